Source: an optimization exercise on an open RTL-to-GDS flow (aim: small area, a short achievable clock period and few clock cycles). Production flows keep margins and buffers that such runs may drop.
At most, simulation tests tie the RTL to the original design; equivalence was not proved.
Order is by start time. A run may have started before the one above it ended, and the first run may already hold edits.
Not every run is shown, and edits may drop behaviour that the tests do not exercise.
No functional check of the RTL was part of runs 2, 4 to 6 and 9.

==> flow/design.v <==
package paes_pkg;
  localparam int NUM_LEVELS  = 8;
  localparam int LEVEL_DEPTH = 16;
  localparam int ID_BITS     = 8;
  localparam int LVL_W  = (NUM_LEVELS > 1) ? $clog2(NUM_LEVELS) : 1;
  localparam int Q_W    = LVL_W + 1;
  localparam int NQ     = 2 ** Q_W;
  localparam int PTR_W  = $clog2(LEVEL_DEPTH);
  localparam int CNT_W  = $clog2(LEVEL_DEPTH + 1);
  localparam int ADDR_W = Q_W + PTR_W;
  localparam int MEM_DEPTH = 2 ** ADDR_W;
  localparam int CFG_W  = 4;
  localparam int PRIO_W = 3;
  localparam int PRI_IN_W = 4;
  localparam logic [CFG_W-1:0] LEVELS_RESET = CFG_W'(4);
  typedef enum logic {
    OP_ADD  = 1'b0,
    OP_TAKE = 1'b1
  } op_t;
  typedef enum logic [1:0] {
    ST_OK    = 2'd0,
    ST_FULL  = 2'd1,
    ST_RANGE = 2'd2,
    ST_EMPTY = 2'd3
  } status_t;
  typedef struct packed {
    logic             found;
    logic [LVL_W-1:0] level;
  } pick_t;
endpackage
import paes_pkg::*;
module paes_pick (
  input  logic [NUM_LEVELS-1:0] nonempty,
  input  logic [CFG_W:0]        levels,
  output paes_pkg::pick_t                 pick
);
  always_comb begin
    pick = '0;
    for (int l = 0; l < NUM_LEVELS; l++) begin
      if (nonempty[l] && ((CFG_W + 1)'(l) < levels)) begin
        pick.found = 1'b1;
        pick.level = LVL_W'(l);
      end
    end
  end
endmodule
module paes_ram #(
  parameter int WIDTH = 8,
  parameter int DEPTH = 256
) (
  input  logic                     clk,
  input  logic                     we,
  input  logic [$clog2(DEPTH)-1:0] waddr,
  input  logic [WIDTH-1:0]         wdata,
  input  logic                     re,
  input  logic [$clog2(DEPTH)-1:0] raddr,
  output logic [WIDTH-1:0]         rdata
);
  logic [WIDTH-1:0] mem [DEPTH];
  always_ff @(posedge clk) begin
    if (we) begin
      mem[waddr] <= wdata;
    end
    if (re) begin
      rdata <= mem[raddr];
    end
  end
endmodule
import paes_pkg::*;
module priority_active_expired_scheduler (
  input  logic                clk,
  input  logic                rst,
  input  logic                cfg_write,
  input  logic [CFG_W-1:0]    cfg_data,
  input  logic                req_valid,
  output logic                req_ready,
  input  logic                req_operation,
  input  logic [ID_BITS-1:0]  req_proc_id,
  input  logic [PRI_IN_W-1:0] req_dynamic_priority,
  input  logic [PRI_IN_W-1:0] req_static_prio,
  output logic                rsp_valid,
  input  logic                rsp_ready,
  output logic [1:0]          rsp_status,
  output logic [ID_BITS-1:0]  rsp_next_id,
  output logic [PRIO_W-1:0]   rsp_priority_now,
  output logic                rsp_banks_swapped
);
  logic [CFG_W-1:0] levels_in_use;
  logic [CFG_W:0]   levels_eff;
  logic             bank;
  logic [CNT_W-1:0] count [NQ];
  logic [PTR_W-1:0] head  [NQ];
  logic [PTR_W-1:0] tail  [NQ];
  logic               s1_valid;
  paes_pkg::status_t          s1_status;
  logic [ID_BITS-1:0] s1_id;
  logic [LVL_W-1:0]   s1_lvl;
  logic               s1_swapped;
  logic               s1_from_ram;
  logic               s1_adv;
  logic               acc;
  logic [NUM_LEVELS-1:0] ne0, ne1;
  paes_pkg::pick_t               pick0, pick1, pick_act, pick_oth;
  logic             expired;
  logic [PRI_IN_W-1:0] tgt_raw;
  logic             tgt_ok;
  logic [LVL_W-1:0] tgt_lvl;
  logic [Q_W-1:0]   qa;
  logic             add_full;
  logic             add_do;
  logic             pop_bank;
  logic             pop_found;
  logic [LVL_W-1:0] pop_lvl;
  logic [Q_W-1:0]   qp;
  logic             take_do;
  paes_pkg::status_t          st_next;
  logic [LVL_W-1:0]   lvl_next;
  logic [ID_BITS-1:0] ram_rdata;
  always_comb begin
    if (levels_in_use == '0) begin
      levels_eff = (CFG_W + 1)'(1);
    end else if ({1'b0, levels_in_use} > (CFG_W + 1)'(NUM_LEVELS)) begin
      levels_eff = (CFG_W + 1)'(NUM_LEVELS);
    end else begin
      levels_eff = {1'b0, levels_in_use};
    end
  end
  always_comb begin
    for (int l = 0; l < NUM_LEVELS; l++) begin
      ne0[l] = count[{1'b0, LVL_W'(l)}] != '0;
      ne1[l] = count[{1'b1, LVL_W'(l)}] != '0;
    end
  end
  paes_pick u_pick0 (.nonempty(ne0), .levels(levels_eff), .pick(pick0));
  paes_pick u_pick1 (.nonempty(ne1), .levels(levels_eff), .pick(pick1));
  assign pick_act = bank ? pick1 : pick0;
  assign pick_oth = bank ? pick0 : pick1;
  assign expired = req_dynamic_priority[PRI_IN_W-1];
  assign tgt_raw = expired ? (req_static_prio - PRI_IN_W'(1))
                           : req_dynamic_priority;
  assign tgt_ok  = !(expired && req_static_prio == '0)
                   && ({1'b0, tgt_raw} < levels_eff);
  assign tgt_lvl = tgt_raw[LVL_W-1:0];
  assign qa      = {bank ^ expired, tgt_lvl};
  assign add_full = count[qa] == CNT_W'(LEVEL_DEPTH);
  assign pop_bank  = pick_act.found ? bank : ~bank;
  assign pop_found = pick_act.found || pick_oth.found;
  assign pop_lvl   = pick_act.found ? pick_act.level : pick_oth.level;
  assign qp        = {pop_bank, pop_lvl};
  assign s1_adv    = !rsp_valid || rsp_ready;
  assign req_ready = !s1_valid || s1_adv;
  assign acc       = req_valid && req_ready;
  assign add_do    = acc && req_operation == OP_ADD && tgt_ok && !add_full;
  assign take_do   = acc && req_operation == OP_TAKE && pop_found;
  always_comb begin
    st_next  = ST_OK;
    lvl_next = '0;
    if (req_operation == OP_ADD) begin
      if (!tgt_ok) begin
        st_next = ST_RANGE;
      end else begin
        lvl_next = tgt_lvl;
        if (add_full) begin
          st_next = ST_FULL;
        end
      end
    end else if (pop_found) begin
      lvl_next = pop_lvl;
    end else begin
      st_next = ST_EMPTY;
    end
  end
  paes_ram #(
    .WIDTH (ID_BITS),
    .DEPTH (MEM_DEPTH)
  ) u_ram (
    .clk   (clk),
    .we    (add_do),
    .waddr ({qa, tail[qa]}),
    .wdata (req_proc_id),
    .re    (take_do),
    .raddr ({qp, head[qp]}),
    .rdata (ram_rdata)
  );
  always_ff @(posedge clk) begin
    if (rst) begin
      levels_in_use <= LEVELS_RESET;
    end else if (cfg_write) begin
      levels_in_use <= cfg_data;
    end
  end
  always_ff @(posedge clk) begin
    if (rst) begin
      bank <= 1'b0;
      for (int i = 0; i < NQ; i++) begin
        count[i] <= '0;
        head[i]  <= '0;
        tail[i]  <= '0;
      end
    end else begin
      if (acc && req_operation == OP_TAKE && !pick_act.found) begin
        bank <= ~bank;
      end
      if (add_do) begin
        count[qa] <= count[qa] + CNT_W'(1);
        tail[qa]  <= (tail[qa] == PTR_W'(LEVEL_DEPTH - 1)) ? '0 : tail[qa] + PTR_W'(1);
      end
      if (take_do) begin
        count[qp] <= count[qp] - CNT_W'(1);
        head[qp]  <= (head[qp] == PTR_W'(LEVEL_DEPTH - 1)) ? '0 : head[qp] + PTR_W'(1);
      end
    end
  end
  always_ff @(posedge clk) begin
    if (rst) begin
      s1_valid <= 1'b0;
    end else if (req_ready) begin
      s1_valid <= req_valid;
    end
  end
  always_ff @(posedge clk) begin
    if (acc) begin
      s1_status   <= st_next;
      s1_lvl      <= lvl_next;
      s1_id       <= (req_operation == OP_ADD) ? req_proc_id : '0;
      s1_swapped  <= (req_operation == OP_TAKE) && !pick_act.found;
      s1_from_ram <= take_do;
    end
  end
  always_ff @(posedge clk) begin
    if (rst) begin
      rsp_valid <= 1'b0;
    end else if (s1_adv) begin
      rsp_valid <= s1_valid;
    end
  end
  always_ff @(posedge clk) begin
    if (s1_adv && s1_valid) begin
      rsp_status        <= s1_status;
      rsp_next_id       <= s1_from_ram ? ram_rdata : s1_id;
      rsp_priority_now  <= PRIO_W'({{PRIO_W{1'b0}}, s1_lvl});
      rsp_banks_swapped <= s1_swapped;
    end
  end
endmodule
==> flow/run.sh <==
#!/bin/bash
# synth_recipe.tcl (not shown) runs the flow's synth.tcl, then flattens the netlist and writes it again
# the make line also repeats each setting of config.mk as NAME=value (left out here)
make -C /OpenROAD-flow-scripts/flow DESIGN_CONFIG=/design/flow/config.mk WORK_HOME=/design/flow/orfs CLKGATE_MAP_FILE= SYNTH_SCRIPT=/design/flow/synth_recipe.tcl finish
==> flow/config.mk <==
export PLATFORM = sky130hd
export DESIGN_NAME = priority_active_expired_scheduler
export DESIGN_NICKNAME = priority_active_expired_scheduler
export VERILOG_FILES = /design/flow/design.v
export SDC_FILE = /design/flow/constraint.sdc
export NUM_CORES = 4
export LEC_CHECK = 0
export CAP_MARGIN = 20
export CORE_MARGIN = 2
export CORE_UTILIZATION = 40
export SLEW_MARGIN = 20
==> flow/constraint.sdc <==
create_clock -name core_clock -period 7.5 [get_ports {clk}]
set_input_delay 1.5000 -clock core_clock [delete_from_list [all_inputs] [get_ports {clk}]]
set_output_delay 1.5000 -clock core_clock [all_outputs]
set_load 0.01 [all_outputs]
==> results.json, run 1 <==
{
  "tns_ns": 0,
  "io_buffers": 41,
  "ys_async_sr_fraction_pct": 0,
  "cts_resized": 0,
  "required_ns": 8.15,
  "cts_max_path_buffers": 3,
  "period_share_pct": 95.2,
  "drc_errors": 0,
  "htree_levels": 4,
  "gp_congestion": 0.982,
  "final_common_cell": "edfxtp_1",
  "antenna_found_initial": 27,
  "crit_path_end_kind": "flip-flop",
  "skew_ns": 0.0513,
  "ys.flop_type": "edfxtp_1",
  "cts_inserted_buffers": 226,
  "postLayoutCoreUtil_pct": 45.8,
  "dp_hpwl_um": 202000,
  "synth_edf_count": 2293,
  "yosysUniqueCellTypes": 88,
  "num_vias": 65400,
  "critical_path_class": "reg2reg",
  "yosys-top-cells-area": "edfxtp_1 72%, nand2_1 7.9%, nand3_1 3.7%",
  "rr_worst_depth": 22,
  "timing.rr.end": "u_ram.rdata[3]",
  "core_area_mm2": 0.238,
  "clock_sinks": 2300,
  "dp_slack_ns": 0.388,
  "rsz0062_at_grt": "false",
  "cts_root_buf": "clkbuf_16",
  "setup_viol": 0,
  "setup.worst_path.start_class": "flip-flop",
  "clkTransAtPathRegs_ns": 0.06,
  "ioPinCount": 42,
  "clk-insertion-delay-late_ns": 0.91,
  "min_to": "rsp_status[0]",
  "worst_slew_pin_slew_ns": 1.19,
  "fin_crit_ns": 7.14,
  "ant_nets": 0,
  "grt_pass1_wl_um": 454000,
  "grt_overflow": 0,
  "syn_inst": 7467,
  "fin_nets": 7657,
  "drtIter0Drc": 9905,
  "fin_area_mm2": 0.109,
  "die_height_um": 493,
  "grt_pass1_vias": 61700,
  "grt_start_max_net_pins": 146,
  "drt_first_pass_iters": 8,
  "max-cap-violations": 0,
  "status": "timing/DRC/antenna clean",
  "yosysTopAreaCellShare_pct": 72.1,
  "synth_fp_nets": 7506,
  "hold_path_depth": 0,
  "fin_ws_ns": 0.360,
  "start_util_pct": 40.2,
  "final_cell_mix": "2293 x edfxtp_1, 2009 x nand2_1, 713 x nand3_1",
  "vias_per_cell": 5.95,
  "track_usage_pct": 25.8,
  "wl_per_cell_um": 29.2,
  "postCtsSetupBuffers": 0,
  "syn_to_final_growth_pct": 14.0,
  "yosys_warnings": 3,
  "final_hold_viol_count": 0,
  "die_area_mm2": 0.243,
  "hold_class": "reg2reg",
  "wl_um": 321000,
  "synth_seq_area_share_pct": 72.2,
  "ys_seq_elements": 2300,
  "cp.arrival_ns": 7.79,
  "synth_area_mm2": 0.0955,
  "cts_tree": "done",
  "syn_area_per_cell_um2": 12.8,
  "post_dp_cell_area_mm2": 0.101,
  "hold_start": "s1_status[0]",
  "worstReg2RegStart": "count[14][0]",
  "cp_max_fo": 28,
  "drv_slew": 0,
  "yosys.area.top_type": "edfxtp_1",
  "postCtsHoldBufs": 0,
  "clock.fmax_mhz": 140,
  "drive_above_1_share_pct": 10.5,
  "placementRows": 179,
  "r2r_slack_ns": 0.36,
  "maxSlewHeadroom_pct": 20.4,
  "die-width_um": 493
}
-- worst max path at each step --
stage | endpoint | from
after floorplan | u_ram.mem[144][0] | req_dynamic_priority[3]
after global placement | count[14][2] | req_static_prio[0]
after detailed placement | u_ram.mem[124][4] | req_dynamic_priority[3]
after CTS | u_ram.rdata[3] | count[14][0]
after global routing | u_ram.rdata[2] | count[14][0]
final | u_ram.rdata[3] | count[14][0]
-- registers in the layout (all words and copies together), names as in the netlist, 4 cells and up --
signal and count:
s1_id 8, count 80, u_ram.mem 2048, u_ram.rdata 8
rsp_next_id 8, head 64, tail 64, levels_in_use 4
-- worst max-delay path, cell delays in order (launching register included) --
cell and delay [ns]:
edfxtp_1 0.43, or4_1 0.62, o21a_1 0.27, nor4_4 0.55, a31oi_4 0.36, o21bai_1 0.41, nand2_2 0.26, o311ai_1 0.58
a21o_4 0.26, inv_8 0.05, buf_12 0.18, buf_12 0.20, buf_4 0.27, nand2_1 0.09, and3_1 0.18, a311oi_1 0.05
o21ai_0 0.48, o311ai_0 0.34, buf_4 0.24, nor4_1 0.48, buf_4 0.22, nand4_1 0.10, buf_4 0.20
-- cells by family after synthesis --
logic type,share of synthesized area [%]
AOI/OAI and AO/OA,5.32
and+or+nand+nor,16.7
muxes,2.89
xor gates and xnor gates,0.101
adders and majority gates,0.170
buffers and inverters,2.56
DFF,72.2
-- through the flow --
| step | hold slack (ns) | cells |
|---|---|---|
| 2_1_floorplan | 0.400 | 7467 |
| 3_3_place_gp | 0.409 | 10600 |
| 3_5_place_dp | 0.405 | 10600 |
| 4_1_cts | 0.420 | 11000 |
| 5_1_grt | 0.425 | 11000 |
| 6_report | 0.419 | 11000 |
-- metal layers --
layer	track usage [%]	up-vias	routed length (µm)
li1	-	27800	-
met1	35.1	32600	124000
met2	38.8	4272	142000
met3	6.73	677	39200
met4	11.5	26	15000
met5	0	-	178
-- cell usage after synthesis (10+ instances only) --
library cell,n
a211oi_1,21
a21oi_1,107
a221oi_1,18
a22oi_1,10
a311oi_1,174
a31oi_1,64
a32oi_1,42
and3_1,186
buf_1,43
buf_2,252
buf_4,48
clkbuf_1,143
edfxtp_1,2293
ha_1,13
inv_1,21
mux2_2,12
mux2i_1,177
mux4_2,38
nand2_1,2011
nand2b_1,52
nand3_1,713
nand4_1,58
nor2_1,541
nor2b_1,26
nor3_1,39
nor4_1,18
o2111ai_1,11
o211ai_1,22
o21a_1,13
o21ai_0,78
o22ai_1,27
or3_1,12
or4_1,16
-- cell type report --
| class | instances | area (µm²) |
|---|---|---|
| Tap cell | 3167 | 3960 |
| Timing Repair Buffer | 412 | 3930 |
| Antenna cell | 9 | 22.5 |
| Fill cell | 21000 | 129000 |
| Multi-Input combinational cell | 4653 | 24300 |
| Clock buffer | 273 | 5870 |
| Sequential cell | 2300 | 69000 |
| Clock inverter | 150 | 1720 |
| Inverter | 25 | 118 |
Testbench counts, summed over its fixed seeds: cycles 19,248.
Power of run 1 is not shown: the default activity estimate is doubtful for this run.
==> run 2: changes to the inputs <==
==> flow/design.v (replaced) <==
package paes_pkg;
  localparam int NUM_LEVELS  = 8;
  localparam int LEVEL_DEPTH = 16;
  localparam int ID_BITS     = 8;
  localparam int LVL_W  = (NUM_LEVELS > 1) ? $clog2(NUM_LEVELS) : 1;
  localparam int Q_W    = LVL_W + 1;
  localparam int NQ     = 2 ** Q_W;
  localparam int PTR_W  = $clog2(LEVEL_DEPTH);
  localparam int CNT_W  = $clog2(LEVEL_DEPTH + 1);
  localparam int ADDR_W = Q_W + PTR_W;
  localparam int MEM_DEPTH = 2 ** ADDR_W;
  localparam int CFG_W  = 4;
  localparam int PRIO_W = 3;
  localparam int PRI_IN_W = 4;
  localparam logic [CFG_W-1:0] LEVELS_RESET = CFG_W'(4);
  typedef enum logic {
    OP_ADD  = 1'b0,
    OP_TAKE = 1'b1
  } op_t;
  typedef enum logic [1:0] {
    ST_OK    = 2'd0,
    ST_FULL  = 2'd1,
    ST_RANGE = 2'd2,
    ST_EMPTY = 2'd3
  } status_t;
  typedef struct packed {
    logic             found;
    logic [LVL_W-1:0] level;
  } pick_t;
endpackage
import paes_pkg::*;
module paes_pick (
  input  logic [NUM_LEVELS-1:0] nonempty,
  input  logic [NUM_LEVELS-1:0] mask,
  output logic [NUM_LEVELS-1:0] onehot,
  output logic                  found
);
  logic [NUM_LEVELS-1:0] v;
  logic [NUM_LEVELS-1:0] above;
  assign v = nonempty & mask;
  always_comb begin
    above[NUM_LEVELS-1] = 1'b0;
    for (int l = NUM_LEVELS - 2; l >= 0; l--) begin
      above[l] = above[l+1] | v[l+1];
    end
  end
  assign onehot = v & ~above;
  assign found  = |v;
endmodule
import paes_pkg::*;
module paes_ram #(
  parameter int WIDTH = 8,
  parameter int DEPTH = 16
) (
  input  logic                     clk,
  input  logic                     we,
  input  logic [WIDTH-1:0]         wdata,
  input  logic [$clog2(DEPTH)-1:0] ridx,
  output logic [WIDTH-1:0]         rdata
);
  logic [WIDTH*DEPTH-1:0] mem;
  always_ff @(posedge clk) begin
    if (we) begin
      mem <= {mem[WIDTH*(DEPTH-1)-1:0], wdata};
    end
  end
  assign rdata = mem[ridx*WIDTH +: WIDTH];
endmodule
import paes_pkg::*;
module priority_active_expired_scheduler (
  input  logic                clk,
  input  logic                rst,
  input  logic                cfg_write,
  input  logic [CFG_W-1:0]    cfg_data,
  input  logic                req_valid,
  output logic                req_ready,
  input  logic                req_operation,
  input  logic [ID_BITS-1:0]  req_proc_id,
  input  logic [PRI_IN_W-1:0] req_dynamic_priority,
  input  logic [PRI_IN_W-1:0] req_static_prio,
  output logic                rsp_valid,
  input  logic                rsp_ready,
  output logic [1:0]          rsp_status,
  output logic [ID_BITS-1:0]  rsp_next_id,
  output logic [PRIO_W-1:0]   rsp_priority_now,
  output logic                rsp_banks_swapped
);
  localparam int REQ_W = 1 + ID_BITS + 2 * PRI_IN_W;
  logic [LVL_W-1:0]      lm1;      
  logic [NUM_LEVELS-1:0] mask;     
  always_ff @(posedge clk) begin
    if (rst) begin
      lm1 <= LVL_W'(LEVELS_RESET - 1);
    end else if (cfg_write) begin
      if (cfg_data == '0) begin
        lm1 <= '0;
      end else if (cfg_data > CFG_W'(NUM_LEVELS)) begin
        lm1 <= LVL_W'(NUM_LEVELS - 1);
      end else begin
        lm1 <= LVL_W'(cfg_data - CFG_W'(1));
      end
    end
  end
  always_comb begin
    for (int l = 0; l < NUM_LEVELS; l++) begin
      mask[l] = LVL_W'(l) <= lm1;
    end
  end
  logic             stall;
  logic             acc;
  logic             i_valid, s_valid;
  logic [REQ_W-1:0] i_req, s_req, req_bus;
  assign stall     = rsp_valid && !rsp_ready;
  assign req_ready = !s_valid;
  assign acc       = req_valid && req_ready;
  assign req_bus   = {req_operation, req_proc_id, req_dynamic_priority, req_static_prio};
  always_ff @(posedge clk) begin
    if (rst) begin
      i_valid <= 1'b0;
      s_valid <= 1'b0;
    end else begin
      if (!i_valid || !stall) begin
        i_valid <= s_valid || acc;
      end
      s_valid <= s_valid ? stall : (acc && i_valid && stall);
    end
  end
  always_ff @(posedge clk) begin
    if (!i_valid || !stall) begin
      i_req <= s_valid ? s_req : req_bus;
    end
    if (!s_valid) begin
      s_req <= req_bus;
    end
  end
  logic                i_take;
  logic [ID_BITS-1:0]  i_id;
  logic [PRI_IN_W-1:0] i_dyn, i_stat;
  assign {i_take, i_id, i_dyn, i_stat} = i_req;
  logic                  go;
  logic                  bank;
  logic [CNT_W-1:0]      count [NQ];
  logic [NQ-1:0]         ne, full;
  logic [NQ-1:0]         inc, pop;
  assign go = i_valid && !stall;
  always_comb begin
    for (int q = 0; q < NQ; q++) begin
      ne[q]   = count[q] != '0;
      full[q] = count[q][CNT_W-1];
    end
  end
  logic             expired;
  logic [PRI_IN_W-1:0] stat_m1;
  logic [LVL_W-1:0] a_lvl;
  logic             a_ok;
  logic [Q_W-1:0]   qa;
  logic             a_full;
  assign expired = i_dyn[PRI_IN_W-1];
  assign stat_m1 = i_stat - PRI_IN_W'(1);
  assign a_lvl   = expired ? stat_m1[LVL_W-1:0] : i_dyn[LVL_W-1:0];
  assign a_ok    = !(expired && stat_m1[PRI_IN_W-1]) && mask[a_lvl];
  assign qa      = {bank ^ expired, a_lvl};
  assign a_full  = full[qa];
  always_comb begin
    for (int q = 0; q < NQ; q++) begin
      inc[q] = go && !i_take && a_ok && (qa == Q_W'(q)) && !full[q];
    end
  end
  logic [NUM_LEVELS-1:0] oh0, oh1;
  logic                  found0, found1;
  logic                  use1;
  logic [LVL_W-1:0]      t_lvl;
  logic                  t_swap;
  paes_pick u_pick0 (.nonempty(ne[NUM_LEVELS-1:0]),  .mask(mask), .onehot(oh0), .found(found0));
  paes_pick u_pick1 (.nonempty(ne[NQ-1:NUM_LEVELS]), .mask(mask), .onehot(oh1), .found(found1));
  assign pop[NUM_LEVELS-1:0]  = (go && i_take && (!bank || !found1)) ? oh0 : '0;
  assign pop[NQ-1:NUM_LEVELS] = (go && i_take && ( bank || !found0)) ? oh1 : '0;
  assign use1   = bank ? found1 : !found0;
  assign t_swap = bank ? !found1 : !found0;
  always_comb begin
    t_lvl = '0;
    for (int l = 0; l < NUM_LEVELS; l++) begin
      if (use1 ? oh1[l] : oh0[l]) begin
        t_lvl = t_lvl | LVL_W'(l);
      end
    end
  end
  always_ff @(posedge clk) begin
    if (rst) begin
      bank <= 1'b0;
      for (int q = 0; q < NQ; q++) begin
        count[q] <= '0;
      end
    end else begin
      if (go && i_take && t_swap) begin
        bank <= ~bank;
      end
      for (int q = 0; q < NQ; q++) begin
        if (pop[q]) begin
          count[q] <= count[q] - CNT_W'(1);
        end else if (inc[q]) begin
          count[q] <= count[q] + CNT_W'(1);
        end
      end
    end
  end
  logic               r_valid;
  logic [1:0]         r_st;
  logic [LVL_W-1:0]   r_lvl;
  logic               r_sw;
  logic               r_tf;       
  logic               r_qb;       
  logic [ID_BITS-1:0] w_id;       
  logic               w_en;       
  logic [Q_W-1:0]     w_q;
  always_ff @(posedge clk) begin
    if (rst) begin
      r_valid <= 1'b0;
      w_en    <= 1'b0;
    end else begin
      if (!stall) begin
        r_valid <= i_valid;
      end
      w_en <= |inc;
    end
  end
  always_ff @(posedge clk) begin
    w_q <= qa;
    if (!stall) begin
      w_id <= i_take ? '0 : i_id;
      r_qb <= use1;
      if (i_take) begin
        r_st  <= (found0 || found1) ? ST_OK : ST_EMPTY;
        r_lvl <= t_lvl;
        r_sw  <= t_swap;
        r_tf  <= found0 || found1;
      end else begin
        r_st  <= !a_ok ? ST_RANGE : a_full ? ST_FULL : ST_OK;
        r_lvl <= a_ok ? a_lvl : '0;
        r_sw  <= 1'b0;
        r_tf  <= 1'b0;
      end
    end
  end
  logic [ID_BITS-1:0] hd [NQ];
  logic [ID_BITS-1:0] rd;
  for (genvar q = 0; q < NQ; q++) begin : g_q
    paes_ram #(
      .WIDTH (ID_BITS),
      .DEPTH (LEVEL_DEPTH)
    ) u_ram (
      .clk   (clk),
      .we    (w_en && w_q == Q_W'(q)),
      .wdata (w_id),
      .ridx  (count[q][PTR_W-1:0]),
      .rdata (hd[q])
    );
  end
  assign rd = hd[{r_qb, r_lvl}];
  always_ff @(posedge clk) begin
    if (rst) begin
      rsp_valid <= 1'b0;
    end else if (!stall) begin
      rsp_valid <= r_valid;
    end
  end
  always_ff @(posedge clk) begin
    if (!stall) begin
      rsp_status        <= r_st;
      rsp_next_id       <= r_tf ? rd : w_id;
      rsp_priority_now  <= r_lvl;
      rsp_banks_swapped <= r_sw;
    end
  end
endmodule
==> run 2 against run 1 <==
Effect of this change: still clean on timing, DRC and antenna; register-to-register slack better by 2.3 ns; worst hold slack worse by 0.0074 ns; wire length is 37% lower; via count is 32% lower; final area is 9.2% lower; clock-buffer cell count is 2 lower; clock skew is 0.0047 ns higher; sequential cell count is 95 lower; cell count is 30% lower; maximum frequency is 45% higher; sequential share of layout area is 2.5 points higher; highest routed layer unchanged.
==> results.json, run 2 <==
{
  "grt_start_max_net_pins": 97,
  "worst_slew_pin_slew_ns": 1.27,
  "drt_first_pass_iters": 8,
  "post_dp_cell_area_mm2": 0.0920,
  "ant_nets": 0,
  "ioPinCount": 42,
  "final_common_cell": "edfxtp_1",
  "placementRows": 171,
  "htree_levels": 4,
  "critical_path_class": "in2reg",
  "die-width_um": 472,
  "tns_ns": 0,
  "gp_congestion": 0.921,
  "top_regs": "g_q.u_ram.mem x2048, count x80",
  "drtIter0Drc": 5033,
  "synth_seq_area_share_pct": 74.3,
  "clock.fmax_mhz": 204,
  "hold_class": "reg2reg",
  "largest-register": "g_q.u_ram.mem",
  "postCtsHoldBufs": 0,
  "final_hold_viol_count": 0,
  "stdcell_count": 7697,
  "endpoint": "count[5][4]",
  "drc_errors": 0,
  "yosysTopAreaCellShare_pct": 71.8,
  "drive_above_1_share_pct": 20.8,
  "grt_pass1_wl_um": 300000,
  "rsz0062_at_grt": "false",
  "postLayoutCoreUtil_pct": 45.4,
  "io_buffers": 41,
  "cp.arrival_ns": 5.59,
  "fin_area_mm2": 0.0989,
  "ys_seq_elements": 2205,
  "core_area_mm2": 0.218,
  "clock_sinks": 2205,
  "yosysMostFrequentCell": "edfxtp_1",
  "worstPathCellList": "clkdlybuf4s50_1 -> nor2b_1 -> inv_2 -> buf_4 -> nand3_1 -> nor2_1 -> a41o_1 -> nand2_1 -> inv_1 -> ha_1 -> a21o_1 -> a21oi_1 -> nor3_1 -> a311oi_1 -> a311oi_1",
  "max-cap-violations": 0,
  "fin_crit_ns": 4.91,
  "period_share_pct": 65.5,
  "syn_to_final_growth_pct": 12.8,
  "grt_pass1_vias": 43900,
  "clkTransAtPathRegs_ns": 0.07,
  "critPathMaxStageDelay_ns": 0.73,
  "wl_um": 202000,
  "setup_viol": 0,
  "cts_inserted_buffers": 219,
  "drv_slew": 0,
  "postCtsSetupBuffers": 0,
  "fin_nets": 4736,
  "synth_edf_count": 2095,
  "r2r_slack_ns": 2.66,
  "rr_worst_depth": 15,
  "skew_ns": 0.0559,
  "dp_hpwl_um": 127000,
  "ys_async_sr_fraction_pct": 0,
  "yosys.area.top_type": "edfxtp_1",
  "largest_register_ffs": 2048,
  "syn_inst": 4474,
  "required_ns": 8.18,
  "status": "timing/DRC/antenna clean",
  "cts_tree": "done",
  "synth_fp_nets": 4566,
  "grt_overflow": 0,
  "start_util_pct": 40.3,
  "cp_max_fo": 34,
  "num_vias": 44300,
  "yosys-top-cells-area": "edfxtp_1 72%, mux4_2 12%, mux2i_1 2.9%",
  "cts_max_path_buffers": 3,
  "maxSlewHeadroom_pct": 14.9,
  "cts_resized": 0,
  "ys.flop_type": "edfxtp_1",
  "cp_slowest_cell": "a41o_1",
  "yosys_warnings": 6,
  "track_usage_pct": 17.9,
  "die_height_um": 472,
  "cts_root_buf": "clkbuf_16",
  "wl_per_cell_um": 26.2,
  "timing.rr.end": "count[10][4]",
  "vias_per_cell": 5.75,
  "yosysUniqueCellTypes": 85,
  "die_area_mm2": 0.223,
  "setup.worst_path.start_class": "primary input",
  "clk-insertion-delay-late_ns": 0.86,
  "synthTopCellsByCount": "2095 x edfxtp_1, 464 x mux4_2, 256 x mux2i_1, 151 x nor2_1, 130 x a21oi_1",
  "syn_area_per_cell_um2": 19.6,
  "startpoint": "rsp_ready",
  "synth_area_mm2": 0.0877,
  "final_cell_mix": "2095 x edfxtp_1, 464 x mux4_2, 256 x mux2i_1",
  "crit_path_end_kind": "flip-flop",
  "worstReg2RegStart": "count[2][2]",
  "antenna_found_initial": 14,
  "crit_path_frequent_cell": "a311oi_1",
  "placed_cells": 7277
}
[run 2: final cells by class]
type                    instances  area [µm²]
fillers                     18200      119000
flip-flops and latches       2205       65100
multi-input cells            1966       21500
clock buffers                 271        5780
well taps                    2854        3570
repair buffers                174        1420
clock inverters               135        1090
inverters                      78         305
diodes                         14        35.0
[run 2: routing by layer]
layer  share of wire (%)  track usage, %
met5              0.0059               0
met4                 2.8            5.49
met3                 7.4            3.37
met2                  45            26.3
met1                  45            27.0
[run 2: per-stage QoR]
| stage | setup slack (ns) | hold slack, ns |
|---|---|---|
| floorplan | 0.689 | 0.400 |
| CTS | 2.67 | 0.410 |
| detailed placement | 1.76 | 0.407 |
| finish | 2.59 | 0.412 |
| global route | 2.30 | 0.416 |
| global placement | 1.84 | 0.407 |
[run 2: worst max-delay path: cells and delay by family]
family	cells	cell delay [ns]
AND/OR/NAND/NOR	5	0.96
adder cells (fa/ha/maj)	1	0.29
buffers and inverters	4	1.29
AO/OA/AOI/OAI	5	1.50
[run 2: how the worst min path moves through the flow]
stage	cells past startpoint	slack [ns]	start	endpoint
6_report	0	0.41	g_q[3].u_ram.mem[90]	g_q[3].u_ram.mem[98]
5_1_grt	0	0.42	g_q[2].u_ram.mem[99]	g_q[2].u_ram.mem[107]
4_1_cts	0	0.41	g_q[3].u_ram.mem[90]	g_q[3].u_ram.mem[98]
3_5_place_dp	0	0.41	r_st[0]	rsp_status[0]
3_3_place_gp	0	0.41	r_st[1]	rsp_status[1]
2_1_floorplan	0	0.40	r_sw	rsp_banks_swapped
[run 2: kinds of logic (layout without fill, tap and decap cells)]
logic type      Yosys count  after routing  synth area share, %
other cells               0             14                    0
flops                  2205           2205                 74.3
compound gates          433            433                 3.39
fa+ha+maj                66             66                 1.08
mux                     766            766                 15.4
xor+xnor                 38             38                0.380
buf+inv                 303            658                 1.40
simple gates            663            663                 4.05
Power of run 2 is not shown: the default activity estimate is doubtful for this run.
==> run 3: changes to the inputs <==
--- a/flow/design.v
+++ b/flow/design.v
@@ -137,15 +137,12 @@
   logic [ID_BITS-1:0]  i_id;
   logic [PRI_IN_W-1:0] i_dyn, i_stat;
   assign {i_take, i_id, i_dyn, i_stat} = i_req;
-  logic                  go;
   logic                  bank;
   logic [CNT_W-1:0]      count [NQ];
-  logic [NQ-1:0]         ne, full;
+  logic [NQ-1:0]         ne, full;    
   logic [NQ-1:0]         inc, pop;
-  assign go = i_valid && !stall;
   always_comb begin
     for (int q = 0; q < NQ; q++) begin
-      ne[q]   = count[q] != '0;
       full[q] = count[q][CNT_W-1];
     end
   end
@@ -163,7 +160,7 @@
   assign a_full  = full[qa];
   always_comb begin
     for (int q = 0; q < NQ; q++) begin
-      inc[q] = go && !i_take && a_ok && (qa == Q_W'(q)) && !full[q];
+      inc[q] = i_valid && !i_take && a_ok && (qa == Q_W'(q)) && !full[q];
     end
   end
   logic [NUM_LEVELS-1:0] oh0, oh1;
@@ -173,8 +170,8 @@
   logic                  t_swap;
   paes_pick u_pick0 (.nonempty(ne[NUM_LEVELS-1:0]),  .mask(mask), .onehot(oh0), .found(found0));
   paes_pick u_pick1 (.nonempty(ne[NQ-1:NUM_LEVELS]), .mask(mask), .onehot(oh1), .found(found1));
-  assign pop[NUM_LEVELS-1:0]  = (go && i_take && (!bank || !found1)) ? oh0 : '0;
-  assign pop[NQ-1:NUM_LEVELS] = (go && i_take && ( bank || !found0)) ? oh1 : '0;
+  assign pop[NUM_LEVELS-1:0]  = (i_valid && i_take && (!bank || !found1)) ? oh0 : '0;
+  assign pop[NQ-1:NUM_LEVELS] = (i_valid && i_take && ( bank || !found0)) ? oh1 : '0;
   assign use1   = bank ? found1 : !found0;
   assign t_swap = bank ? !found1 : !found0;
   always_comb begin
@@ -190,16 +187,19 @@
       bank <= 1'b0;
       for (int q = 0; q < NQ; q++) begin
         count[q] <= '0;
-      end
-    end else begin
-      if (go && i_take && t_swap) begin
+        ne[q]    <= 1'b0;
+      end
+    end else if (!stall) begin
+      if (i_valid && i_take && t_swap) begin
         bank <= ~bank;
       end
       for (int q = 0; q < NQ; q++) begin
         if (pop[q]) begin
           count[q] <= count[q] - CNT_W'(1);
+          ne[q]    <= count[q] != CNT_W'(1);
         end else if (inc[q]) begin
           count[q] <= count[q] + CNT_W'(1);
+          ne[q]    <= 1'b1;
         end
       end
     end
@@ -221,7 +221,7 @@
       if (!stall) begin
         r_valid <= i_valid;
       end
-      w_en <= |inc;
+      w_en <= !stall && (|inc);
     end
   end
   always_ff @(posedge clk) begin
--- a/flow/config.mk
+++ b/flow/config.mk
@@ -8,4 +8,5 @@
 export CAP_MARGIN = 20
 export CORE_MARGIN = 2
 export CORE_UTILIZATION = 40
+export SETUP_SLACK_MARGIN = 4.3
 export SLEW_MARGIN = 20
==> run 3 against run 2 <==
Effect of this change: still clean; maximum frequency up 48%; first-iteration DRC count up 39%; non-clock buffer count up 41; critical path type is now reg2reg.
==> results.json, run 3 <==
{
  "status": "timing/DRC/antenna clean",
  "top_regs": "g_q.u_ram.mem x2048, count x80",
  "critical_path_class": "reg2reg",
  "synth_fp_nets": 4362,
  "cts_inserted_buffers": 219,
  "cp_max_fo": 9,
  "largest-register": "g_q.u_ram.mem",
  "worst_slew_pin_slew_ns": 1.16,
  "endpoint": "rsp_next_id[4]",
  "rr_worst_depth": 7,
  "cp.arrival_ns": 3.90,
  "cts_tree": "done",
  "start_util_pct": 40.2,
  "synth_area_mm2": 0.0871,
  "track_usage_pct": 20.5,
  "ant_nets": 0,
  "final_hold_viol_count": 0,
  "num_vias": 45200,
  "yosys.area.top_type": "edfxtp_1",
  "ys_async_sr_fraction_pct": 0,
  "final_common_cell": "edfxtp_1",
  "yosysUniqueCellTypes": 91,
  "drv_slew": 0,
  "hold_class": "reg2reg",
  "ioPinCount": 42,
  "cts_root_buf": "clkbuf_16",
  "die_area_mm2": 0.222,
  "antenna_found_initial": 15,
  "synth_seq_area_share_pct": 75.1,
  "timing.rr.end": "rsp_next_id[4]",
  "wl_um": 232000,
  "worstReg2RegStart": "count[8][2]",
  "cts_max_path_buffers": 3,
  "fin_nets": 4564,
  "yosysTopAreaCellShare_pct": 72.2,
  "grt_start_max_net_pins": 91,
  "io_buffers": 41,
  "drive_above_1_share_pct": 26.3,
  "synth_edf_count": 2095,
  "synthTopCellsByCount": "2095 x edfxtp_1, 524 x mux4_2, 159 x nor2_1, 147 x clkbuf_1, 126 x dfxtp_1",
  "core_area_mm2": 0.217,
  "die-width_um": 471,
  "vias_per_cell": 5.98,
  "yosys_warnings": 6,
  "startpoint": "count[8][2]",
  "placed_cells": 7055,
  "drt_first_pass_iters": 8,
  "clkTransAtPathRegs_ns": 0.07,
  "syn_to_final_growth_pct": 14.2,
  "final_cell_mix": "2095 x edfxtp_1, 524 x mux4_2, 221 x clkbuf_16",
  "die_height_um": 471,
  "setup.worst_path.start_class": "flip-flop",
  "syn_area_per_cell_um2": 20.3,
  "crit_path_end_kind": "flip-flop",
  "placementRows": 171,
  "htree_levels": 4,
  "tns_ns": 0,
  "period_share_pct": 44.2,
  "drtIter0Drc": 7003,
  "stdcell_count": 7550,
  "ys.flop_type": "edfxtp_1",
  "hold_start": "g_q[15].u_ram.mem[23]",
  "clock_sinks": 2221,
  "ys_seq_elements": 2221,
  "grt_pass1_wl_um": 327000,
  "rsz0062_at_grt": "true",
  "required_ns": 8.08,
  "r2r_slack_ns": 4.18,
  "skew_ns": 0.0558,
  "largest_register_ffs": 2048,
  "max-cap-violations": 0,
  "maxSlewHeadroom_pct": 22.8,
  "setup_viol": 0,
  "fin_crit_ns": 3.32,
  "yosys-top-cells-area": "edfxtp_1 72%, mux4_2 14%, dfxtp_1 2.9%",
  "clk-insertion-delay-late_ns": 0.87,
  "clock.fmax_mhz": 302,
  "gp_congestion": 0.969,
  "syn_inst": 4286,
  "grt_overflow": 0,
  "yosysMostFrequentCell": "edfxtp_1",
  "grt_pass1_vias": 43400,
  "wl_per_cell_um": 30.7,
  "dp_hpwl_um": 153000,
  "drc_errors": 0
}
-- run 3: changes by cell type after synthesis, moves of 18 or more --
| cell | delta |
|---|---|
| a21oi_1 | -58 |
| clkbuf_1 | +19 |
| mux2i_1 | -170 |
| a21o_1 | -18 |
| nand3_1 | -34 |
| a32oi_1 | +19 |
| nand2_1 | -58 |
| o22ai_1 | +18 |
| nor3b_1 | -31 |
| mux4_2 | +60 |
| a22oi_1 | +61 |
-- run 3: logic make-up (layout without fill, tap and decap cells) --
| kind of cell | Yosys count | count (layout) | share of synthesized area [%] |
|---|---|---|---|
| muxes | 657 | 657 | 15.1 |
| adders and majority gates | 50 | 50 | 0.718 |
| DFF | 2221 | 2221 | 75.1 |
| AOI/OAI and AO/OA | 422 | 423 | 3.50 |
| and+or+nand+nor | 591 | 594 | 3.76 |
| buffers and inverters | 305 | 691 | 1.39 |
| xor gates and xnor gates | 40 | 40 | 0.402 |
| other | 0 | 20 | 0 |
-- run 3: layout make-up --
| class | count | area [µm²] |
|---|---|---|
| multi-input cells | 1764 | 21100 |
| flip-flops and latches | 2221 | 65500 |
| well taps | 2854 | 3570 |
| diodes | 20 | 50.0 |
| clock inverters | 138 | 1320 |
| clock buffers | 271 | 5760 |
| repair buffers | 215 | 1970 |
| fillers | 18200 | 117000 |
| inverters | 67 | 260 |
-- run 3: worst min-delay path by stage --
| stage | to | cells past startpoint |
|---|---|---|
| 5_1_grt | g_q[15].u_ram.mem[31] | 0 |
| 3_5_place_dp | rsp_status[0] | 0 |
| 6_report | g_q[15].u_ram.mem[31] | 0 |
| 3_3_place_gp | rsp_banks_swapped | 0 |
| 4_1_cts | g_q[14].u_ram.mem[49] | 0 |
| 2_1_floorplan | rsp_banks_swapped | 0 |
-- run 3: timing repair --
item | 4_1_cts | 5_1_grt
setup buffers | 42 | 18
hold endpoints to repair | 0 | 0
endpoints found under the setup margin | 377 | 469
gates cloned | 1 | 4
resized for setup | 155 | 50
pin swaps | 10 | 7
hold buffers | 0 | 0
-- run 3: critical path: stages (launching register included) --
cell and delay, ns:
dfxtp_1 0.63, nor2_1 0.30, and2_1 0.50, a22oi_2 0.36, nand4_1 0.24, or4_4 0.60, a211oi_4 0.29, a31oi_1 0.12
-- run 3: metal layers --
| metal | vias to the layer above | GRT usage (%) | part of all wire (%) |
|---|---|---|---|
| met5 | - | 0 | 0.016 |
| met4 | 4 | 9.36 | 5.1 |
| met3 | 470 | 5.65 | 11 |
| met2 | 2551 | 29.8 | 44 |
| met1 | 23800 | 28.9 | 40 |
| li1 | 18400 | - | - |
-- run 3: per-stage QoR --
stage | hold WS [ns] | util, % | instance area (µm²) | setup slack [ns]
global placement | 0.408 | 42.0 | 91200 | 2.99
global route | 0.434 | 45.9 | 99500 | 4.17
CTS | 0.405 | 45.7 | 99100 | 4.13
detailed placement | 0.405 | 42.0 | 91200 | 2.89
finish | 0.414 | 45.9 | 99600 | 4.18
floorplan | 0.400 | - | 87300 | 3.19
Testbench counts for the RTL of run 3, summed over its fixed seeds: cycles 19,272.
Power of run 3 is not shown: the default activity estimate is doubtful for this run.
==> run 4: changes to the inputs <==
--- a/flow/design.v
+++ b/flow/design.v
@@ -85,7 +85,7 @@
   output logic [PRIO_W-1:0]   rsp_priority_now,
   output logic                rsp_banks_swapped
 );
-  localparam int REQ_W = 1 + ID_BITS + 2 * PRI_IN_W;
+  localparam int REQ_W = 1 + ID_BITS + 1 + NUM_LEVELS;
   logic [LVL_W-1:0]      lm1;      
   logic [NUM_LEVELS-1:0] mask;     
   always_ff @(posedge clk) begin
@@ -106,23 +106,39 @@
       mask[l] = LVL_W'(l) <= lm1;
     end
   end
-  logic             stall;
-  logic             acc;
-  logic             i_valid, s_valid;
-  logic [REQ_W-1:0] i_req, s_req, req_bus;
+  logic                  stall;
+  logic                  acc;
+  logic                  i_valid, s_valid, s_free;
+  logic [REQ_W-1:0]      i_req, s_req, req_bus;
+  logic                  n_expired;
+  logic [PRI_IN_W-1:0]   n_stat_m1;
+  logic [LVL_W-1:0]      n_lvl;
+  logic                  n_ok;
+  logic [NUM_LEVELS-1:0] n_lvl_oh;
   assign stall     = rsp_valid && !rsp_ready;
-  assign req_ready = !s_valid;
-  assign acc       = req_valid && req_ready;
-  assign req_bus   = {req_operation, req_proc_id, req_dynamic_priority, req_static_prio};
+  assign req_ready = s_free;
+  assign acc       = req_valid && s_free;
+  assign n_expired = req_dynamic_priority[PRI_IN_W-1];
+  assign n_stat_m1 = req_static_prio - PRI_IN_W'(1);
+  assign n_lvl     = n_expired ? n_stat_m1[LVL_W-1:0] : req_dynamic_priority[LVL_W-1:0];
+  assign n_ok      = !(n_expired && n_stat_m1[PRI_IN_W-1]) && mask[n_lvl];
+  always_comb begin
+    for (int l = 0; l < NUM_LEVELS; l++) begin
+      n_lvl_oh[l] = n_ok && (n_lvl == LVL_W'(l));
+    end
+  end
+  assign req_bus = {req_operation, req_proc_id, n_expired, n_lvl_oh};
   always_ff @(posedge clk) begin
     if (rst) begin
       i_valid <= 1'b0;
       s_valid <= 1'b0;
+      s_free  <= 1'b1;
     end else begin
       if (!i_valid || !stall) begin
         i_valid <= s_valid || acc;
       end
       s_valid <= s_valid ? stall : (acc && i_valid && stall);
+      s_free  <= s_valid ? !stall : !(acc && i_valid && stall);
     end
   end
   always_ff @(posedge clk) begin
@@ -133,10 +149,11 @@
       s_req <= req_bus;
     end
   end
-  logic                i_take;
-  logic [ID_BITS-1:0]  i_id;
-  logic [PRI_IN_W-1:0] i_dyn, i_stat;
-  assign {i_take, i_id, i_dyn, i_stat} = i_req;
+  logic                  i_take;
+  logic [ID_BITS-1:0]    i_id;
+  logic                  i_expired;
+  logic [NUM_LEVELS-1:0] i_lvl_oh;
+  assign {i_take, i_id, i_expired, i_lvl_oh} = i_req;
   logic                  bank;
   logic [CNT_W-1:0]      count [NQ];
   logic [NQ-1:0]         ne, full;    
@@ -146,21 +163,26 @@
       full[q] = count[q][CNT_W-1];
     end
   end
-  logic             expired;
-  logic [PRI_IN_W-1:0] stat_m1;
-  logic [LVL_W-1:0] a_lvl;
-  logic             a_ok;
-  logic [Q_W-1:0]   qa;
-  logic             a_full;
-  assign expired = i_dyn[PRI_IN_W-1];
-  assign stat_m1 = i_stat - PRI_IN_W'(1);
-  assign a_lvl   = expired ? stat_m1[LVL_W-1:0] : i_dyn[LVL_W-1:0];
-  assign a_ok    = !(expired && stat_m1[PRI_IN_W-1]) && mask[a_lvl];
-  assign qa      = {bank ^ expired, a_lvl};
-  assign a_full  = full[qa];
+  logic                  a_bank;
+  logic [NUM_LEVELS-1:0] a_full_lvl;
+  logic                  a_ok, a_full;
+  logic [LVL_W-1:0]      a_lvl;
+  assign a_bank     = bank ^ i_expired;
+  assign a_full_lvl = a_bank ? full[NQ-1:NUM_LEVELS] : full[NUM_LEVELS-1:0];
+  assign a_ok       = |i_lvl_oh;
+  assign a_full     = |(i_lvl_oh & a_full_lvl);
   always_comb begin
     for (int q = 0; q < NQ; q++) begin
-      inc[q] = i_valid && !i_take && a_ok && (qa == Q_W'(q)) && !full[q];
+      inc[q] = i_valid && !i_take && i_lvl_oh[q % NUM_LEVELS]
+               && (a_bank == (q >= NUM_LEVELS)) && !full[q];
+    end
+  end
+  always_comb begin
+    a_lvl = '0;
+    for (int l = 0; l < NUM_LEVELS; l++) begin
+      if (i_lvl_oh[l]) begin
+        a_lvl = a_lvl | LVL_W'(l);
+      end
     end
   end
   logic [NUM_LEVELS-1:0] oh0, oh1;
@@ -208,37 +230,33 @@
   logic [1:0]         r_st;
   logic [LVL_W-1:0]   r_lvl;
   logic               r_sw;
-  logic               r_tf;       
-  logic               r_qb;       
+  logic [NQ-1:0]      r_pop;      
   logic [ID_BITS-1:0] w_id;       
-  logic               w_en;       
-  logic [Q_W-1:0]     w_q;
+  logic [NQ-1:0]      w_en;       
   always_ff @(posedge clk) begin
     if (rst) begin
       r_valid <= 1'b0;
-      w_en    <= 1'b0;
+      r_pop   <= '0;
+      w_en    <= '0;
     end else begin
       if (!stall) begin
         r_valid <= i_valid;
-      end
-      w_en <= !stall && (|inc);
-    end
-  end
-  always_ff @(posedge clk) begin
-    w_q <= qa;
+        r_pop   <= pop;
+      end
+      w_en <= stall ? '0 : inc;
+    end
+  end
+  always_ff @(posedge clk) begin
     if (!stall) begin
       w_id <= i_take ? '0 : i_id;
-      r_qb <= use1;
       if (i_take) begin
         r_st  <= (found0 || found1) ? ST_OK : ST_EMPTY;
         r_lvl <= t_lvl;
         r_sw  <= t_swap;
-        r_tf  <= found0 || found1;
       end else begin
         r_st  <= !a_ok ? ST_RANGE : a_full ? ST_FULL : ST_OK;
-        r_lvl <= a_ok ? a_lvl : '0;
+        r_lvl <= a_lvl;
         r_sw  <= 1'b0;
-        r_tf  <= 1'b0;
       end
     end
   end
@@ -250,13 +268,18 @@
       .DEPTH (LEVEL_DEPTH)
     ) u_ram (
       .clk   (clk),
-      .we    (w_en && w_q == Q_W'(q)),
+      .we    (w_en[q]),
       .wdata (w_id),
       .ridx  (count[q][PTR_W-1:0]),
       .rdata (hd[q])
     );
   end
-  assign rd = hd[{r_qb, r_lvl}];
+  always_comb begin
+    rd = '0;
+    for (int q = 0; q < NQ; q++) begin
+      rd = rd | (hd[q] & {ID_BITS{r_pop[q]}});
+    end
+  end
   always_ff @(posedge clk) begin
     if (rst) begin
       rsp_valid <= 1'b0;
@@ -264,12 +287,18 @@
       rsp_valid <= r_valid;
     end
   end
+  localparam int RSP_W = 2 + ID_BITS + PRIO_W + 1;
+  logic [RSP_W-1:0] rsp_q, rsp_h, rsp_n;
+  assign rsp_n = {r_st, rd | w_id, r_lvl, r_sw};
   always_ff @(posedge clk) begin
     if (!stall) begin
-      rsp_status        <= r_st;
-      rsp_next_id       <= r_tf ? rd : w_id;
-      rsp_priority_now  <= r_lvl;
-      rsp_banks_swapped <= r_sw;
-    end
-  end
+      rsp_h <= rsp_n;
+    end
+    if (rst) begin
+      rsp_q <= '0;
+    end else begin
+      rsp_q <= stall ? rsp_h : rsp_n;
+    end
+  end
+  assign {rsp_status, rsp_next_id, rsp_priority_now, rsp_banks_swapped} = rsp_q;
 endmodule
--- a/flow/config.mk
+++ b/flow/config.mk
@@ -8,5 +8,7 @@
 export CAP_MARGIN = 20
 export CORE_MARGIN = 2
 export CORE_UTILIZATION = 40
-export SETUP_SLACK_MARGIN = 4.3
+export CTS_CLUSTER_DIAMETER = 60
+export CTS_CLUSTER_SIZE = 25
+export SETUP_SLACK_MARGIN = 4.5
 export SLEW_MARGIN = 20
==> run 4 against run 3 <==
Effect of this change: maximum frequency up 5.4%; wire length is 14% higher; register-to-register slack better by 0.17 ns; highest routed layer unchanged; still clean.
==> results.json, run 4 <==
{
  "setup.worst_path.start_class": "flip-flop",
  "cts_tree": "done",
  "cts_max_path_buffers": 3,
  "status": "timing/DRC/antenna clean",
  "synth_edf_count": 2080,
  "stdcell_count": 8058,
  "ys_seq_elements": 2263,
  "grt_overflow": 0,
  "die_area_mm2": 0.226,
  "core_area_mm2": 0.222,
  "timing.rr.end": "rsp_q[11]",
  "yosys.area.top_type": "edfxtp_1",
  "drv_slew": 0,
  "cts_inserted_buffers": 148,
  "top_regs": "g_q.u_ram.mem x2048, count x80",
  "grt_pass1_vias": 45200,
  "yosysUniqueCellTypes": 91,
  "synthTopCellsByCount": "2080 x edfxtp_1, 375 x mux4_2, 309 x mux2i_1, 223 x nor2_1, 183 x dfxtp_1",
  "postCtsHoldBufs": 0,
  "start_util_pct": 40.1,
  "yosysMostFrequentCell": "edfxtp_1",
  "startpoint": "count[15][0]",
  "worst_slew_pin_slew_ns": 1.21,
  "max-cap-violations": 0,
  "ioPinCount": 42,
  "cts_root_buf": "clkbuf_16",
  "drive_above_1_share_pct": 22.8,
  "syn_area_per_cell_um2": 18.5,
  "drt_first_pass_iters": 9,
  "clk-insertion-delay-late_ns": 0.89,
  "cp.arrival_ns": 3.86,
  "critical_path_class": "reg2reg",
  "fin_crit_ns": 3.15,
  "syn_inst": 4817,
  "final_cell_mix": "2080 x edfxtp_1, 375 x mux4_2, 285 x mux2i_1",
  "num_vias": 48500,
  "clock.fmax_mhz": 318,
  "crit_path_end_kind": "flip-flop",
  "period_share_pct": 41.9,
  "cp_max_fo": 6,
  "grt_pass1_wl_um": 361000,
  "synth_seq_area_share_pct": 74.4,
  "gp_congestion": 1.01,
  "yosys_warnings": 6,
  "yosys-top-cells-area": "edfxtp_1 70%, mux4_2 9.5%, dfxtp_1 4.1%",
  "hold_path_depth": 0,
  "placementRows": 173,
  "syn_to_final_growth_pct": 13.2,
  "hold_start": "g_q[1].u_ram.mem[91]",
  "drc_errors": 0,
  "rsz0062_at_grt": "true",
  "largest-register": "g_q.u_ram.mem",
  "die_height_um": 475,
  "hold_class": "reg2reg",
  "hold_slack_ns": 0.403,
  "setup_viol": 0,
  "drtIter0Drc": 7489,
  "required_ns": 8.22,
  "yosysTopAreaCellShare_pct": 70.2,
  "placed_cells": 7683,
  "die-width_um": 475,
  "wl_um": 265000,
  "track_usage_pct": 22.9,
  "final_common_cell": "edfxtp_1",
  "clock_sinks": 2263,
  "rr_worst_depth": 8,
  "clkTransAtPathRegs_ns": 0.10,
  "fin_nets": 5021,
  "ys.flop_type": "edfxtp_1",
  "min_to": "g_q[1].u_ram.mem[99]",
  "dp_slack_ns": 2.57,
  "dp_hpwl_um": 184000,
  "synth_fp_nets": 4893,
  "tns_ns": 0,
  "fillers": 19000,
  "wl_per_cell_um": 32.9,
  "vias_per_cell": 6.02,
  "maxSlewHeadroom_pct": 19.3,
  "antenna_found_initial": 28,
  "io_buffers": 41,
  "grt_start_max_net_pins": 93,
  "worstReg2RegStart": "count[15][0]",
  "final_hold_viol_count": 0,
  "r2r_slack_ns": 4.35,
  "htree_levels": 4,
  "fin_ws_ns": 4.35,
  "synth_area_mm2": 0.0889,
  "ys_async_sr_fraction_pct": 0,
  "ant_nets": 0,
  "skew_ns": 0.0749,
  "largest_register_ffs": 2048
}
[run 4: worst max-delay path, stage by stage, from the launching register on]
cell	delay [ns]
dfxtp_4	0.39
buf_12	0.13
mux4_2	0.53
a22oi_2	0.46
nand4_1	0.38
or4_4	0.57
nor4_1	0.22
a21oi_1	0.12
and2_1	0.16
[run 4: how the worst max path moves through the flow]
stage | endpoint | slack [ns] | cells past startpoint
after CTS | rsp_q[10] | 4.36 | 8
after floorplan | i_req[0] | 4.51 | 7
after global placement | count[10][4] | 2.63 | 10
final | rsp_q[11] | 4.35 | 8
after detailed placement | count[10][4] | 2.57 | 10
after global routing | rsp_q[11] | 4.36 | 8
[run 4: kinds of logic (layout without fill, tap and decap cells)]
logic type | count (synthesis) | count (layout) | share of synthesized area, %
flops | 2263 | 2263 | 74.4
fa+ha+maj | 51 | 51 | 0.715
xor+xnor | 67 | 67 | 0.660
mux | 726 | 726 | 13.5
simple gates | 863 | 864 | 5.15
other cells | 0 | 14 | 0
buf+inv | 316 | 567 | 1.47
compound gates | 531 | 531 | 4.14
[run 4: timing repair]
action / 4_1_cts / 5_1_grt
pin swaps: 22 / 38
gates cloned: 1 / 12
setup buffers: 23 / 51
gates resized for setup: 309 / 106
endpoints found under the setup margin: 204 / 58
[run 4: area by class of cell]
type | count | area, µm² | area share, %
Tap cell | 2975 | 3720 | 3.70
Multi-Input combinational cell | 2239 | 22500 | 22.4
Clock inverter | 114 | 1470 | 1.46
Inverter | 57 | 244 | 0.242
Timing Repair Buffer | 236 | 2500 | 2.48
Sequential cell | 2263 | 66300 | 65.9
Antenna cell | 14 | 35.0 | 0.0348
Clock buffer | 160 | 3840 | 3.82
[run 4: layer usage]
layer	vias up	GRT usage, %	routed length [µm]
li1	19900	-	-
met1	25500	33.4	107000
met2	2699	32.8	115000
met3	497	4.64	27400
met4	8	11.1	14900
met5	-	0	64
[run 4: metrics by stage]
step / utilization, % / cell area, µm²
2_1_floorplan: - / 89000
3_3_place_gp: 41.9 / 92900
3_5_place_dp: 41.9 / 92900
4_1_cts: 44.9 / 99500
5_1_grt: 45.4 / 101000
6_report: 45.4 / 101000
Power of run 4 is not shown: the default activity estimate is doubtful for this run.
==> run 5: changes to the inputs <==
--- a/flow/design.v
+++ b/flow/design.v
@@ -86,24 +86,18 @@
   output logic                rsp_banks_swapped
 );
   localparam int REQ_W = 1 + ID_BITS + 1 + NUM_LEVELS;
-  logic [LVL_W-1:0]      lm1;      
-  logic [NUM_LEVELS-1:0] mask;     
+  logic [NUM_LEVELS-1:0] mask;
+  logic [NUM_LEVELS-1:0] cfg_mask;
+  always_comb begin
+    for (int l = 0; l < NUM_LEVELS; l++) begin
+      cfg_mask[l] = (l == 0) || (cfg_data > CFG_W'(l));
+    end
+  end
   always_ff @(posedge clk) begin
     if (rst) begin
-      lm1 <= LVL_W'(LEVELS_RESET - 1);
+      mask <= NUM_LEVELS'((1 << LEVELS_RESET) - 1);
     end else if (cfg_write) begin
-      if (cfg_data == '0) begin
-        lm1 <= '0;
-      end else if (cfg_data > CFG_W'(NUM_LEVELS)) begin
-        lm1 <= LVL_W'(NUM_LEVELS - 1);
-      end else begin
-        lm1 <= LVL_W'(cfg_data - CFG_W'(1));
-      end
-    end
-  end
-  always_comb begin
-    for (int l = 0; l < NUM_LEVELS; l++) begin
-      mask[l] = LVL_W'(l) <= lm1;
+      mask <= cfg_mask;
     end
   end
   logic                  stall;
@@ -190,8 +184,8 @@
   logic                  use1;
   logic [LVL_W-1:0]      t_lvl;
   logic                  t_swap;
-  paes_pick u_pick0 (.nonempty(ne[NUM_LEVELS-1:0]),  .mask(mask), .onehot(oh0), .found(found0));
-  paes_pick u_pick1 (.nonempty(ne[NQ-1:NUM_LEVELS]), .mask(mask), .onehot(oh1), .found(found1));
+  paes_pick u_pick0 (.nonempty(ne[NUM_LEVELS-1:0]),  .mask('1), .onehot(oh0), .found(found0));
+  paes_pick u_pick1 (.nonempty(ne[NQ-1:NUM_LEVELS]), .mask('1), .onehot(oh1), .found(found1));
   assign pop[NUM_LEVELS-1:0]  = (i_valid && i_take && (!bank || !found1)) ? oh0 : '0;
   assign pop[NQ-1:NUM_LEVELS] = (i_valid && i_take && ( bank || !found0)) ? oh1 : '0;
   assign use1   = bank ? found1 : !found0;
@@ -211,6 +205,10 @@
         count[q] <= '0;
         ne[q]    <= 1'b0;
       end
+    end else if (cfg_write) begin
+      for (int q = 0; q < NQ; q++) begin
+        ne[q] <= (count[q] != '0) && cfg_mask[q % NUM_LEVELS];
+      end
     end else if (!stall) begin
       if (i_valid && i_take && t_swap) begin
         bank <= ~bank;
--- a/flow/config.mk
+++ b/flow/config.mk
@@ -10,5 +10,5 @@
 export CORE_UTILIZATION = 40
 export CTS_CLUSTER_DIAMETER = 60
 export CTS_CLUSTER_SIZE = 25
-export SETUP_SLACK_MARGIN = 4.5
+export SETUP_SLACK_MARGIN = 4.8
 export SLEW_MARGIN = 20
==> run 5 against run 4 <==
Effect of this change: still clean; setup slack better by 0.19 ns; via count is 7.3% higher; worst hold slack better by 0.017 ns; non-clock buffer count is 147 higher; utilization is 1.5 points higher; sequential share of layout area is 2.2 points lower; register-to-register slack better by 0.19 ns; clock skew is 0.033 ns lower; critical path depth is 2 lower; global-route usage is 3.1 points higher; clock-buffer cell count is 3 higher; die area is 0.64% higher; critical endpoint is now rsp_q[10].
==> results.json, run 5 <==
{
  "post_dp_cell_area_mm2": 0.0937,
  "track_usage_pct": 26.0,
  "max-cap-violations": 0,
  "grt_start_max_net_pins": 89,
  "fin_area_mm2": 0.104,
  "cts_max_path_buffers": 3,
  "yosysUniqueCellTypes": 88,
  "status": "timing/DRC/antenna clean",
  "drv_slew": 0,
  "syn_to_final_growth_pct": 16.6,
  "ys_async_sr_fraction_pct": 0,
  "fin_ws_ns": 4.54,
  "grt_overflow": 0,
  "drc_errors": 0,
  "yosys-top-cells-area": "edfxtp_1 70%, mux4_2 7.0%, mux2i_1 5.6%",
  "fin_crit_ns": 2.96,
  "yosysTopAreaCellShare_pct": 69.8,
  "largest_register_ffs": 2048,
  "largest-register": "g_q.u_ram.mem",
  "syn_area_per_cell_um2": 17.8,
  "clkTransAtPathRegs_ns": 0.10,
  "wl_um": 303000,
  "hold_class": "reg2reg",
  "critical_path_class": "reg2reg",
  "r2r_slack_ns": 4.54,
  "final_cell_mix": "2080 x edfxtp_1, 432 x mux2i_1, 278 x mux4_2",
  "synthTopCellsByCount": "2080 x edfxtp_1, 499 x mux2i_1, 278 x mux4_2, 204 x nor2_1, 197 x o22ai_1",
  "postCtsHoldBufs": 0,
  "placementRows": 173,
  "period_share_pct": 39.4,
  "synth_seq_area_share_pct": 74.0,
  "grt_pass1_wl_um": 408000,
  "cts_inserted_buffers": 157,
  "final_common_cell": "edfxtp_1",
  "ant_nets": 0,
  "cp_max_fo": 14,
  "rsz0062_at_grt": "true",
  "tns_ns": 0,
  "num_vias": 52100,
  "rr_worst_depth": 6,
  "setup_viol": 0,
  "final_hold_viol_count": 0,
  "endpoint": "rsp_q[10]",
  "wl_per_cell_um": 36.0,
  "die-width_um": 477,
  "dp_hpwl_um": 210000,
  "cts_tree": "done",
  "gp_congestion": 1.04,
  "ys.flop_type": "edfxtp_1",
  "setup.worst_path.start_class": "flip-flop",
  "stdcell_count": 8418,
  "yosys_warnings": 6,
  "placed_cells": 7889,
  "fin_nets": 5387,
  "worstReg2RegStart": "count[2][2]",
  "die_area_mm2": 0.228,
  "synth_fp_nets": 5117,
  "ioPinCount": 42,
  "syn_inst": 5026,
  "synth_edf_count": 2080,
  "skew_ns": 0.0420,
  "start_util_pct": 40.3,
  "required_ns": 8.20,
  "crit_path_end_kind": "flip-flop",
  "clock_sinks": 2267,
  "worst_slew_pin_slew_ns": 1.15,
  "maxSlewHeadroom_pct": 23.3,
  "dp_slack_ns": 3.03,
  "clock.fmax_mhz": 338,
  "vias_per_cell": 6.18,
  "ys_seq_elements": 2267,
  "startpoint": "count[2][2]",
  "hold_start": "g_q[9].u_ram.mem[13]",
  "timing.rr.end": "rsp_q[10]",
  "grt_pass1_vias": 48300,
  "cp.arrival_ns": 3.66,
  "cts_root_buf": "clkbuf_16",
  "top_regs": "g_q.u_ram.mem x2048, count x80",
  "htree_levels": 4,
  "yosys.area.top_type": "edfxtp_1",
  "fillers": 18600,
  "drt_first_pass_iters": 6,
  "io_buffers": 41,
  "drive_above_1_share_pct": 25.2,
  "antenna_found_initial": 29,
  "core_area_mm2": 0.222,
  "die_height_um": 477,
  "synth_area_mm2": 0.0895,
  "yosysMostFrequentCell": "edfxtp_1",
  "drtIter0Drc": 8333,
  "clk-insertion-delay-late_ns": 0.86
}
==> run 5: worst min-delay path by stage <==
stage | to | cells after the start | slack, ns
2_1_floorplan | rsp_h[0] | 2 | 0.41
3_3_place_gp | rsp_h[1] | 2 | 0.42
3_5_place_dp | rsp_h[12] | 2 | 0.43
4_1_cts | g_q[0].u_ram.mem[83] | 0 | 0.41
5_1_grt | g_q[0].u_ram.mem[83] | 0 | 0.42
6_report | g_q[9].u_ram.mem[21] | 0 | 0.42
==> run 5: stage by stage <==
step,hold WS (ns),utilization [%]
floorplan,0.410,-
finish,0.420,46.9
CTS,0.412,46.5
global placement,0.418,42.1
global route,0.424,46.9
detailed placement,0.425,42.1
==> run 5: repair_timing <==
action | 4_1_cts | 5_1_grt
setup buffers | 150 | 49
pin swaps | 65 | 33
endpoints found under the setup margin | 209 | 64
gates cloned | 20 | 3
resized for setup | 555 | 84
==> run 5: metal layers <==
| metal | vias up | track usage (%) | wire length, µm |
|---|---|---|---|
| met2 | 3142 | 37.2 | 131000 |
| met5 | - | 0 | 105 |
| met3 | 595 | 6.60 | 33200 |
| li1 | 21000 | - | - |
| met4 | 18 | 13.0 | 18000 |
| met1 | 27300 | 36.7 | 121000 |
==> run 5: worst max-delay path: stages, from the launching register on <==
cell and delay [ns]:
dfxtp_1 0.74, and3b_2 0.47, a22oi_2 0.47, o211ai_1 0.35
a31oi_4 0.39, nor4b_4 0.29, a211oi_1 0.11
==> run 5: area by class of cell <==
type	instances	area (µm²)	share of cell area (%)
diodes	15	37.5	0.0360
clock buffers	163	4040	3.87
clock inverters	128	1700	1.63
inverters	53	244	0.234
multi-input cells	2432	23800	22.8
flip-flops and latches	2267	66400	63.7
well taps	2975	3720	3.57
repair buffers	383	4360	4.18
repair inverters	2	17.5	0.0168
==> run 5: logic make-up (layout without fill, tap and decap cells) <==
logic type	Yosys count	in the layout	share of synthesized area, %
buf+inv	328	729	1.52
simple gates	884	885	5.45
compound gates	606	606	4.44
flops	2267	2267	74.0
fa+ha+maj	65	65	0.909
xor+xnor	45	45	0.440
mux	831	831	13.3
other cells	0	15	0
Power of run 5 is not shown: the default activity estimate is doubtful for this run.
==> run 6: changes to the inputs <==
--- a/flow/config.mk
+++ b/flow/config.mk
@@ -12,3 +12,4 @@
 export CTS_CLUSTER_SIZE = 25
 export SETUP_SLACK_MARGIN = 4.8
 export SLEW_MARGIN = 20
+export TNS_END_PERCENT = 5
==> run 6 against run 5 <==
Effect of this change: setup slack worse by 0.054 ns; sequential share of layout area is 0.69 points higher; cell count is 0.58% lower; clock-buffer cell count is 4 higher; worst hold slack better by 0.0068 ns; critical path depth is 1 higher; maximum frequency is 1.8% lower; register-to-register slack worse by 0.05 ns; via count hardly changed; utilization is 0.52 points lower; clock skew is 0.0012 ns higher; sequential cell count stayed put; critical path type unchanged; highest routed layer unchanged.
==> results.json, run 6 <==
{
  "drv_slew": 0,
  "io_buffers": 41,
  "dp_hpwl_um": 205000,
  "cts_tree": "done",
  "grt_overflow": 0,
  "cp_max_fo": 19,
  "largest-register": "g_q.u_ram.mem",
  "clkTransAtPathRegs_ns": 0.09,
  "synth_fp_nets": 5117,
  "synthTopCellsByCount": "2080 x edfxtp_1, 499 x mux2i_1, 278 x mux4_2, 204 x nor2_1, 197 x o22ai_1",
  "synth_edf_count": 2080,
  "tns_ns": 0,
  "hold_path_depth": 0,
  "cp.arrival_ns": 3.68,
  "wl_um": 296000,
  "ys_seq_elements": 2267,
  "fin_nets": 5343,
  "status": "timing/DRC/antenna clean",
  "synth_area_mm2": 0.0895,
  "worst_slew_pin_slew_ns": 1.28,
  "cts_root_buf": "clkbuf_16",
  "setup_viol": 0,
  "clock.fmax_mhz": 332,
  "placementRows": 173,
  "maxSlewHeadroom_pct": 14.2,
  "clock_sinks": 2267,
  "largest_register_ffs": 2048,
  "multiInputGateArea_mm2": 0.0235,
  "yosysTopAreaCellShare_pct": 69.8,
  "wl_per_cell_um": 35.4,
  "synth_seq_area_share_pct": 74.0,
  "htree_levels": 4,
  "antenna_found_initial": 23,
  "rr_worst_depth": 7,
  "required_ns": 8.17,
  "gp_congestion": 1.06,
  "core_area_mm2": 0.222,
  "final_hold_viol_count": 0,
  "stdcell_count": 8369,
  "min_to": "g_q[1].u_ram.mem[11]",
  "yosysMostFrequentCell": "edfxtp_1",
  "ant_nets": 0,
  "die_height_um": 477,
  "period_share_pct": 40.1,
  "r2r_slack_ns": 4.49,
  "syn_area_per_cell_um2": 17.8,
  "die_area_mm2": 0.228,
  "drt_first_pass_iters": 7,
  "placed_cells": 7881,
  "drtIter0Drc": 8935,
  "postCtsHoldBufs": 0,
  "yosys-top-cells-area": "edfxtp_1 70%, mux4_2 7.0%, mux2i_1 5.6%",
  "cts_max_path_buffers": 3,
  "drive_above_1_share_pct": 23.1,
  "drc_errors": 0,
  "start_util_pct": 40.3,
  "syn_inst": 5026,
  "yosys.area.top_type": "edfxtp_1",
  "yosys_warnings": 6,
  "rsz0062_at_grt": "true",
  "setup.worst_path.start_class": "flip-flop",
  "clk-insertion-delay-late_ns": 0.86,
  "hold_start": "g_q[1].u_ram.mem[3]",
  "hold_class": "reg2reg",
  "timing.rr.end": "rsp_q[10]",
  "ioPinCount": 42,
  "grt_pass1_vias": 48500,
  "final_cell_mix": "2080 x edfxtp_1, 439 x mux2i_1, 278 x mux4_2",
  "fin_crit_ns": 3.01,
  "grt_start_max_net_pins": 90,
  "worstReg2RegStart": "count[2][3]",
  "ys_async_sr_fraction_pct": 0,
  "grt_pass1_wl_um": 402000,
  "skew_ns": 0.0431,
  "track_usage_pct": 25.4,
  "num_vias": 52100,
  "cts_inserted_buffers": 152,
  "top_regs": "g_q.u_ram.mem x2048, count x80",
  "final_common_cell": "edfxtp_1",
  "ys.flop_type": "edfxtp_1",
  "yosysUniqueCellTypes": 88,
  "vias_per_cell": 6.22,
  "critical_path_class": "reg2reg",
  "ff_latch_area_mm2": 0.0664,
  "crit_path_end_kind": "flip-flop",
  "max-cap-violations": 0,
  "syn_to_final_growth_pct": 15.3,
  "fillers": 18700,
  "die-width_um": 477
}
run 6: cell counts after synthesis:
Identical to the previous run, type by type.
run 6: how the worst max path moves through the flow:
stage,start,to,slack [ns],cells past startpoint
floorplan,w_en[10],g_q[10].u_ram.mem[0],3.93,0
CTS,rsp_q[11],rsp_next_id[7],4.53,1
finish,count[2][3],rsp_q[10],4.49,7
detailed placement,rsp_ready,count[2][4],3.02,9
global placement,rsp_ready,count[2][4],3.03,9
global route,count[14][0],rsp_q[11],4.57,7
run 6: cell type report:
class | count | share of cell area [%]
Sequential cell | 2267 | 64.4
Clock inverter | 115 | 1.40
Clock buffer | 167 | 3.84
Timing Repair Buffer | 345 | 3.75
Tap cell | 2975 | 3.61
Inverter | 53 | 0.230
Multi-Input combinational cell | 2432 | 22.7
Antenna cell | 14 | 0.0340
Timing Repair inverter | 1 | 0.00485
run 6: routing by layer:
| layer | vias up | global-route usage, % | part of all wire (%) |
|---|---|---|---|
| met5 | - | 0 | 0.023 |
| met4 | 10 | 15.5 | 7.4 |
| met3 | 628 | 5.90 | 11 |
| met2 | 3425 | 36.1 | 43 |
| met1 | 27200 | 35.4 | 39 |
| li1 | 20800 | - | - |
run 6: logic make-up (layout without fill, tap and decap cells):
logic type | count (synthesis) | count (layout) | synth area share (%)
multiplexers | 831 | 831 | 13.3
buffers and inverters | 328 | 681 | 1.52
AND/OR/NAND/NOR | 884 | 885 | 5.45
XOR/XNOR | 45 | 45 | 0.440
flip-flops | 2267 | 2267 | 74.0
AO/OA/AOI/OAI | 606 | 606 | 4.44
other | 0 | 14 | 0
adder cells (fa/ha/maj) | 65 | 65 | 0.909
run 6: stage by stage:
step                area (µm²)  utilization, %  hold WS, ns  worst slack (ns)
CTS                     103000            46.2        0.427              4.53
floorplan                89500               -        0.410              3.93
finish                  103000            46.4        0.427              4.49
global placement         93400            42.0        0.422              3.03
global route            103000            46.4        0.440              4.57
detailed placement       93500            42.1        0.425              3.02
run 6: critical path: stages, from the launching register on:
cell      delay, ns
dfxtp_1        0.48
buf_8          0.24
mux4_2         0.39
a22oi_2        0.48
o211ai_1       0.32
a31oi_2        0.46
nor4b_4        0.31
a211oi_1       0.13
run 6: repair_timing:
item                                    in CTS  in global routing
gates resized for setup                    511                 45
pin swaps                                   53                  5
setup buffers                              158                 13
gates cloned                                17                  3
endpoints found under the setup margin     213                140
Power of run 6 is not shown: the default activity estimate is doubtful for this run.
==> run 7: changes to the inputs <==
--- a/flow/design.v
+++ b/flow/design.v
@@ -86,18 +86,24 @@
   output logic                rsp_banks_swapped
 );
   localparam int REQ_W = 1 + ID_BITS + 1 + NUM_LEVELS;
-  logic [NUM_LEVELS-1:0] mask;
-  logic [NUM_LEVELS-1:0] cfg_mask;
-  always_comb begin
-    for (int l = 0; l < NUM_LEVELS; l++) begin
-      cfg_mask[l] = (l == 0) || (cfg_data > CFG_W'(l));
-    end
-  end
+  logic [LVL_W-1:0]      lm1;      
+  logic [NUM_LEVELS-1:0] mask;     
   always_ff @(posedge clk) begin
     if (rst) begin
-      mask <= NUM_LEVELS'((1 << LEVELS_RESET) - 1);
+      lm1 <= LVL_W'(LEVELS_RESET - 1);
     end else if (cfg_write) begin
-      mask <= cfg_mask;
+      if (cfg_data == '0) begin
+        lm1 <= '0;
+      end else if (cfg_data > CFG_W'(NUM_LEVELS)) begin
+        lm1 <= LVL_W'(NUM_LEVELS - 1);
+      end else begin
+        lm1 <= LVL_W'(cfg_data - CFG_W'(1));
+      end
+    end
+  end
+  always_comb begin
+    for (int l = 0; l < NUM_LEVELS; l++) begin
+      mask[l] = LVL_W'(l) <= lm1;
     end
   end
   logic                  stall;
@@ -184,8 +190,8 @@
   logic                  use1;
   logic [LVL_W-1:0]      t_lvl;
   logic                  t_swap;
-  paes_pick u_pick0 (.nonempty(ne[NUM_LEVELS-1:0]),  .mask('1), .onehot(oh0), .found(found0));
-  paes_pick u_pick1 (.nonempty(ne[NQ-1:NUM_LEVELS]), .mask('1), .onehot(oh1), .found(found1));
+  paes_pick u_pick0 (.nonempty(ne[NUM_LEVELS-1:0]),  .mask(mask), .onehot(oh0), .found(found0));
+  paes_pick u_pick1 (.nonempty(ne[NQ-1:NUM_LEVELS]), .mask(mask), .onehot(oh1), .found(found1));
   assign pop[NUM_LEVELS-1:0]  = (i_valid && i_take && (!bank || !found1)) ? oh0 : '0;
   assign pop[NQ-1:NUM_LEVELS] = (i_valid && i_take && ( bank || !found0)) ? oh1 : '0;
   assign use1   = bank ? found1 : !found0;
@@ -205,10 +211,6 @@
         count[q] <= '0;
         ne[q]    <= 1'b0;
       end
-    end else if (cfg_write) begin
-      for (int q = 0; q < NQ; q++) begin
-        ne[q] <= (count[q] != '0) && cfg_mask[q % NUM_LEVELS];
-      end
     end else if (!stall) begin
       if (i_valid && i_take && t_swap) begin
         bank <= ~bank;
@@ -285,18 +287,12 @@
       rsp_valid <= r_valid;
     end
   end
-  localparam int RSP_W = 2 + ID_BITS + PRIO_W + 1;
-  logic [RSP_W-1:0] rsp_q, rsp_h, rsp_n;
-  assign rsp_n = {r_st, rd | w_id, r_lvl, r_sw};
   always_ff @(posedge clk) begin
     if (!stall) begin
-      rsp_h <= rsp_n;
-    end
-    if (rst) begin
-      rsp_q <= '0;
-    end else begin
-      rsp_q <= stall ? rsp_h : rsp_n;
+      rsp_status        <= r_st;
+      rsp_next_id       <= rd | w_id;
+      rsp_priority_now  <= r_lvl;
+      rsp_banks_swapped <= r_sw;
     end
   end
-  assign {rsp_status, rsp_next_id, rsp_priority_now, rsp_banks_swapped} = rsp_q;
 endmodule
--- a/flow/config.mk
+++ b/flow/config.mk
@@ -10,6 +10,5 @@
 export CORE_UTILIZATION = 40
 export CTS_CLUSTER_DIAMETER = 60
 export CTS_CLUSTER_SIZE = 25
-export SETUP_SLACK_MARGIN = 4.8
+export SETUP_SLACK_MARGIN = 4.5
 export SLEW_MARGIN = 20
-export TNS_END_PERCENT = 5
==> run 7 against run 6 <==
Effect of this change: sequential share of layout area grew 2.7 points; sequential cell count decreased by 18; final area shrank 4.4%; setup slack got worse by 0.096 ns; synthesized area down 1.5%; utilization fell by 1.4 points; first-iteration DRC count shrank 38%; highest routed layer unchanged; wire length is 34% lower; synthesized cell count shrank 16%.
==> results.json, run 7 <==
{
  "postCtsHoldBufs": 0,
  "period_share_pct": 41.4,
  "fin_nets": 4406,
  "largest-register": "g_q.u_ram.mem",
  "top_regs": "g_q.u_ram.mem x2048, count x80",
  "ys_async_sr_fraction_pct": 0,
  "tns_ns": 0,
  "final_cell_mix": "2094 x edfxtp_1, 596 x mux4_2, 155 x clkbuf_16",
  "ys.flop_type": "edfxtp_1",
  "num_vias": 42300,
  "synth_edf_count": 2094,
  "dp_hpwl_um": 118000,
  "crit_path_end_kind": "output port",
  "wl_per_cell_um": 26.5,
  "setup.worst_path.start_class": "flip-flop",
  "fin_crit_ns": 3.11,
  "ys_seq_elements": 2249,
  "cts_tree": "done",
  "cp_top_family": "flip-flops",
  "yosysMostFrequentCell": "edfxtp_1",
  "wl_um": 195000,
  "htree_levels": 4,
  "status": "timing/DRC/antenna clean",
  "cts_inserted_buffers": 150,
  "ant_nets": 0,
  "syn_to_final_growth_pct": 11.9,
  "drtIter0Drc": 5500,
  "max-cap-violations": 0,
  "skew_ns": 0.0445,
  "die_height_um": 473,
  "rsz0062_at_grt": "true",
  "syn_area_per_cell_um2": 20.8,
  "worst-path-buf-inv": 1,
  "critical_path_class": "reg2out",
  "io_buffers": 41,
  "track_usage_pct": 17.2,
  "synth_fp_nets": 4307,
  "drt_first_pass_iters": 6,
  "yosys-top-cells-area": "edfxtp_1 71%, mux4_2 15%, dfxtp_1 3.5%",
  "antenna_found_initial": 17,
  "setup_viol": 0,
  "grt_pass1_wl_um": 287000,
  "grt_pass1_vias": 41700,
  "drv_slew": 0,
  "critPathMaxStageDelay_ns": 0.56,
  "cp_slowest_cell": "edfxtp_1",
  "die-width_um": 473,
  "placementRows": 172,
  "clk-insertion-delay-late_ns": 0.83,
  "core_area_mm2": 0.219,
  "required_ns": 6.00,
  "yosysTopAreaCellShare_pct": 71.3,
  "cts_root_buf": "clkbuf_16",
  "hold_class": "reg2reg",
  "maxSlewHeadroom_pct": 30.4,
  "clock_sinks": 2249,
  "syn_inst": 4231,
  "final_common_cell": "edfxtp_1",
  "cp_max_fo": 1,
  "start_util_pct": 40.2,
  "yosysUniqueCellTypes": 63,
  "clock.fmax_mhz": 322,
  "vias_per_cell": 5.78,
  "cp.arrival_ns": 1.61,
  "drc_errors": 0,
  "worst_slew_pin_slew_ns": 1.04,
  "cts_max_path_buffers": 3,
  "ioPinCount": 42,
  "final_hold_viol_count": 0,
  "grt_overflow": 0,
  "grt_start_max_net_pins": 97,
  "largest_register_ffs": 2048,
  "synth_seq_area_share_pct": 74.9,
  "clkTransAtPathRegs_ns": 0.09,
  "worstPathCellList": "buf_2",
  "yosys.area.top_type": "edfxtp_1",
  "drive_above_1_share_pct": 27.0,
  "synthTopCellsByCount": "2094 x edfxtp_1, 596 x mux4_2, 155 x dfxtp_1, 148 x nor2_1, 147 x clkbuf_1",
  "gp_congestion": 0.859,
  "yosys_warnings": 6,
  "die_area_mm2": 0.224,
  "synth_area_mm2": 0.0882
}
[run 7: cell count changes after synthesis, moves of 23 or more]
cell	delta
mux2i_1	-410
a21oi_1	-32
nand2_1	-81
o2111ai_1	+24
nand4_1	-34
nor2_1	-56
nand4b_1	-36
mux4_2	+318
or3_1	-23
o22ai_1	-157
nor3_1	-42
nor4_1	-48
dfxtp_1	-32
[run 7: final timing paths]
check                           slack, ns  depth (start not counted)           from                   to
worst min-delay path                 0.43                          0       r_lvl[0]  rsp_priority_now[0]
worst min register to register       0.43                          0       r_lvl[0]  rsp_priority_now[0]
worst max register to register       4.52                          7         lm1[2]          count[5][3]
worst max-delay path                 4.39                          1  rsp_status[0]        rsp_status[0]
[run 7: layer usage]
layer	vias up	track usage, %	wire (µm)
li1	17900	-	-
met1	22600	25.6	85300
met2	1528	25.6	89400
met3	275	3.55	14600
met4	2	4.94	5130
met5	-	0	46
[run 7: what timing repair did]
action / in CTS / in global routing
resized for setup: 176 / 29
endpoints found under the setup margin: 147 / 59
cloned: 9 / 3
pin swaps: 7 / 7
setup buffers: 25 / 28
[run 7: area by class of cell]
cell class | count | area [µm²]
Fill cell | 18100 | 121000
Sequential cell | 2249 | 66100
Multi-Input combinational cell | 1688 | 21300
Clock buffer | 153 | 3830
Tap cell | 2871 | 3590
Timing Repair Buffer | 196 | 2070
Clock inverter | 120 | 1540
Inverter | 45 | 174
Antenna cell | 5 | 12.5
[run 7: logic make-up (layout without fill, tap and decap cells)]
family,count (synthesis),after routing,synth area share (%)
DFF,2249,2249,74.9
muxes,754,754,17.1
and+or+nand+nor,503,503,2.95
AOI/OAI and AO/OA,353,356,2.74
buffers and inverters,297,514,1.39
adders and majority gates,51,51,0.721
xor gates and xnor gates,24,24,0.238
other,0,5,0
[run 7: through the flow]
step	util (%)	instance area, µm²	setup WS [ns]	hold WS [ns]	std cells
after CTS	44.8	98200	4.31	0.428	7291
final	45.0	98600	4.39	0.428	7327
after floorplan	-	88200	4.51	0.400	4231
after global routing	45.0	98600	4.30	0.428	7322
after detailed placement	41.9	91900	3.19	0.407	6984
after global placement	41.9	91900	3.25	0.407	6984
[run 7: worst reg2reg max path: cells and delay by family (launching register included)]
family / cells / cell delay (ns)
AOI/OAI and AO/OA: 4 / 1.42
buffers and inverters: 1 / 0.21
DFF: 1 / 0.39
muxes: 1 / 0.38
and+or+nand+nor: 1 / 0.46
Testbench counts for the RTL of run 7, summed over its fixed seeds: cycles 19,272.
Power of run 7 is not shown: the default activity estimate is doubtful for this run.
==> run 8: changes to the inputs <==
--- a/flow/config.mk
+++ b/flow/config.mk
@@ -8,7 +8,8 @@
 export CAP_MARGIN = 20
 export CORE_MARGIN = 2
 export CORE_UTILIZATION = 40
-export CTS_CLUSTER_DIAMETER = 60
-export CTS_CLUSTER_SIZE = 25
+export CTS_BUF_LIST = sky130_fd_sc_hd__clkbuf_8
+export CTS_CLUSTER_DIAMETER = 50
+export CTS_CLUSTER_SIZE = 20
 export SETUP_SLACK_MARGIN = 4.5
 export SLEW_MARGIN = 20
==> run 8 against run 7 <==
Effect of this change: critical path depth is the same; die area unchanged; synthesized area stayed put; clock-buffer cell count increased by 45; critical endpoint is now rsp_next_id[3]; clock skew is 0.022 ns higher; cell count is 1.3% higher; worst hold slack lost 0.022 ns; synthesized cell count unchanged; maximum frequency shrank 4.5%; final area down 0.67%.
==> results.json, run 8 <==
{
  "grt_overflow": 0,
  "track_usage_pct": 17.3,
  "maxSlewHeadroom_pct": 30.6,
  "cts_root_buf": "clkbuf_8",
  "ioPinCount": 42,
  "cp_max_fo": 1,
  "fin_nets": 4447,
  "cp.arrival_ns": 1.75,
  "synth_edf_count": 2094,
  "dp_slack_ns": 3.19,
  "largest-register": "g_q.u_ram.mem",
  "grt_pass1_vias": 42100,
  "top_regs": "g_q.u_ram.mem x2048, count x80",
  "cp_slowest_cell": "edfxtp_1",
  "yosysTopAreaCellShare_pct": 71.3,
  "synth_area_mm2": 0.0882,
  "postCtsHoldBufs": 0,
  "grt_pass1_wl_um": 289000,
  "hold_class": "reg2reg",
  "critPathMaxStageDelay_ns": 0.55,
  "core_area_mm2": 0.219,
  "ys_async_sr_fraction_pct": 0,
  "yosys_warnings": 6,
  "synth_seq_area_share_pct": 74.9,
  "antenna_found_initial": 12,
  "drtIter0Drc": 5519,
  "clk-insertion-delay-late_ns": 1.03,
  "die_area_mm2": 0.224,
  "r2r_slack_ns": 4.53,
  "ant_nets": 0,
  "htree_levels": 4,
  "yosysMostFrequentCell": "edfxtp_1",
  "largest_register_ffs": 2048,
  "fin_ws_ns": 4.25,
  "placementRows": 172,
  "setup_viol": 0,
  "final_cell_mix": "2094 x edfxtp_1, 596 x mux4_2, 199 x clkbuf_8",
  "worstPathCellList": "buf_2",
  "status": "timing/DRC/antenna clean",
  "clock.fmax_mhz": 307,
  "rsz0062_at_grt": "true",
  "syn_inst": 4231,
  "fin_area_mm2": 0.0980,
  "dp_hpwl_um": 118000,
  "clock_sinks": 2249,
  "skew_ns": 0.0660,
  "die_height_um": 473,
  "syn_area_per_cell_um2": 20.8,
  "tns_ns": 0,
  "drive_above_1_share_pct": 28.2,
  "gp_congestion": 0.859,
  "vias_per_cell": 5.77,
  "num_vias": 42800,
  "required_ns": 6.00,
  "grt_start_max_net_pins": 97,
  "syn_to_final_growth_pct": 11.1,
  "setup.worst_path.start_class": "flip-flop",
  "crit_path_end_kind": "output port",
  "die-width_um": 473,
  "post_dp_cell_area_mm2": 0.0919,
  "drv_slew": 0,
  "yosysUniqueCellTypes": 63,
  "critical_path_class": "reg2out",
  "cp_top_family": "flip-flops",
  "worst-path-buf-inv": 1,
  "cts_inserted_buffers": 194,
  "cts_tree": "done",
  "start_util_pct": 40.2,
  "synth_fp_nets": 4307,
  "wl_per_cell_um": 26.4,
  "worst_slew_pin_slew_ns": 1.04,
  "period_share_pct": 43.4,
  "ys_seq_elements": 2249,
  "cts_max_path_buffers": 3,
  "final_common_cell": "edfxtp_1",
  "final_hold_viol_count": 0,
  "drc_errors": 0,
  "yosys.area.top_type": "edfxtp_1",
  "io_buffers": 41,
  "drt_first_pass_iters": 7,
  "clkTransAtPathRegs_ns": 0.11,
  "postLayoutCoreUtil_pct": 44.7,
  "yosys-top-cells-area": "edfxtp_1 71%, mux4_2 15%, dfxtp_1 3.5%",
  "wl_um": 196000,
  "max-cap-violations": 0,
  "ys.flop_type": "edfxtp_1",
  "fin_crit_ns": 3.25,
  "synthTopCellsByCount": "2094 x edfxtp_1, 596 x mux4_2, 155 x dfxtp_1, 148 x nor2_1, 147 x clkbuf_1"
}
## run 8: cell counts after synthesis
Identical to the previous run, type by type.
## run 8: cell type report
cell class	count	area (µm²)
inverter	45	176
clock inverter	169	1970
multi-input combinational	1688	21300
fill	18300	121000
sequential	2249	66100
timing repair buffer	193	2050
antenna	7	17.5
tap	2871	3590
clock buffer	198	2730
## run 8: through the flow
| step | std cells | hold slack (ns) |
|---|---|---|
| global placement | 6984 | 0.407 |
| finish | 7420 | 0.406 |
| floorplan | 4231 | 0.400 |
| detailed placement | 6984 | 0.407 |
| global route | 7416 | 0.407 |
| CTS | 7383 | 0.395 |
## run 8: repair_timing
| action | in CTS | in global routing |
|---|---|---|
| cloned | 7 | 5 |
| setup endpoints to repair | 116 | 61 |
| setup buffers | 25 | 25 |
| gates resized for setup | 180 | 36 |
| pin swaps | 9 | 7 |
## run 8: final timing paths
check / end / start / cells past startpoint
min: g_q[0].u_ram.mem[114] / g_q[0].u_ram.mem[106] / 0
max: rsp_next_id[3] / rsp_next_id[3] / 1
max reg2reg: rsp_next_id[3] / count[10][0] / 6
min reg2reg: g_q[0].u_ram.mem[114] / g_q[0].u_ram.mem[106] / 0
## run 8: metal layers
| metal | routed length, µm | vias to the layer above | share of wire (%) | global-route usage, % |
|---|---|---|---|---|
| li1 | - | 18000 | - | - |
| met1 | 87900 | 22900 | 45 | 26.1 |
| met2 | 89700 | 1596 | 46 | 25.6 |
| met3 | 13400 | 303 | 6.8 | 3.15 |
| met4 | 5070 | 2 | 2.6 | 4.90 |
| met5 | 13 | - | 0.0066 | 0 |
## run 8: cell families (layout without fill, tap and decap cells)
group | Yosys count | count (layout) | synth area share (%)
buffers and inverters | 297 | 605 | 1.39
other | 0 | 7 | 0
AOI/OAI and AO/OA | 353 | 356 | 2.74
adders and majority gates | 51 | 51 | 0.721
xor gates and xnor gates | 24 | 24 | 0.238
DFF | 2249 | 2249 | 74.9
and+or+nand+nor | 503 | 503 | 2.95
muxes | 754 | 754 | 17.1
Power of run 8 is not shown: the default activity estimate is doubtful for this run.
==> run 9: changes to the inputs <==
==> flow/design.v: back to that of run 5 <==
--- a/flow/config.mk
+++ b/flow/config.mk
@@ -8,8 +8,7 @@
 export CAP_MARGIN = 20
 export CORE_MARGIN = 2
 export CORE_UTILIZATION = 40
-export CTS_BUF_LIST = sky130_fd_sc_hd__clkbuf_8
-export CTS_CLUSTER_DIAMETER = 50
-export CTS_CLUSTER_SIZE = 20
+export CTS_CLUSTER_DIAMETER = 60
+export CTS_CLUSTER_SIZE = 25
 export SETUP_SLACK_MARGIN = 4.5
 export SLEW_MARGIN = 20
==> run 9 against run 8 <==
Effect of this change: still clean on timing, DRC and antenna; critical path depth up 5; first-iteration DRC count up 69%; setup slack better by 0.089 ns; via count up 21%; maximum frequency up 2.8%; sequential cell count up 18; cell count up 12%; die area up 1.5%; final area up 4.2%; sequential share of layout area down 2.5 points; utilization up 1.3 points; critical endpoint is now rsp_q[7].
==> results.json, run 9 <==
{
  "track_usage_pct": 25.3,
  "yosysTopAreaCellShare_pct": 69.8,
  "cts_inserted_buffers": 156,
  "cp_top_family": "simple AND/OR/NAND/NOR gates",
  "dp_hpwl_um": 206000,
  "largest-register": "g_q.u_ram.mem",
  "setup_viol": 0,
  "rsz0062_at_grt": "true",
  "drc_errors": 0,
  "synthXorXnorAreaFrac_pct": 0.440,
  "num_vias": 51700,
  "synth_area_mm2": 0.0895,
  "cts_max_path_buffers": 3,
  "ioPinCount": 42,
  "drv_slew": 0,
  "largest_register_ffs": 2048,
  "clock.fmax_mhz": 316,
  "synthSimpleGateAreaFrac_pct": 5.45,
  "synthTopCellsByCount": "2080 x edfxtp_1, 499 x mux2i_1, 278 x mux4_2, 204 x nor2_1, 197 x o22ai_1",
  "wl_per_cell_um": 35.6,
  "setup.worst_path.start_class": "flip-flop",
  "synthMuxAreaShare_pct": 13.3,
  "stdcell_count": 8322,
  "fin_ws_ns": 4.34,
  "maxSlewHeadroom_pct": 18.8,
  "top_regs": "g_q.u_ram.mem x2048, count x80",
  "required_ns": 8.20,
  "synth_edf_count": 2080,
  "hold_class": "reg2reg",
  "final_common_cell": "edfxtp_1",
  "cp_max_fo": 5,
  "clkTransAtPathRegs_ns": 0.09,
  "period_share_pct": 42.2,
  "fin_nets": 5290,
  "final_hold_viol_count": 0,
  "grt_pass1_wl_um": 399000,
  "yosys_warnings": 6,
  "critical_path_class": "reg2reg",
  "synth_compound_area_share_pct": 4.44,
  "yosys.area.top_type": "edfxtp_1",
  "tns_ns": 0,
  "synth_comb_area_leader": "multiplexers",
  "placementRows": 173,
  "die-width_um": 477,
  "cp_slowest_cell": "nand4_1",
  "ys_seq_elements": 2267,
  "fin_crit_ns": 3.16,
  "start_util_pct": 40.3,
  "syn_area_per_cell_um2": 17.8,
  "synth_seq_area_share_pct": 74.0,
  "drtIter0Drc": 9317,
  "antenna_found_initial": 27,
  "synth-adder-area-share_pct": 0.909,
  "grt_overflow": 0,
  "dp_slack_ns": 2.99,
  "cp.arrival_ns": 3.86,
  "status": "timing/DRC/antenna clean",
  "wl_um": 296000,
  "cts_root_buf": "clkbuf_16",
  "grt_pass1_vias": 47600,
  "worst_slew_pin_slew_ns": 1.22,
  "syn_inst": 5026,
  "skew_ns": 0.0386,
  "ys_async_sr_fraction_pct": 0,
  "placed_cells": 7885,
  "final_cell_mix": "2080 x edfxtp_1, 453 x mux2i_1, 278 x mux4_2",
  "drive_above_1_share_pct": 21.1,
  "crit_path_end_kind": "flip-flop",
  "clock_sinks": 2267,
  "yosys-top-cells-area": "edfxtp_1 70%, mux4_2 7.0%, mux2i_1 5.6%",
  "io_buffers": 41,
  "worst-path-buf-inv": 1,
  "yosysMostFrequentCell": "edfxtp_1",
  "worstPathCellList": "buf_12 -> mux4_2 -> nand4b_1 -> nand4_1 -> nor4_4 -> a211oi_1",
  "clk-insertion-delay-late_ns": 0.87,
  "die_area_mm2": 0.228,
  "max-cap-violations": 0,
  "core_area_mm2": 0.222,
  "critPathMaxStageDelay_ns": 0.69,
  "gp_congestion": 1.08,
  "ys.flop_type": "edfxtp_1",
  "die_height_um": 477,
  "syn_to_final_growth_pct": 14.1,
  "synth_fp_nets": 5117,
  "drt_first_pass_iters": 9,
  "grt_start_max_net_pins": 96,
  "ant_nets": 0,
  "cts_tree": "done",
  "htree_levels": 4,
  "vias_per_cell": 6.21,
  "yosysUniqueCellTypes": 88
}
==> run 9: cell types whose count changed after synthesis, sizes merged, moves of 36 or more <==
cell	delta
nor4	+49
nand2	+81
nand4b	+36
mux4	-318
mux2i	+410
nor2	+51
o22ai	+154
nor3	+45
==> run 9: final cells by class <==
class                           count  area, µm²
Fill cell                       18900     120000
Sequential cell                  2267      66400
Multi-Input combinational cell   2431      23000
Clock buffer                      167       3990
Tap cell                         2975       3720
Timing Repair Buffer              290       2940
Clock inverter                    125       1750
Inverter                           53        228
Antenna cell                       14       35.0
==> run 9: path summary, 6_finish.rpt <==
check                            start              endpoint  slack, ns  cells after the start
hold / removal    g_q[1].u_ram.mem[67]  g_q[1].u_ram.mem[75]       0.43                      0
setup reg to reg           count[7][0]              rsp_q[7]       4.34                      6
hold reg to reg   g_q[1].u_ram.mem[67]  g_q[1].u_ram.mem[75]       0.43                      0
setup / recovery           count[7][0]              rsp_q[7]       4.34                      6
==> run 9: repair_timing <==
item	4_1_cts	5_1_grt
endpoints found under the setup margin	102	47
hold buffers	0	0
setup buffers	80	40
cloned	4	4
gates resized for setup	286	91
pin swaps	20	8
==> run 9: routing by layer <==
metal	global-route usage (%)	up-vias	part of all wire, %
li1	-	20800	-
met1	35.8	26900	39
met2	35.0	3426	42
met3	6.84	659	13
met4	14.5	2	6.8
met5	0	-	0.0041
==> run 9: per-stage QoR <==
stage / util [%] / area, µm² / hold WS, ns
floorplan: - / 89600 / 0.410
global placement: 42.1 / 93500 / 0.420
detailed placement: 42.1 / 93500 / 0.424
CTS: 45.5 / 101000 / 0.430
global route: 45.9 / 102000 / 0.435
finish: 45.9 / 102000 / 0.428
==> run 9: cells by family (layout without fill, tap and decap cells) <==
group,count (synthesis),count (layout)
DFF,2267,2267
muxes,831,831
adders and majority gates,65,65
AOI/OAI and AO/OA,606,606
xor gates and xnor gates,45,45
buffers and inverters,328,635
and+or+nand+nor,884,884
other,0,14
==> run 9: worst reg2reg max path, stage by stage, from the launching register on <==
cell      delay, ns
dfxtp_1        0.36
buf_12         0.16
mux4_2         0.55
nand4b_1       0.59
nand4_1        0.70
nor4_4         0.51
a211oi_1       0.14
Power of run 9 is not shown: the default activity estimate is doubtful for this run.
==> run 10: changes to the inputs <==
==> flow/design.v: back to that of run 7 <==
--- a/flow/config.mk
+++ b/flow/config.mk
@@ -7,7 +7,7 @@
 export LEC_CHECK = 0
 export CAP_MARGIN = 20
 export CORE_MARGIN = 2
-export CORE_UTILIZATION = 40
+export CORE_UTILIZATION = 50
 export CTS_CLUSTER_DIAMETER = 60
 export CTS_CLUSTER_SIZE = 25
 export SETUP_SLACK_MARGIN = 4.5
==> run 10 against run 9 <==
Effect of this change: utilization is 9.7 points higher; first-iteration DRC count is 44% lower; clock skew is 0.0049 ns lower; sequential share of layout area is 2.6 points higher; clock-buffer cell count is 1 lower; synthesized cell count is 16% lower.
==> results.json, run 10 <==
{
  "final_hold_viol_count": 0,
  "worstPathCellList": "buf_6",
  "ioPinCount": 42,
  "die_height_um": 424,
  "gr-max-usage-layer": "met1",
  "post_dp_cell_area_mm2": 0.0912,
  "synth_fp_nets": 4307,
  "required_ns": 6.00,
  "wl_um": 191000,
  "fin_area_mm2": 0.0977,
  "period_share_pct": 41.0,
  "cp_slowest_cell": "edfxtp_1",
  "placementRows": 154,
  "synth_comb_area_leader": "multiplexers",
  "postLayoutCoreUtil_pct": 55.6,
  "grt_pass1_wl_um": 281000,
  "cp_max_fo": 1,
  "yosysUniqueCellTypes": 63,
  "cts_tree": "done",
  "largest_register_ffs": 2048,
  "crit_path_end_kind": "output port",
  "status": "timing/DRC/antenna clean",
  "gp_congestion": 0.879,
  "syn_area_per_cell_um2": 20.8,
  "cp_top_family": "flip-flops",
  "setup.worst_path.start_class": "flip-flop",
  "cts_max_path_buffers": 3,
  "synth_seq_area_share_pct": 74.9,
  "maxSlewHeadroom_pct": 24.2,
  "vias_per_cell": 6.23,
  "track_usage_pct": 21.1,
  "synthTopCellsByCount": "2094 x edfxtp_1, 596 x mux4_2, 155 x dfxtp_1, 148 x nor2_1, 147 x clkbuf_1",
  "use_met3_pct": 3.80,
  "ys_async_sr_fraction_pct": 0,
  "drc_errors": 0,
  "ys_seq_elements": 2249,
  "grt_overflow": 0,
  "dp_hpwl_um": 116000,
  "io_buffers": 41,
  "die_area_mm2": 0.180,
  "start_util_pct": 50.2,
  "syn_to_final_growth_pct": 10.8,
  "core_area_mm2": 0.176,
  "rsz0062_at_grt": "true",
  "drv_slew": 0,
  "synthSimpleGateAreaFrac_pct": 2.95,
  "setup_viol": 0,
  "fillers": 13200,
  "synth-adder-area-share_pct": 0.721,
  "htree_levels": 4,
  "ys.flop_type": "edfxtp_1",
  "clk-insertion-delay-late_ns": 0.82,
  "drtIter0Drc": 5224,
  "final_cell_mix": "2094 x edfxtp_1, 596 x mux4_2, 157 x clkbuf_16",
  "drt_first_pass_iters": 5,
  "clock_sinks": 2249,
  "critPathMaxStageDelay_ns": 0.55,
  "num_vias": 42200,
  "grt_use_met2_pct": 30.6,
  "yosysMostFrequentCell": "edfxtp_1",
  "skew_ns": 0.0337,
  "worst_slew_pin_slew_ns": 1.14,
  "ant_nets": 0,
  "hold_class": "reg2reg",
  "grt_pass1_vias": 41100,
  "synthXorXnorAreaFrac_pct": 0.238,
  "yosys.area.top_type": "edfxtp_1",
  "largest-register": "g_q.u_ram.mem",
  "yosysTopAreaCellShare_pct": 71.3,
  "max-cap-violations": 0,
  "grt_start_max_net_pins": 96,
  "synth_area_mm2": 0.0882,
  "worst-path-buf-inv": 1,
  "fin_crit_ns": 3.07,
  "cp.arrival_ns": 1.57,
  "tns_ns": 0,
  "antenna_found_initial": 16,
  "top_regs": "g_q.u_ram.mem x2048, count x80",
  "critical_path_class": "reg2out",
  "hold_slack_ns": 0.429,
  "yosys-top-cells-area": "edfxtp_1 71%, mux4_2 15%, dfxtp_1 3.5%",
  "syn_inst": 4231,
  "grt_use_met1_pct": 33.0,
  "clkTransAtPathRegs_ns": 0.09,
  "fin_nets": 4378,
  "synth_edf_count": 2094,
  "cts_root_buf": "clkbuf_16",
  "clock.fmax_mhz": 325,
  "drive_above_1_share_pct": 26.3,
  "yosys_warnings": 6,
  "die-width_um": 424,
  "wl_per_cell_um": 28.2,
  "synth_compound_area_share_pct": 2.74,
  "synthMuxAreaShare_pct": 17.1,
  "cts_inserted_buffers": 148,
  "final_common_cell": "edfxtp_1"
}
run 10: cell count changes after synthesis, sizes merged, moves of 32 or more:
cell / previous run / this run
a21oi: 119 / 87
dfxtp: 187 / 155
mux2i: 499 / 89
mux4: 278 / 596
nand2: 151 / 70
nand4: 68 / 33
nand4b: 41 / 5
nor2: 204 / 153
nor3: 80 / 35
nor4: 62 / 13
o22ai: 197 / 43
run 10: path summary, 6_finish.rpt:
| path | start | endpoint | slack (ns) | depth (start not counted) |
|---|---|---|---|---|
| worst min-delay path | r_st[1] | rsp_status[1] | 0.43 | 0 |
| worst max register to register | count[6][0] | rsp_next_id[2] | 4.45 | 6 |
| worst max-delay path | rsp_next_id[3] | rsp_next_id[3] | 4.43 | 1 |
| worst min register to register | r_st[1] | rsp_status[1] | 0.43 | 0 |
run 10: cells by family after synthesis:
kind of cell             after synthesis
AO/OA/AOI/OAI                        353
XOR/XNOR                              24
adder cells (fa/ha/maj)               51
buffers and inverters                297
flip-flops                          2249
multiplexers                         754
AND/OR/NAND/NOR                      503
run 10: through the flow:
step / setup slack [ns] / cells
after floorplan: 4.51 / 4231
after global placement: 3.34 / 6450
after detailed placement: 3.32 / 6450
after CTS: 4.35 / 6745
after global routing: 4.40 / 6770
final: 4.43 / 6776
run 10: cell type report:
| class | count | area (µm²) | area share [%] |
|---|---|---|---|
| sequential | 2249 | 66100 | 67.7 |
| inverter | 45 | 181 | 0.186 |
| multi-input combinational | 1687 | 21200 | 21.7 |
| clock inverter | 110 | 1430 | 1.46 |
| tap | 2340 | 2930 | 3.00 |
| clock buffer | 166 | 3920 | 4.01 |
| timing repair buffer | 171 | 1870 | 1.92 |
| antenna | 8 | 20.0 | 0.0205 |
run 10: routing by layer:
metal | wire length [µm] | vias up
li1 | - | 17900
met1 | 85300 | 22600
met2 | 87200 | 1495
met3 | 13800 | 238
met4 | 4820 | 0
met5 | 0 | -
run 10: timing repair:
item	CTS	global route
gates resized for setup	153	36
gates cloned	8	4
endpoints found under the setup margin	108	55
setup buffers	11	17
hold buffers	0	0
pin swaps	9	4
Testbench counts for the RTL of run 10, summed over its fixed seeds: cycles 19,272.
Power of run 10 is not shown: the default activity estimate is doubtful for this run.
==> run 11: changes to the inputs <==
==> flow/flow/run.sh (new file) <==
#!/bin/bash
set -euo pipefail
bash standard.sh finish \
  "CTS_ARGS=-sink_clustering_enable -repair_clock_nets -sink_clustering_size 25 -sink_clustering_max_diameter 60 -dont_use_dummy_load" \
  > standard.log 2>&1
==> flow/standard.sh (new file) <==
#!/bin/bash
# synth_recipe.tcl (not shown) runs the flow's synth.tcl, then flattens the netlist and writes it again
# the make line also repeats each setting of config.mk as NAME=value (left out here)
make -C /OpenROAD-flow-scripts/flow DESIGN_CONFIG=/design/flow/config.mk WORK_HOME=/design/flow/orfs CLKGATE_MAP_FILE= SYNTH_SCRIPT=/design/flow/synth_recipe.tcl "${@:-finish}"
--- a/flow/config.mk
+++ b/flow/config.mk
@@ -7,7 +7,7 @@
 export LEC_CHECK = 0
 export CAP_MARGIN = 20
 export CORE_MARGIN = 2
-export CORE_UTILIZATION = 50
+export CORE_UTILIZATION = 40
 export CTS_CLUSTER_DIAMETER = 60
 export CTS_CLUSTER_SIZE = 25
 export SETUP_SLACK_MARGIN = 4.5
removed: flow/run.sh
==> run 11 against run 10 <==
Effect of this change: critical path type unchanged; synthesized area is the same; die area up 25%; critical path depth did not move; synthesized cell count unchanged; largest cell class unchanged; wire length grew 1.6%; worst hold slack worse by 0.044 ns; setup slack about the same; via count shrank 0.41%; maximum frequency about the same.
==> results.json, run 11 <==
{
  "status": "timing/DRC/antenna clean",
  "worst_slew_pin_slew_ns": 1.03,
  "ys.flop_type": "edfxtp_1",
  "antenna_found_initial": 16,
  "die-width_um": 473,
  "synth_area_mm2": 0.0882,
  "synth_seq_area_share_pct": 74.9,
  "dp_hpwl_um": 118000,
  "grt_start_max_net_pins": 97,
  "rsz0062_at_grt": "true",
  "final_hold_viol_count": 0,
  "hold_path_depth": 0,
  "yosysTopAreaCellShare_pct": 71.3,
  "htree_levels": 4,
  "cts_inserted_buffers": 150,
  "syn_inst": 4231,
  "maxSlewHeadroom_pct": 31.4,
  "num_vias": 42000,
  "synth_edf_count": 2094,
  "cp.arrival_ns": 1.57,
  "clk-insertion-delay-late_ns": 0.82,
  "cp_slowest_cell": "edfxtp_1",
  "largest_register_ffs": 2048,
  "worstPathCellList": "buf_2",
  "worst-path-buf-inv": 1,
  "cp_max_fo": 1,
  "max-cap-violations": 0,
  "ant_nets": 0,
  "yosys-top-cells-area": "edfxtp_1 71%, mux4_2 15%, dfxtp_1 3.5%",
  "fin_crit_ns": 3.07,
  "ys_async_sr_fraction_pct": 0,
  "drt_first_pass_iters": 6,
  "clock.fmax_mhz": 326,
  "critPathMaxStageDelay_ns": 0.55,
  "grt_pass1_wl_um": 286000,
  "syn_to_final_growth_pct": 10.0,
  "vias_per_cell": 5.83,
  "hold_class": "reg2reg",
  "cts_tree": "done",
  "setup.worst_path.start_class": "flip-flop",
  "syn_area_per_cell_um2": 20.8,
  "yosys_warnings": 6,
  "top_regs": "g_q.u_ram.mem x2048, count x80",
  "cts_root_buf": "clkbuf_16",
  "period_share_pct": 41.0,
  "synthTopCellsByCount": "2094 x edfxtp_1, 596 x mux4_2, 155 x dfxtp_1, 148 x nor2_1, 147 x clkbuf_1",
  "yosys.area.top_type": "edfxtp_1",
  "skew_ns": 0.0912,
  "tns_ns": 0,
  "grt_overflow": 0,
  "drtIter0Drc": 5288,
  "die_height_um": 473,
  "setup_viol": 0,
  "track_usage_pct": 17.1,
  "largest-register": "g_q.u_ram.mem",
  "critical_path_class": "reg2out",
  "required_ns": 6.00,
  "clkTransAtPathRegs_ns": 0.09,
  "rr_worst_depth": 6,
  "fin_nets": 4403,
  "final_common_cell": "edfxtp_1",
  "crit_path_end_kind": "output port",
  "die_area_mm2": 0.224,
  "ys_seq_elements": 2249,
  "synth_fp_nets": 4307,
  "wl_per_cell_um": 27.0,
  "io_buffers": 41,
  "drv_slew": 0,
  "yosysMostFrequentCell": "edfxtp_1",
  "grt_pass1_vias": 41400,
  "cts_max_path_buffers": 3,
  "cp.depth": 1,
  "cp_top_family": "flip-flops",
  "ioPinCount": 42,
  "start_util_pct": 40.2,
  "drc_errors": 0,
  "wl_um": 194000,
  "placementRows": 172,
  "r2r_slack_ns": 4.50,
  "gp_congestion": 0.859,
  "clock_sinks": 2249,
  "final_cell_mix": "2094 x edfxtp_1, 596 x mux4_2, 153 x clkbuf_16",
  "yosysUniqueCellTypes": 63,
  "core_area_mm2": 0.219,
  "drive_above_1_share_pct": 24.9
}
## run 11: cell types whose count changed in the layout (fill, tap and decap cells not counted), sizes merged, moves of 7 or more
cell / previous run / this run
buf: 137 / 160
clkbuf: 171 / 153
clkinvlp: 7 / 0
bufinv: 9 / 0
inv: 96 / 45
clkinv: 43 / 0
## run 11: worst reg2reg max path: cells and delay by family, from the launching register on
| family | cells | cell delay [ns] |
|---|---|---|
| buffers and inverters | 1 | 0.17 |
| multiplexers | 2 | 1.08 |
| flip-flops | 1 | 0.39 |
| AND/OR/NAND/NOR | 2 | 0.71 |
| AO/OA/AOI/OAI | 1 | 0.41 |
## run 11: cell type report
| cell class | count | area (µm²) |
|---|---|---|
| Tap cell | 2871 | 3590 |
| Inverter | 45 | 176 |
| Timing Repair Buffer | 193 | 2040 |
| Antenna cell | 10 | 25.0 |
| Sequential cell | 2249 | 66100 |
| Fill cell | 18200 | 122000 |
| Multi-Input combinational cell | 1688 | 21300 |
| Clock buffer | 150 | 3750 |
## run 11: final timing paths
check                       start                    to
max reg2reg          count[13][0]        rsp_next_id[5]
min          g_q[7].u_ram.mem[45]  g_q[7].u_ram.mem[53]
max                rsp_next_id[3]        rsp_next_id[3]
min reg2reg  g_q[7].u_ram.mem[45]  g_q[7].u_ram.mem[53]
## run 11: per-stage QoR
step / hold slack, ns / util, % / std cells / area (µm²) / worst slack, ns
detailed placement: 0.407 / 41.9 / 6984 / 91900 / 3.19
global route: 0.388 / 44.2 / 7196 / 97000 / 4.33
finish: 0.385 / 44.2 / 7206 / 97000 / 4.43
CTS: 0.385 / 44.0 / 7169 / 96500 / 4.35
global placement: 0.407 / 41.9 / 6984 / 91900 / 3.25
floorplan: 0.400 / - / 4231 / 88200 / 4.51
## run 11: logic make-up after synthesis
group                    after synthesis  share of synthesized area, %
adder cells (fa/ha/maj)               51                         0.721
multiplexers                         754                          17.1
XOR/XNOR                              24                         0.238
buffers and inverters                297                          1.39
AO/OA/AOI/OAI                        353                          2.74
AND/OR/NAND/NOR                      503                          2.95
flip-flops                          2249                          74.9
## run 11: per-layer routing
| metal | wire [µm] | share of wire [%] | GRT usage [%] |
|---|---|---|---|
| met4 | 4980 | 2.6 | 4.71 |
| met1 | 84000 | 43 | 25.4 |
| met5 | 51 | 0.026 | 0 |
| met3 | 15800 | 8.1 | 3.63 |
| met2 | 89400 | 46 | 25.6 |
## run 11: timing repair
item                                    CTS  global route
hold buffers                              0             0
pin swaps                                 6             6
setup buffers                            28            23
resized for setup                       175            28
gates cloned                              7             4
endpoints found under the setup margin  149            66
Power of run 11 is not shown: the default activity estimate is doubtful for this run.
==> run 12: changes to the inputs <==
--- a/flow/config.mk
+++ b/flow/config.mk
@@ -10,5 +10,6 @@
 export CORE_UTILIZATION = 40
 export CTS_CLUSTER_DIAMETER = 60
 export CTS_CLUSTER_SIZE = 25
-export SETUP_SLACK_MARGIN = 4.5
+export SETUP_SLACK_MARGIN = 4.7
 export SLEW_MARGIN = 20
+export TNS_END_PERCENT = 5
==> run 12 against run 11 <==
Effect of this change: clock-buffer cell count decreased by 1; highest routed layer is now met4; utilization increased by 0.11 points; wire length increased by 0.52%; critical path type unchanged; non-clock buffer count increased by 14; largest cell class unchanged; first-iteration DRC count increased by 9.1%; still clean on timing, DRC and antenna; critical path depth unchanged; synthesized cell count unchanged.
==> results.json, run 12 <==
{
  "status": "timing/DRC/antenna clean",
  "synth_fp_nets": 4307,
  "cts_max_path_buffers": 3,
  "cp.depth": 1,
  "die_area_mm2": 0.224,
  "yosys_warnings": 6,
  "drv_slew": 0,
  "ys_async_sr_fraction_pct": 0,
  "syn_inst": 4231,
  "yosys-top-cells-area": "edfxtp_1 71%, mux4_2 15%, dfxtp_1 3.5%",
  "wl_um": 195000,
  "htree_levels": 4,
  "fin_nets": 4416,
  "ys.flop_type": "edfxtp_1",
  "ant_nets": 0,
  "ys_seq_elements": 2249,
  "required_ns": 6.00,
  "wl_per_cell_um": 27.0,
  "r2r_slack_ns": 4.45,
  "worstPathCellList": "buf_2",
  "setup.worst_path.start_class": "flip-flop",
  "setup_viol": 0,
  "clkTransAtPathRegs_ns": 0.09,
  "critical_path_class": "reg2out",
  "syn_to_final_growth_pct": 10.3,
  "grt_start_max_net_pins": 123,
  "top_regs": "g_q.u_ram.mem x2048, count x80",
  "stdcell_count": 7226,
  "die-width_um": 473,
  "min_to": "g_q[13].u_ram.mem[110]",
  "drive_above_1_share_pct": 25.3,
  "skew_ns": 0.0898,
  "multiInputGateArea_mm2": 0.0213,
  "track_usage_pct": 17.2,
  "start_util_pct": 40.2,
  "final_cell_mix": "2094 x edfxtp_1, 596 x mux4_2, 150 x clkbuf_16",
  "gp_congestion": 0.906,
  "cp_max_fo": 1,
  "clock_sinks": 2249,
  "die_height_um": 473,
  "worst_slew_pin_slew_ns": 1.08,
  "synthTopCellsByCount": "2094 x edfxtp_1, 596 x mux4_2, 155 x dfxtp_1, 148 x nor2_1, 147 x clkbuf_1",
  "cts_tree": "done",
  "period_share_pct": 40.7,
  "drt_first_pass_iters": 6,
  "critPathMaxStageDelay_ns": 0.58,
  "hold_slack_ns": 0.372,
  "rr_worst_depth": 7,
  "yosysUniqueCellTypes": 63,
  "yosysTopAreaCellShare_pct": 71.3,
  "num_vias": 42400,
  "clock.fmax_mhz": 328,
  "grt_pass1_vias": 41900,
  "placementRows": 172,
  "cp_top_family": "flip-flops",
  "drc_errors": 0,
  "drtIter0Drc": 5767,
  "core_area_mm2": 0.219,
  "largest_register_ffs": 2048,
  "placed_cells": 6978,
  "timing.rr.end": "rsp_next_id[5]",
  "worstReg2RegStart": "count[14][0]",
  "ff_latch_area_mm2": 0.0661,
  "worst-path-buf-inv": 1,
  "max-cap-violations": 0,
  "antenna_found_initial": 14,
  "syn_area_per_cell_um2": 20.8,
  "cts_root_buf": "clkbuf_16",
  "synth_area_mm2": 0.0882,
  "hold_start": "g_q[13].u_ram.mem[102]",
  "hold_class": "reg2reg",
  "io_buffers": 41,
  "fillers": 18300,
  "synth_seq_area_share_pct": 74.9,
  "cp.arrival_ns": 1.55,
  "largest-register": "g_q.u_ram.mem",
  "synth_edf_count": 2094,
  "grt_overflow": 0,
  "final_common_cell": "edfxtp_1",
  "rsz0062_at_grt": "true",
  "yosys.area.top_type": "edfxtp_1",
  "crit_path_end_kind": "output port",
  "fin_crit_ns": 3.05,
  "cts_inserted_buffers": 149,
  "dp_hpwl_um": 119000,
  "clk-insertion-delay-late_ns": 0.83,
  "yosysMostFrequentCell": "edfxtp_1",
  "hold_path_depth": 0,
  "cp_slowest_cell": "edfxtp_1",
  "tns_ns": 0,
  "maxSlewHeadroom_pct": 27.7,
  "vias_per_cell": 5.86,
  "grt_pass1_wl_um": 288000,
  "final_hold_viol_count": 0,
  "ioPinCount": 42
}
==> run 12: cells by family (layout without fill, tap and decap cells) <==
family          count (synthesis)  in the layout  share of synthesized area (%)
mux                           754            754                           17.1
simple gates                  503            503                           2.95
compound gates                353            355                           2.74
xor+xnor                       24             24                          0.238
buf+inv                       297            402                           1.39
fa+ha+maj                      51             51                          0.721
flops                        2249           2249                           74.9
other cells                     0             17                              0
==> run 12: timing repair <==
item,CTS,global route
pin swaps,14,4
endpoints found under the hold margin,0,0
cloned,11,2
gates resized for setup,193,13
endpoints found under the setup margin,170,146
hold buffers,0,0
setup buffers,51,17
==> run 12: worst max path at each step <==
stage	from	endpoint	slack [ns]
after global placement	count[5][0]	rsp_next_id[7]	2.84
final	rsp_next_id[2]	rsp_next_id[2]	4.45
after floorplan	w_en[10]	g_q[10].u_ram.mem[0]	3.93
after CTS	rsp_banks_swapped	rsp_banks_swapped	4.39
after global routing	count[9][0]	rsp_next_id[2]	4.38
after detailed placement	rsp_ready	count[14][2]	3.34
==> run 12: layer usage <==
| metal | vias to the layer above | track usage [%] | part of all wire [%] |
|---|---|---|---|
| li1 | 17700 | - | - |
| met5 | - | 0 | 0 |
| met1 | 22600 | 26.2 | 44 |
| met2 | 1671 | 25.2 | 45 |
| met3 | 321 | 3.05 | 7.4 |
| met4 | 0 | 5.39 | 3.0 |
==> run 12: worst register-to-register path, stage by stage, from the launching register on <==
cell	delay, ns
dfxtp_4	0.38
buf_12	0.13
buf_16	0.12
mux4_2	0.48
mux2i_1	0.63
o22ai_1	0.20
nor4_2	0.61
nand4b_1	0.15
==> run 12: metrics by stage <==
step                      util [%]  area, µm²  worst slack (ns)
after global routing          44.3      97200              4.38
final                         44.3      97300              4.45
after floorplan                  -      88200              3.93
after detailed placement      41.9      91900              3.34
after global placement        41.9      91900              2.84
after CTS                     44.2      96900              4.39
==> run 12: area by class of cell <==
type                            instances  share of cell area, %
Tap cell                             2871                   3.69
Clock buffer                          149                   3.83
Timing Repair Buffer                  207                   2.34
Timing Repair inverter                  1                0.00901
Inverter                               45                  0.190
Sequential cell                      2249                   68.0
Antenna cell                           17                 0.0437
Multi-Input combinational cell       1687                   21.9
Power of run 12 is not shown: the default activity estimate is doubtful for this run.
==> run 13: changes to the inputs <==
==> flow/flow/run.sh (replaced) <==
#!/bin/bash
set -euo pipefail
bash standard.sh finish \
  "CTS_ARGS=-sink_clustering_enable -repair_clock_nets -sink_clustering_size 30 -sink_clustering_max_diameter 70 -dont_use_dummy_load" \
  > standard.log 2>&1
--- a/flow/config.mk
+++ b/flow/config.mk
@@ -8,8 +8,8 @@
 export CAP_MARGIN = 20
 export CORE_MARGIN = 2
 export CORE_UTILIZATION = 40
-export CTS_CLUSTER_DIAMETER = 60
-export CTS_CLUSTER_SIZE = 25
-export SETUP_SLACK_MARGIN = 4.7
+export CTS_CLUSTER_DIAMETER = 70
+export CTS_CLUSTER_SIZE = 30
+export SETUP_SLACK_MARGIN = 4.5
 export SLEW_MARGIN = 20
 export TNS_END_PERCENT = 5
==> run 13 against run 12 <==
Effect of this change: maximum frequency shrank 1.8%; global-route usage shrank 0.51 points; final area shrank 1.6%; cell count shrank 1.1%; clock skew shrank 0.017 ns; sequential cell count is the same; synthesized cell count is the same; setup slack lost 0.055 ns; highest routed layer unchanged; worst hold slack gained 0.0069 ns; utilization shrank 0.72 points; die area is the same.
==> results.json, run 13 <==
{
  "wl_per_cell_um": 26.7,
  "yosysUniqueCellTypes": 63,
  "ioPinCount": 42,
  "cts_inserted_buffers": 113,
  "clock.fmax_mhz": 322,
  "cp_slowest_cell": "edfxtp_1",
  "fin_crit_ns": 3.11,
  "final_hold_viol_count": 0,
  "clk-insertion-delay-late_ns": 0.80,
  "setup_viol": 0,
  "placementRows": 172,
  "synth_seq_area_share_pct": 74.9,
  "synth_edf_count": 2094,
  "drc_errors": 0,
  "antenna_found_initial": 13,
  "grt_overflow": 0,
  "top_regs": "g_q.u_ram.mem x2048, count x80",
  "core_area_mm2": 0.219,
  "ys_async_sr_fraction_pct": 0,
  "yosys.area.top_type": "edfxtp_1",
  "grt_start_max_net_pins": 100,
  "worst_slew_pin_slew_ns": 1.06,
  "fin_nets": 4339,
  "syn_inst": 4231,
  "drive_above_1_share_pct": 23.2,
  "largest_register_ffs": 2048,
  "synth_compound_area_share_pct": 2.74,
  "num_vias": 41700,
  "skew_ns": 0.0727,
  "worstPathCellList": "clkdlybuf4s15_1",
  "yosys-top-cells-area": "edfxtp_1 71%, mux4_2 15%, dfxtp_1 3.5%",
  "setup.worst_path.start_class": "flip-flop",
  "fillers": 18400,
  "ys.flop_type": "edfxtp_1",
  "drv_slew": 0,
  "yosys_warnings": 6,
  "synthXorXnorAreaFrac_pct": 0.238,
  "required_ns": 6.00,
  "clock_sinks": 2249,
  "synthTopCellsByCount": "2094 x edfxtp_1, 596 x mux4_2, 155 x dfxtp_1, 148 x nor2_1, 147 x clkbuf_1",
  "cts_max_path_buffers": 3,
  "yosysTopAreaCellShare_pct": 71.3,
  "synthMuxAreaShare_pct": 17.1,
  "track_usage_pct": 16.7,
  "cts_tree": "done",
  "drt_first_pass_iters": 6,
  "cp_max_fo": 2,
  "wl_um": 191000,
  "vias_per_cell": 5.84,
  "synth_fp_nets": 4307,
  "clkTransAtPathRegs_ns": 0.10,
  "crit_path_end_kind": "output port",
  "synth_area_mm2": 0.0882,
  "stdcell_count": 7143,
  "tns_ns": 0,
  "dp_hpwl_um": 118000,
  "max-cap-violations": 0,
  "maxSlewHeadroom_pct": 29.6,
  "yosysMostFrequentCell": "edfxtp_1",
  "grt_pass1_wl_um": 280000,
  "worst-path-buf-inv": 1,
  "gp_congestion": 0.877,
  "status": "timing/DRC/antenna clean",
  "synth_comb_area_leader": "multiplexers",
  "period_share_pct": 41.4,
  "hold_class": "reg2reg",
  "synth-adder-area-share_pct": 0.721,
  "die_height_um": 473,
  "die-width_um": 473,
  "synthSimpleGateAreaFrac_pct": 2.95,
  "critPathMaxStageDelay_ns": 0.54,
  "syn_area_per_cell_um2": 20.8,
  "drtIter0Drc": 5409,
  "cp.arrival_ns": 1.61,
  "placed_cells": 6979,
  "grt_pass1_vias": 40500,
  "cts_root_buf": "clkbuf_16",
  "postLayoutCoreUtil_pct": 43.6,
  "htree_levels": 3,
  "syn_to_final_growth_pct": 8.54,
  "start_util_pct": 40.2,
  "critical_path_class": "reg2out",
  "rsz0062_at_grt": "true",
  "io_buffers": 41,
  "final_cell_mix": "2094 x edfxtp_1, 596 x mux4_2, 148 x nor2_1",
  "die_area_mm2": 0.224,
  "ant_nets": 0,
  "final_common_cell": "edfxtp_1",
  "largest-register": "g_q.u_ram.mem",
  "cp_top_family": "flip-flops",
  "ys_seq_elements": 2249
}
-- run 13: cell types whose count changed in the layout (fill, tap and decap cells not counted), sizes merged --
cell / change
buf: -53
clkbuf: -28
dlygate4sd2: +7
diode: -6
bufbuf: -4
clkdlybuf4s15: +3
a31o: -1
inv: -1
-- run 13: cell families (layout without fill, tap and decap cells) --
logic type / Yosys count / count (layout)
buffers and inverters: 297 / 326
AO/OA/AOI/OAI: 353 / 354
XOR/XNOR: 24 / 24
flip-flops: 2249 / 2249
adder cells (fa/ha/maj): 51 / 51
multiplexers: 754 / 754
other: 0 / 11
AND/OR/NAND/NOR: 503 / 503
-- run 13: final cells by class --
type                            instances  area, µm²  share of cell area [%]
Sequential cell                      2249      66100                    69.1
Multi-Input combinational cell       1686      21200                    22.1
Tap cell                             2871       3590                    3.75
Clock buffer                          113       2830                    2.96
Timing Repair Buffer                  168       1780                    1.86
Inverter                               45        176                   0.184
Antenna cell                           11       27.5                  0.0288
-- run 13: per-layer routing --
| layer | global-route usage [%] | share of wire [%] |
|---|---|---|
| met4 | 4.54 | 2.7 |
| met1 | 25.6 | 45 |
| met5 | 0 | 0 |
| met2 | 25.0 | 46 |
| met3 | 2.36 | 6.5 |
-- run 13: path summary, 6_finish.rpt --
kind / end / startpoint / depth (start not counted) / slack, ns
max: rsp_next_id[7] / rsp_next_id[7] / 1 / 4.39
min: rsp_priority_now[0] / r_lvl[0] / 0 / 0.38
max reg2reg: rsp_next_id[5] / count[8][0] / 6 / 4.41
min reg2reg: rsp_priority_now[0] / r_lvl[0] / 0 / 0.38
-- run 13: per-stage QoR --
stage	instance area (µm²)	hold slack (ns)	worst slack (ns)
after CTS	95100	0.377	4.28
after floorplan	88200	0.400	3.93
after detailed placement	91900	0.410	3.23
after global placement	91900	0.405	3.27
final	95700	0.379	4.39
after global routing	95700	0.399	4.34
-- run 13: what timing repair did --
action                     in CTS  in global routing
pin swaps                       6                  4
setup endpoints to repair     142                112
hold buffers                    0                  0
gates cloned                    2                  6
setup buffers                   6                 25
resized for setup             105                 32
Power of run 13 is not shown: the default activity estimate is doubtful for this run.
==> run 14: changes to the inputs <==
==> flow/flow/run.sh (replaced) <==
#!/bin/bash
set -euo pipefail
bash standard.sh finish \
  "CTS_ARGS=-sink_clustering_enable -repair_clock_nets -sink_clustering_size 25 -sink_clustering_max_diameter 60 -dont_use_dummy_load" \
  > standard.log 2>&1
--- a/flow/config.mk
+++ b/flow/config.mk
@@ -8,8 +8,8 @@
 export CAP_MARGIN = 20
 export CORE_MARGIN = 2
 export CORE_UTILIZATION = 40
-export CTS_CLUSTER_DIAMETER = 70
-export CTS_CLUSTER_SIZE = 30
+export CTS_CLUSTER_DIAMETER = 60
+export CTS_CLUSTER_SIZE = 25
 export SETUP_SLACK_MARGIN = 4.5
 export SLEW_MARGIN = 20
 export TNS_END_PERCENT = 5
==> run 14 against run 13 <==
Effect of this change: still clean; global-route usage up 0.24 points; utilization up 0.40 points; register-to-register slack worse by 0.05 ns; via count up 0.58%; non-clock buffer count up 14; critical path depth up 9; sequential cell count unchanged; die area unchanged; clock-buffer cell count up 30; wire length up 1.0%; final area up 0.92%.
==> results.json, run 14 <==
{
  "status": "timing/DRC/antenna clean",
  "drive_above_1_share_pct": 23.9,
  "gp_congestion": 0.877,
  "placed_cells": 6979,
  "tns_ns": 0,
  "final_hold_viol_count": 0,
  "cts_root_buf": "clkbuf_16",
  "clock_sinks": 2249,
  "antenna_found_initial": 11,
  "syn_inst": 4231,
  "rr_worst_depth": 10,
  "stdcell_count": 7178,
  "drv_slew": 0,
  "grt_pass1_wl_um": 283000,
  "cts_max_path_buffers": 3,
  "drc_errors": 0,
  "clkTransAtPathRegs_ns": 0.09,
  "hold_slack_ns": 0.383,
  "io_buffers": 41,
  "yosys-top-cells-area": "edfxtp_1 71%, mux4_2 15%, dfxtp_1 3.5%",
  "largest_register_ffs": 2048,
  "post_dp_cell_area_mm2": 0.0919,
  "required_ns": 8.16,
  "placementRows": 172,
  "grt_start_max_net_pins": 100,
  "ant_nets": 0,
  "worst_slew_pin_slew_ns": 1.07,
  "drt_first_pass_iters": 6,
  "core_area_mm2": 0.219,
  "timing.rr.end": "count[2][2]",
  "clock.fmax_mhz": 318,
  "yosys.area.top_type": "edfxtp_1",
  "cp_max_fo": 14,
  "die_height_um": 473,
  "crit_path_end_kind": "flip-flop",
  "postCtsHoldBufs": 0,
  "drtIter0Drc": 5246,
  "skew_ns": 0.0873,
  "worstReg2RegStart": "lm1[0]",
  "wl_per_cell_um": 26.9,
  "ys_async_sr_fraction_pct": 0,
  "start_util_pct": 40.2,
  "hold_start": "g_q[9].u_ram.mem[18]",
  "rsz0062_at_grt": "true",
  "syn_area_per_cell_um2": 20.8,
  "vias_per_cell": 5.85,
  "cts_tree": "done",
  "hold_path_depth": 0,
  "largest-register": "g_q.u_ram.mem",
  "grt_overflow": 0,
  "dp_hpwl_um": 118000,
  "synth_seq_area_share_pct": 74.9,
  "critical_path_class": "reg2reg",
  "r2r_slack_ns": 4.36,
  "syn_to_final_growth_pct": 9.54,
  "synth_area_mm2": 0.0882,
  "fin_nets": 4383,
  "cp.arrival_ns": 3.80,
  "min_to": "g_q[9].u_ram.mem[26]",
  "max-cap-violations": 0,
  "ioPinCount": 42,
  "yosysTopAreaCellShare_pct": 71.3,
  "maxSlewHeadroom_pct": 28.5,
  "setup_viol": 0,
  "cts_inserted_buffers": 143,
  "yosys_warnings": 6,
  "track_usage_pct": 16.9,
  "hold_class": "reg2reg",
  "setup.worst_path.start_class": "flip-flop",
  "period_share_pct": 41.9,
  "fin_crit_ns": 3.14,
  "final_common_cell": "edfxtp_1",
  "yosysMostFrequentCell": "edfxtp_1",
  "die-width_um": 473,
  "grt_pass1_vias": 40900,
  "synthTopCellsByCount": "2094 x edfxtp_1, 596 x mux4_2, 155 x dfxtp_1, 148 x nor2_1, 147 x clkbuf_1",
  "top_regs": "g_q.u_ram.mem x2048, count x80",
  "synth_edf_count": 2094,
  "clk-insertion-delay-late_ns": 0.83,
  "synth_fp_nets": 4307,
  "htree_levels": 4,
  "die_area_mm2": 0.224,
  "ys_seq_elements": 2249,
  "num_vias": 42000,
  "ys.flop_type": "edfxtp_1",
  "yosysUniqueCellTypes": 63,
  "final_cell_mix": "2094 x edfxtp_1, 596 x mux4_2, 148 x nor2_1",
  "fin_area_mm2": 0.0966,
  "wl_um": 193000
}
-- run 14: cell count changes in the layout (fill, tap and decap cells not counted), sizes merged --
| cell | previous run | this run |
|---|---|---|
| clkbuf | 122 | 148 |
| buf | 121 | 136 |
| diode | 11 | 2 |
| dlygate4sd2 | 9 | 14 |
| clkdlybuf4s15 | 5 | 1 |
| bufbuf | 0 | 2 |
-- run 14: what timing repair did --
action,CTS,global route
gates resized for setup,100,33
setup buffers,15,29
pin swaps,7,3
endpoints found under the setup margin,143,109
gates cloned,4,5
-- run 14: cells by family (layout without fill, tap and decap cells) --
logic type	Yosys count	in the layout	synth area share [%]
compound gates	353	354	2.74
xor+xnor	24	24	0.238
fa+ha+maj	51	51	0.721
buf+inv	297	370	1.39
flops	2249	2249	74.9
mux	754	754	17.1
other cells	0	2	0
simple gates	503	503	2.95
-- run 14: per-layer routing --
metal / wire length [µm] / share of wire, % / global-route usage (%)
met5: 0 / 0 / 0
met4: 5190 / 2.7 / 4.84
met3: 12400 / 6.4 / 2.76
met2: 88400 / 46 / 25.2
met1: 86800 / 45 / 25.7
-- run 14: area by class of cell --
cell class,instances,area [µm²]
inverter,45,176
tap,2871,3590
fill,18300,123000
timing repair buffer,182,1920
antenna,2,5.00
sequential,2249,66100
multi-input combinational,1686,21200
clock buffer,143,3580
-- run 14: how the worst max path moves through the flow --
stage / from / end / slack [ns] / cells after the start
2_1_floorplan: w_en[10] / g_q[10].u_ram.mem[0] / 3.93 / 0
3_3_place_gp: rsp_ready / count[8][3] / 3.27 / 8
3_5_place_dp: rsp_ready / count[8][3] / 3.23 / 8
4_1_cts: count[1][0] / rsp_next_id[6] / 4.24 / 8
5_1_grt: rsp_next_id[3] / rsp_next_id[3] / 4.31 / 1
6_report: lm1[0] / count[2][2] / 4.36 / 10
-- run 14: stage by stage --
step	setup slack (ns)	util, %
floorplan	3.93	-
global route	4.31	44.0
finish	4.36	44.0
detailed placement	3.23	41.9
CTS	4.24	43.8
global placement	3.27	41.9
-- run 14: critical path, stage by stage (launching register included) --
cell,delay (ns)
dfxtp_1,0.31
buf_4,0.21
or2_4,0.32
a222oi_1,0.46
buf_4,0.21
clkdlybuf4s15_2,0.25
buf_4,0.13
and3_1,0.30
a31oi_1,0.22
a21oi_1,0.21
mux2_2,0.35
Power of run 14 is not shown: the default activity estimate is doubtful for this run.
==> run 15: changes to the inputs <==
--- a/flow/config.mk
+++ b/flow/config.mk
@@ -7,9 +7,8 @@
 export LEC_CHECK = 0
 export CAP_MARGIN = 20
 export CORE_MARGIN = 2
-export CORE_UTILIZATION = 40
+export CORE_UTILIZATION = 50
 export CTS_CLUSTER_DIAMETER = 60
 export CTS_CLUSTER_SIZE = 25
 export SETUP_SLACK_MARGIN = 4.5
 export SLEW_MARGIN = 20
-export TNS_END_PERCENT = 5
==> run 15 against run 14 <==
Effect of this change: setup slack gained 0.079 ns; sequential share of layout area grew 0.37 points; synthesized area is the same; worst hold slack gained 0.0040 ns; via count shrank 0.14%; wire length shrank 1.1%; clock skew shrank 0.011 ns.
==> results.json, run 15 <==
{
  "cts_root_buf": "clkbuf_16",
  "num_vias": 41900,
  "dp_hpwl_um": 116000,
  "drc_errors": 0,
  "gp_congestion": 0.879,
  "synth_seq_area_share_pct": 74.9,
  "rsz0062_at_grt": "true",
  "drv_slew": 0,
  "ioPinCount": 42,
  "final_hold_viol_count": 0,
  "fin_crit_ns": 3.07,
  "wl_per_cell_um": 28.7,
  "postLayoutCoreUtil_pct": 54.6,
  "clock.fmax_mhz": 326,
  "drive_above_1_share_pct": 24.5,
  "syn_inst": 4231,
  "die-width_um": 424,
  "yosysTopAreaCellShare_pct": 71.3,
  "fillers": 13300,
  "die_height_um": 424,
  "cts_tree": "done",
  "wl_um": 191000,
  "critical_path_class": "reg2reg",
  "syn_area_per_cell_um2": 20.8,
  "clock_sinks": 2249,
  "setup_viol": 0,
  "ys.flop_type": "edfxtp_1",
  "grt_pass1_wl_um": 280000,
  "final_cell_mix": "2094 x edfxtp_1, 596 x mux4_2, 151 x clkbuf_16",
  "grt_pass1_vias": 40900,
  "ys_seq_elements": 2249,
  "yosys_warnings": 6,
  "stdcell_count": 6648,
  "clk-insertion-delay-late_ns": 0.81,
  "worst_slew_pin_slew_ns": 1.09,
  "placementRows": 154,
  "hold_path_depth": 0,
  "synth_edf_count": 2094,
  "period_share_pct": 40.9,
  "cts_inserted_buffers": 148,
  "largest_register_ffs": 2048,
  "yosysUniqueCellTypes": 63,
  "grt_start_max_net_pins": 96,
  "drt_first_pass_iters": 5,
  "hold_class": "reg2reg",
  "final_common_cell": "edfxtp_1",
  "highest_layer": "met5",
  "setup.worst_path.start_class": "flip-flop",
  "yosys-top-cells-area": "edfxtp_1 71%, mux4_2 15%, dfxtp_1 3.5%",
  "skew_ns": 0.0764,
  "synthTopCellsByCount": "2094 x edfxtp_1, 596 x mux4_2, 155 x dfxtp_1, 148 x nor2_1, 147 x clkbuf_1",
  "io_buffers": 41,
  "required_ns": 8.00,
  "placed_cells": 6450,
  "start_util_pct": 50.2,
  "wl_met3_um": 14200,
  "ys_async_sr_fraction_pct": 0,
  "synth_area_mm2": 0.0882,
  "syn_to_final_growth_pct": 8.94,
  "grt_overflow": 0,
  "yosys.area.top_type": "edfxtp_1",
  "synth_fp_nets": 4307,
  "crit_path_end_kind": "flip-flop",
  "cp_max_fo": 21,
  "rr_worst_depth": 6,
  "vias_per_cell": 6.30,
  "antenna_found_initial": 16,
  "htree_levels": 4,
  "top_regs": "g_q.u_ram.mem x2048, count x80",
  "ant_nets": 0,
  "maxSlewHeadroom_pct": 27.1,
  "drtIter0Drc": 5384,
  "clkTransAtPathRegs_ns": 0.09,
  "wl_met1_um": 85100,
  "die_area_mm2": 0.180,
  "tns_ns": 0,
  "hold_slack_ns": 0.387,
  "yosysMostFrequentCell": "edfxtp_1",
  "cts_max_path_buffers": 3,
  "core_area_mm2": 0.176,
  "wl_met2_um": 86200,
  "fin_nets": 4383,
  "cp.arrival_ns": 3.57,
  "status": "timing/DRC/antenna clean",
  "largest-register": "g_q.u_ram.mem",
  "track_usage_pct": 21.1,
  "max-cap-violations": 0
}
==> run 15: changes by cell type in the layout (fill, tap and decap cells not counted), sizes merged <==
cell | previous run | this run
clkbuf | 148 | 153
dlygate4sd2 | 14 | 0
bufbuf | 2 | 5
buf | 136 | 140
a31o | 9 | 10
clkinv | 0 | 1
diode | 2 | 3
==> run 15: area by class of cell <==
| cell class | instances | area [µm²] | share of cell area [%] |
|---|---|---|---|
| Timing Repair Buffer | 175 | 1890 | 1.97 |
| Inverter | 45 | 181 | 0.189 |
| Tap cell | 2340 | 2930 | 3.05 |
| Antenna cell | 3 | 7.51 | 0.00782 |
| Sequential cell | 2249 | 66100 | 68.8 |
| Timing Repair inverter | 1 | 8.76 | 0.00912 |
| Multi-Input combinational cell | 1687 | 21200 | 22.1 |
| Clock buffer | 148 | 3700 | 3.86 |
==> run 15: final timing paths <==
path	slack, ns	from	endpoint
min reg2reg	0.39	g_q[13].u_ram.mem[83]	g_q[13].u_ram.mem[91]
max	4.43	count[6][0]	rsp_next_id[2]
max reg2reg	4.43	count[6][0]	rsp_next_id[2]
min	0.39	g_q[13].u_ram.mem[83]	g_q[13].u_ram.mem[91]
==> run 15: cells by family after synthesis <==
logic type               count (synthesis)  synth area share, %
AND/OR/NAND/NOR                        503                 2.95
multiplexers                           754                 17.1
buffers and inverters                  297                 1.39
flip-flops                            2249                 74.9
adder cells (fa/ha/maj)                 51                0.721
AO/OA/AOI/OAI                          353                 2.74
XOR/XNOR                                24                0.238
==> run 15: routing by layer <==
metal,vias to the layer above,track usage (%)
met5,-,0
met4,2,6.10
met3,254,3.90
met2,1538,30.5
met1,22400,33.0
li1,17700,-
==> run 15: metrics by stage <==
step | area, µm² | worst slack (ns)
floorplan | 88200 | 4.51
global placement | 91200 | 3.34
detailed placement | 91200 | 3.32
CTS | 95600 | 4.39
global route | 96000 | 4.40
finish | 96000 | 4.43
==> run 15: what timing repair did <==
item / in CTS / in global routing
setup buffers: 11 / 22
setup endpoints to repair: 111 / 55
pin swaps: 8 / 3
gates resized for setup: 154 / 28
hold buffers: 0 / 0
gates cloned: 8 / 5
==> run 15: critical path, stage by stage (launching register included) <==
cell      delay, ns
dfxtp_2        0.33
clkbuf_8       0.29
mux4_2         0.54
mux4_2         0.52
a22oi_2        0.36
nand4_1        0.41
nand4b_1       0.31
Power of run 15 is not shown: the default activity estimate is doubtful for this run.

[afterwards: timing with drivers on the ports]
The flow's constraints put no driver on any port. The routed layouts listed below were extracted and timed again, unchanged, in two steps. Step 1: set_driving_cell puts a clkbuf_16 on clk and a buf_2 on each other input, an assumption about the parent block. Step 2 times the ports against the registers' clock, not the clock port: input delays grow and output delays shrink by t, the midpoint of the rising clock arrivals with the driver on. Three values: no drivers, after step 1, after step 2; two values: the first two.
run	t (ns)	slack for setup (ns)	hold WS [ns]
run 1	0.970	0.360 / 0.360 / 0.254	0.419 / 0.419 / 0.419
run 2	0.917	2.591 / 2.650 / 1.733	0.412 / 0.412 / 0.412
run 3	0.931	4.183 / 4.144 / 3.573	0.414 / 0.414 / 0.414
run 4	0.921	4.354 / 4.354 / 3.661	0.403 / 0.403 / 0.403
run 5	0.932	4.544 / 4.492 / 3.888	0.420 / 0.420 / 0.420
run 6	0.935	4.490 / 4.475 / 3.734	0.427 / 0.427 / 0.427
run 7	0.904	4.394 / 4.297 / 3.773	0.428 / 0.428 / 0.428
run 8	1.072	4.247 / 4.156 / 3.556	0.406 / 0.406 / 0.406
run 9	0.942	4.336 / 4.336 / 3.467	0.428 / 0.428 / 0.428
run 10	0.891	4.428 / 4.341 / 3.693	0.429 / 0.429 / 0.429
run 11	0.867	4.428 / 4.334 / 3.757	0.385 / 0.385 / 0.385
run 12	0.869	4.447 / 4.352 / 3.679	0.372 / 0.372 / 0.372
run 13	0.843	4.392 / 4.309 / 3.739	0.379 / 0.379 / 0.379
run 14	0.875	4.356 / 4.267 / 3.705	0.383 / 0.383 / 0.383
run 15	0.863	4.435 / 4.386 / 3.769	0.387 / 0.387 / 0.387
After both steps setup and hold are still met in every run listed. The setup slack of run 9, which loses most, moves by 0.000 ns with the drivers and by -0.869 ns with both steps.
